Context: an optimization exercise on an open-source flow, tuned for small area. The choices shown serve that exercise and are no tape-out recipe.
The RTL was checked by simulation tests, not by an equivalence proof against the original design.
The runs stand in the order in which they began. Some may have run side by side, so a run need not build on the results above it, and the first need not be the original design.
Not every run is shown, and edits may drop behaviour that the tests do not exercise.

[config.mk]
export PLATFORM = sky130hd
export DESIGN_NAME = spec_monitor_top
export DESIGN_NICKNAME = spec_monitor_top
export VERILOG_FILES = /design/flow/design.v
export SDC_FILE = /design/flow/constraint.sdc
export NUM_CORES = 4
export LEC_CHECK = 0
export CAP_MARGIN = 20
export CORE_MARGIN = 2
export CORE_UTILIZATION = 45
export PLACE_DENSITY = 0.6
export SLEW_MARGIN = 20
export SYNTH_HIERARCHICAL = 1
export SYNTH_MINIMUM_KEEP_SIZE = 0
[constraint.sdc]
create_clock -name core_clock -period 5.0 [get_ports {logfn_lineSync}]
set_input_delay 1.0000 -clock core_clock [delete_from_list [all_inputs] [get_ports {logfn_lineSync}]]
set_output_delay 1.0000 -clock core_clock [all_outputs]
set_load 0.01 [all_outputs]
[design.v]
`default_nettype none
package spec_pkg;
    localparam int BIN_BITS  = 5;    
    localparam int ROW_BITS  = 3;    
    localparam int AMPL_BITS = 8;    
    typedef logic [AMPL_BITS-1:0] ampl_t;    
    typedef logic [BIN_BITS-1:0]  bin_t;     
    typedef logic [ROW_BITS-1:0]  row_t;     
    typedef struct packed {
        bin_t  bin;
        ampl_t ampl;
    } bin_sample_t;
    typedef struct packed {
        bin_t  addr;     
        ampl_t ampl;
        logic  close;    
        logic  decay;    
    } bin_req_t;
    typedef struct packed {
        bin_t  addr;
        ampl_t spec;      
        ampl_t peak;      
        logic  spec_en;
        logic  peak_en;
    } spec_wr_t;
    typedef struct packed {
        ampl_t spec;
        ampl_t peak;
        ampl_t wf;
    } disp_rd_t;
    typedef enum logic [1:0] {
        RMW_IDLE,
        RMW_FETCH,
        RMW_WRITE
    } rmw_state_t;
endpackage
`default_nettype wire
`timescale 1ns/1ps
`default_nettype none
module sm_or32_bit (
    input  wire logic [31:0] i_d,
    input  wire logic [31:0] i_sel,
    output logic      [3:0]  o_or
);
    for (genvar i = 0; i < 4; i++)
    begin : g_q
        assign o_or[i] = |(i_d[8*i +: 8] & i_sel[8*i +: 8]);
    end
endmodule
module sm_or16_bit (
    input  wire logic [15:0] i_d,
    input  wire logic [15:0] i_sel,
    output logic      [1:0]  o_or
);
    for (genvar i = 0; i < 2; i++)
    begin : g_q
        assign o_or[i] = |(i_d[8*i +: 8] & i_sel[8*i +: 8]);
    end
endmodule
module sm_insert (
    input  wire logic       i_ins,
    input  wire logic       i_keep,
    input  wire logic [7:0] i_new,
    input  wire logic [7:0] i_prev,
    output logic      [7:0] o_next
);
    assign o_next = ({8{i_ins}} & i_new) | ({8{i_keep}} & i_prev);
endmodule
`default_nettype wire
`timescale 1ns/1ps
`default_nettype none
module spec_monitor_top #(
    parameter int WF_LINE_DIV = 4,   
    parameter int DECAY_BITS  = 3    
) (
    input  wire logic                  logfn_lineSync,
    input  wire logic                  global_rst,
    input  wire logic                  i_bin_valid,
    input  wire spec_pkg::bin_sample_t i_bin,
    input  wire logic                  i_frame_sync,
    input  wire logic                  i_line_done,
    input  wire spec_pkg::bin_t        i_rd_addr,
    input  wire spec_pkg::row_t        i_rd_row,
    output spec_pkg::disp_rd_t         o_rd
);
    localparam int NB    = 2 ** spec_pkg::BIN_BITS;
    localparam int NR    = 2 ** spec_pkg::ROW_BITS;
    localparam int NI    = NB / 2;                       
    localparam int MSB   = spec_pkg::BIN_BITS - 1;
    localparam int DW    = spec_pkg::AMPL_BITS;
    localparam int DIV_W = (WF_LINE_DIV > 1) ? $clog2(WF_LINE_DIV) : 1;
    logic rst;
    assign rst = global_rst;
    logic                  sync_q;
    logic [DECAY_BITS-1:0] decay_ctr;
    logic [2:0]            stb;          
    logic                  pend;         
    logic                  rst_q;        
    spec_pkg::bin_t        ph;           
    spec_pkg::bin_req_t    req;          
    spec_pkg::bin_req_t    req_d;        
    spec_pkg::row_t        wr_line;
    spec_pkg::row_t        wr_line_d;
    logic                  odd_now;
    always_ff @(posedge logfn_lineSync)
    begin
        rst_q <= rst;
        if (rst)
        begin
            sync_q    <= 1'b0;
            decay_ctr <= '0;
            stb       <= '0;
            pend      <= 1'b0;
            ph        <= '0;
        end
        else
        begin
            sync_q <= i_frame_sync;
            if (i_frame_sync & ~sync_q)
            begin
                decay_ctr <= decay_ctr - 1'b1;
            end
            stb  <= {stb[1:0], i_bin_valid};
            pend <= stb[2] & ~odd_now;
            ph   <= ph + 1'b1;
        end
    end
    always_ff @(posedge logfn_lineSync)
    begin
        if (i_bin_valid)
        begin
            req.addr  <= {~i_bin.bin[MSB], i_bin.bin[MSB-1:0]};
            req.ampl  <= i_bin.ampl;
            req.close <= i_frame_sync;
            req.decay <= (decay_ctr == '0);
        end
    end
    always_ff @(posedge logfn_lineSync)
    begin
        req_d     <= req;
        wr_line_d <= wr_line;
    end
    logic [DIV_W-1:0] line_div;
    always_ff @(posedge logfn_lineSync)
    begin
        if (rst)
        begin
            line_div <= '0;
            wr_line  <= '0;
        end
        else if (i_line_done)
        begin
            if (line_div == DIV_W'(WF_LINE_DIV - 1))
            begin
                line_div <= '0;
                wr_line  <= wr_line + 1'b1;
            end
            else
            begin
                line_div <= line_div + 1'b1;
            end
        end
    end
    spec_pkg::bin_req_t act;
    spec_pkg::row_t     act_row;
    spec_pkg::bin_t     act_pos;         
    logic               wr;
    spec_pkg::bin_t     ins_stage;
    assign act       = pend ? req_d : req;
    assign act_row   = pend ? wr_line_d : wr_line;
    assign act_pos   = act.addr + ph;
    assign odd_now   = act_pos[0];
    assign wr        = pend | (stb[2] & odd_now);
    assign ins_stage = act_pos + 1'b1;
    logic [DW-1:0] sp [NB];
    logic [DW-1:0] pk [NB];
    logic [DW-1:0] wf [NR][NB];
    logic [NI-1:0]   sel_e;
    logic [1:0][1:0][DW-1:0] old_or;
    spec_pkg::ampl_t old_spec;
    spec_pkg::ampl_t old_peak;
    spec_pkg::ampl_t new_spec;
    spec_pkg::ampl_t new_peak;
    logic [DW-1:0]   new_spec_g;
    logic [DW-1:0]   new_peak_g;
    for (genvar j = 0; j < NI; j++)
    begin : g_sel_e
        assign sel_e[j] = (act_pos[MSB:1] == (MSB)'(j));
    end
    for (genvar b = 0; b < DW; b++)
    begin : g_old
        logic [NI-1:0] d_sp;
        logic [NI-1:0] d_pk;
        for (genvar j = 0; j < NI; j++)
        begin : g_j
            assign d_sp[j] = sp[2*j+1][b];
            assign d_pk[j] = pk[2*j+1][b];
        end
        sm_or16_bit u_sp (.i_d(d_sp), .i_sel(sel_e), .o_or({old_or[0][1][b], old_or[0][0][b]}));
        sm_or16_bit u_pk (.i_d(d_pk), .i_sel(sel_e), .o_or({old_or[1][1][b], old_or[1][0][b]}));
    end
    assign old_spec   = old_or[0][0] | old_or[0][1];
    assign old_peak   = old_or[1][0] | old_or[1][1];
    assign new_spec   = act.close ? '0 : ((old_spec < act.ampl) ? act.ampl : old_spec);
    assign new_peak   = (old_spec < old_peak) ? (old_peak - spec_pkg::ampl_t'(act.decay)) : old_spec;
    assign new_spec_g = new_spec & {DW{~rst}};
    assign new_peak_g = new_peak & {DW{~rst}};
    logic [NI-1:0] ins_sp;
    logic [NI-1:0] ins_pk;
    logic [NI-1:0] ins_wf [NR];
    logic [NI-1:0] keep_sp;
    logic [NI-1:0] keep_pk;
    logic [NI-1:0] keep_wf [NR];
    logic          clr;                  
    assign clr = rst | rst_q;
    for (genvar j = 0; j < NI; j++)
    begin : g_ins
        assign ins_sp[j] = wr && (ins_stage[MSB:1] == (MSB)'(j));
        assign ins_pk[j]  = ins_sp[j] & act.close;
        assign keep_sp[j] = ~ins_sp[j] & ~clr;
        assign keep_pk[j] = ~ins_pk[j] & ~clr;
        for (genvar r = 0; r < NR; r++)
        begin : g_row
            assign ins_wf[r][j]  = ins_sp[j] && (act_row == spec_pkg::row_t'(r));
            assign keep_wf[r][j] = ~ins_wf[r][j] & ~clr;
        end
    end
    for (genvar k = 0; k < NB; k++)
    begin : g_stage
        if (k % 2 == 1)
        begin : g_pass
            always_ff @(posedge logfn_lineSync)
            begin
                sp[k] <= sp[k-1];
                pk[k] <= pk[k-1];
                for (int r = 0; r < NR; r++)
                begin
                    wf[r][k] <= wf[r][k-1];
                end
            end
        end
        else
        begin : g_insert
            localparam int KP = (k + NB - 1) % NB;
            logic [DW-1:0] nx_sp;
            logic [DW-1:0] nx_pk;
            logic [DW-1:0] nx_wf [NR];
            sm_insert u_sp (.i_ins(ins_sp[k/2]), .i_keep(keep_sp[k/2]), .i_new(new_spec_g),
                            .i_prev(sp[KP]), .o_next(nx_sp));
            sm_insert u_pk (.i_ins(ins_pk[k/2]), .i_keep(keep_pk[k/2]), .i_new(new_peak_g),
                            .i_prev(pk[KP]), .o_next(nx_pk));
            for (genvar r = 0; r < NR; r++)
            begin : g_row
                sm_insert u_wf (.i_ins(ins_wf[r][k/2]), .i_keep(keep_wf[r][k/2]), .i_new(new_spec_g),
                                .i_prev(wf[r][KP]), .o_next(nx_wf[r]));
            end
            always_ff @(posedge logfn_lineSync)
            begin
                sp[k] <= nx_sp;
                pk[k] <= nx_pk;
                for (int r = 0; r < NR; r++)
                begin
                    wf[r][k] <= nx_wf[r];
                end
            end
        end
    end
    spec_pkg::row_t rd_line;
    spec_pkg::bin_t rd_pos;
    logic [NB-1:0]  sel_d;
    logic [NR-1:0]  sel_r;
    logic           hit;
    logic           hit_wf;
    logic [3:0][DW-1:0] rd_sp_or;
    logic [3:0][DW-1:0] rd_pk_or;
    logic [NR-1:0][DW-1:0] rd_wf_r;
    spec_pkg::ampl_t rd_sp;
    spec_pkg::ampl_t rd_pk;
    spec_pkg::ampl_t rd_wf;
    assign rd_line = wr_line - spec_pkg::row_t'(1) - i_rd_row;
    assign rd_pos  = i_rd_addr + ph;
    for (genvar k = 0; k < NB; k++)
    begin : g_sel_d
        assign sel_d[k] = (rd_pos == spec_pkg::bin_t'(k));
    end
    for (genvar r = 0; r < NR; r++)
    begin : g_sel_r
        assign sel_r[r] = (rd_line == spec_pkg::row_t'(r));
    end
    for (genvar b = 0; b < DW; b++)
    begin : g_rd
        logic [NB-1:0] d_sp;
        logic [NB-1:0] d_pk;
        for (genvar k = 0; k < NB; k++)
        begin : g_k
            assign d_sp[k] = sp[k][b];
            assign d_pk[k] = pk[k][b];
        end
        sm_or32_bit u_sp (.i_d(d_sp), .i_sel(sel_d),
                          .o_or({rd_sp_or[3][b], rd_sp_or[2][b], rd_sp_or[1][b], rd_sp_or[0][b]}));
        sm_or32_bit u_pk (.i_d(d_pk), .i_sel(sel_d),
                          .o_or({rd_pk_or[3][b], rd_pk_or[2][b], rd_pk_or[1][b], rd_pk_or[0][b]}));
        for (genvar r = 0; r < NR; r++)
        begin : g_r
            logic [NB-1:0] d_wf;
            for (genvar k = 0; k < NB; k++)
            begin : g_k
                assign d_wf[k] = wf[r][k][b];
            end
            logic [3:0] q;
            sm_or32_bit u_wf (.i_d(d_wf), .i_sel(sel_d), .o_or(q));
            assign rd_wf_r[r][b] = (|q) & sel_r[r];
        end
    end
    assign rd_sp = rd_sp_or[0] | rd_sp_or[1] | rd_sp_or[2] | rd_sp_or[3];
    assign rd_pk = rd_pk_or[0] | rd_pk_or[1] | rd_pk_or[2] | rd_pk_or[3];
    assign rd_wf = rd_wf_r[0] | rd_wf_r[1] | rd_wf_r[2] | rd_wf_r[3] |
                   rd_wf_r[4] | rd_wf_r[5] | rd_wf_r[6] | rd_wf_r[7];
    assign hit    = pend && (i_rd_addr == req_d.addr);
    assign hit_wf = hit && (rd_line == wr_line_d);
    always_ff @(posedge logfn_lineSync)
    begin
        o_rd.spec <= rst_q ? '0 : hit ? new_spec : rd_sp;
        o_rd.peak <= rst_q ? '0 : (hit && req_d.close) ? new_peak : rd_pk;
        o_rd.wf   <= rst_q ? '0 : hit_wf ? new_spec : rd_wf;
    end
endmodule
`default_nettype wire
[run.sh]
#!/bin/bash
# synth_recipe.tcl (not shown) runs the flow's synth.tcl, then flattens the netlist and writes it again
# the make line also repeats each setting of config.mk as NAME=value (left out here)
make -C /OpenROAD-flow-scripts/flow DESIGN_CONFIG=/design/flow/config.mk WORK_HOME=/design/flow/orfs CLKGATE_MAP_FILE= SYNTH_SCRIPT=/design/flow/synth_recipe.tcl finish
==> results.yml, run 1 <==
worst_setup_path:
  worst-path-stages: 18
  reg2regPathDepth: 26
  max_stage_delay_ns: 0.82
  cp-start-kind: "primary input"
  crit_path_end_kind: "flop"
  cp_top_family: "compound AO/OA/AOI/OAI gates"
  path_cells: "clkdlybuf4s50_1, ha_1, fa_1, a21o_1, a21oi_1, xor2_1, nand2_1, buf_4, nor2_4, buf_12, buf_4, a22oi_1, nand4_1, nor4_1, buf_4, o22ai_1, o31ai_1, o21ai_0"
  cp_num_buf_inv: 5
  worstPathMaxFanout: 20
  crit_slowest_cell: "nor2_4"
  worst-endpoint-required_ns: 5.81
  cp.arrival_ns: 6.24
  path_class: "in -> reg"
  crit_top_cell: "buf_4"
route:
  wl_met2_mm: 155.7
  routed_wl_mm: 369.0
  wl_per_cell_um: 34.37
  drt-vias-per-instance: 6.771
  routed.top_layer: "met5"
  routedLengthMet1_mm: 141.7
  dr_wl_met3_mm: 41.44
  vias: 72693
  ant_nets: 0
  initialDrtViolationCount: 10350
  drc: 0
  drt_first_pass_iters: 8
synthesis:
  synthTopCellsByArea: "dfxtp_1, a22o_1, a22oi_1"
  syn-cell-area_sq_um: 85600
  synthCells: 7016
  synth_warnings: 33
  synth_top_area_cell: "dfxtp_1"
  synth-async-reset-ratio: 0
  synth_top_area_frac: 0.6130
  synth-seq-cells: 2636
  synth.most_common_cell: "dfxtp_1"
  synthTopCellsByCount: "dfxtp_1, a22oi_1, a22o_1"
  syn_avg_cell_area_sq_um: 12.20
  synth_fp_nets: 7076
  synth_top_flop_cell: "dfxtp_1"
  ys_types: 59
  ys_seq_area_frac: 0.6182
  synth_edf_count: 15
timing:
  fmax_mhz: 184.2
  setup_viol: 1293
  hold_viol: 0
  final.setup.tns_ns: -325.41
  min_period_ns: 5.427
  rsz0062_at_grt: "true"
  maxSlewViolCount: 0
  relSlewSlack: 0.1913
  period_share: 1.085
  worst_pin_slew_ns: 1.213
  skew_ns: 0.06060
  setup_slack_ns: -0.4275
cts:
  cts_tree: "done"
  insertion_delay_ns: 0.94
  path_clk_slew_ns: 0.07
  cts_sinks: 2636
  numCtsBuffers: 283
  cts_root_buf: "clkbuf_16"
  cts_buffer_depth: 4
  cts_max_level: 5
grt:
  grt_overflow: 0
  grt.total_usage: 0.3668
  grt_pass1_vias: 71237
  grt_max_degree: 55
  antenna_found_initial: 17
  grt_pass1_wl_mm: 517.3
die:
  die-width_um: 440.1
  die-area_sq_um: 193700
  initial_utilization: 0.4515
  placementRows: 160
  core_area_sq_um: 189600
  die_h_um: 440.1
  ioPinCount: 50
cells_and_area:
  seq_area_sq_um: 52920
  area_delta_synth_final_pct: 26.55
  n_fill_cell: 15472
  multi_input_area_sq_um: 30840
  drive_gt1_frac: 0.2091
  nets: 8085
min_path:
  hold_path_class: "reg -> reg"
  hold_depth: 0
placed_design:
  gp_congestion: 1.020
  place.detailed.hpwl_mm: 256.2
  port_buffers: 49
status:
  status: "finished with violations"
  violations: "setup timing"
flow_run:
  max_cap_viol_count: 0
-- what timing repair did --
action | 4_1_cts | 5_1_grt
endpoints found under the hold margin | 0 | 0
setup endpoints to repair | 1297 | 1297
hold buffers | 0 | 0
cloned | 28 | 4
gates resized for setup | 141 | 59
setup buffers | 71 | 17
pin swaps | 99 | 73
-- cell usage in the layout, fill, tap and decap left out, drive strengths merged, types with 12 or more instances in the layout --
cell type,Yosys,routed
dfxtp,2621,2621
nand4,366,366
nor2b,12,12
a221oi,65,65
xnor2,19,19
o22ai,90,90
clkdlybuf4s50,0,48
mux2i,19,19
mux2,16,16
a22o,1280,1280
buf,351,1069
nand2,88,88
nor2,244,244
ha,31,31
clkbuf,53,408
a21oi,102,102
nand3,13,13
a22oi,1408,1408
nor4,46,46
o21ai,19,19
bufinv,0,28
clkinv,0,36
xor2,16,16
edfxtp,15,15
inv,15,23
o41ai,34,34
and2,13,13
-- through the flow --
stage                     std cells  hold slack, ns  cell area, sq um    util  setup WS (ns)
final                         10736          0.3130            108300  0.5714        -0.4275
after floorplan                7016          0.3258             85950       -         -1.160
after detailed placement      10134          0.3356             96190  0.5074         -1.382
after CTS                     10713          0.3041            107900  0.5690        -0.3005
after global placement        10131          0.3322             96140  0.5071         -1.452
after global routing          10733          0.3129            108300  0.5713        -0.4749
-- per-layer routing --
metal	track usage	vias up
met1	0.4732	36068
li1	-	30175
met3	0.09100	1293
met4	0.2445	14
met2	0.5433	5143
met5	0	-
-- per-module statistics from Yosys (local to each module, per instance) --
module            flops+latches  times used
spec_monitor_top           2636           1
sm_or32_bit                   0          80
sm_insert                     0         160
sm_or16_bit                   0          16
-- sequential cells by signal, summed over array words and instances, names as in the netlist, 5 cells and up --
| signal | count |
|---|---|
| req_d | 15 |
| pk | 256 |
| wf | 2048 |
| req | 15 |
| o_rd | 24 |
| ph | 5 |
| sp | 256 |
-- final cells by class --
| cell class | count | share of cell area |
|---|---|---|
| Clock inverter | 77 | 0.01040 |
| Sequential cell | 2636 | 0.4886 |
| Multi-Input combinational cell | 3961 | 0.2847 |
| Clock buffer | 404 | 0.07716 |
| Antenna cell | 4 | 0.00009241 |
| Tap cell | 2511 | 0.02900 |
| Inverter | 15 | 0.0005198 |
| Timing Repair Buffer | 1128 | 0.1095 |
-- final timing paths --
check | endpoint | slack, ns | start
setup / recovery | o_rd[6] | -0.43 | i_rd_addr[0]
setup reg to reg | wf[148][3] | -0.40 | req[10]
hold reg to reg | wf[203][5] | 0.31 | wf[202][5]
hold / removal | wf[203][5] | 0.31 | wf[202][5]
-- worst reg2reg max path, cell delays in order (launching register included) --
cell and delay, ns:
edfxtp_1 0.41, mux2_4 0.31, ha_4 0.17, fa_2 0.37, a21o_1 0.22, a21oi_4 0.22, xnor2_4 0.14, nand2_4 0.16
buf_12 0.12, nor2_4 0.05, buf_12 0.15, buf_4 0.14, a22oi_2 0.11, nand4_1 0.24, nor2_2 0.28, inv_2 0.11
ha_4 0.28, o211ai_1 0.09, o21ai_2 0.20, a21oi_4 0.09, buf_12 0.15, buf_4 0.14, mux2_4 0.32, nor2_4 0.19
buf_12 0.26, buf_12 0.26, a22o_1 0.18
-- kinds of logic (layout without fill, tap and decap cells) --
group	count (synthesis)	in the layout	synth area share
adder cells (fa/ha/maj)	34	34	0.005233
other	0	4	0
buffers and inverters	419	1624	0.03515
multiplexers	35	35	0.004414
XOR/XNOR	36	36	0.004195
AO/OA/AOI/OAI	3032	3032	0.2814
AND/OR/NAND/NOR	824	824	0.05139
flip-flops	2636	2636	0.6182
Power of run 1 is not shown: the default activity estimate is doubtful for this run.
==> run 2: changes to the inputs <==
--- a/design.v
+++ b/design.v
@@ -94,14 +94,9 @@
     logic                  sync_q;
     logic [DECAY_BITS-1:0] decay_ctr;
     logic [2:0]            stb;          
-    logic                  pend;         
     logic                  rst_q;        
     spec_pkg::bin_t        ph;           
     spec_pkg::bin_req_t    req;          
-    spec_pkg::bin_req_t    req_d;        
-    spec_pkg::row_t        wr_line;
-    spec_pkg::row_t        wr_line_d;
-    logic                  odd_now;
     always_ff @(posedge logfn_lineSync)
     begin
         rst_q <= rst;
@@ -110,7 +105,6 @@
             sync_q    <= 1'b0;
             decay_ctr <= '0;
             stb       <= '0;
-            pend      <= 1'b0;
             ph        <= '0;
         end
         else
@@ -120,9 +114,8 @@
             begin
                 decay_ctr <= decay_ctr - 1'b1;
             end
-            stb  <= {stb[1:0], i_bin_valid};
-            pend <= stb[2] & ~odd_now;
-            ph   <= ph + 1'b1;
+            stb <= {stb[1:0], i_bin_valid};
+            ph  <= ph + 1'b1;
         end
     end
     always_ff @(posedge logfn_lineSync)
@@ -135,12 +128,11 @@
             req.decay <= (decay_ctr == '0);
         end
     end
-    always_ff @(posedge logfn_lineSync)
-    begin
-        req_d     <= req;
-        wr_line_d <= wr_line;
-    end
     logic [DIV_W-1:0] line_div;
+    spec_pkg::row_t   wr_line;
+    spec_pkg::row_t   wr_line_nx;        
+    assign wr_line_nx = (i_line_done && (line_div == DIV_W'(WF_LINE_DIV - 1))) ?
+                        (wr_line + 1'b1) : wr_line;
     always_ff @(posedge logfn_lineSync)
     begin
         if (rst)
@@ -161,31 +153,22 @@
             end
         end
     end
-    spec_pkg::bin_req_t act;
-    spec_pkg::row_t     act_row;
-    spec_pkg::bin_t     act_pos;         
-    logic               wr;
-    spec_pkg::bin_t     ins_stage;
-    assign act       = pend ? req_d : req;
-    assign act_row   = pend ? wr_line_d : wr_line;
-    assign act_pos   = act.addr + ph;
-    assign odd_now   = act_pos[0];
-    assign wr        = pend | (stb[2] & odd_now);
-    assign ins_stage = act_pos + 1'b1;
     logic [DW-1:0] sp [NB];
     logic [DW-1:0] pk [NB];
     logic [DW-1:0] wf [NR][NB];
+    spec_pkg::bin_t  cur_pos;            
+    logic            cap;                
     logic [NI-1:0]   sel_e;
     logic [1:0][1:0][DW-1:0] old_or;
     spec_pkg::ampl_t old_spec;
     spec_pkg::ampl_t old_peak;
     spec_pkg::ampl_t new_spec;
     spec_pkg::ampl_t new_peak;
-    logic [DW-1:0]   new_spec_g;
-    logic [DW-1:0]   new_peak_g;
+    assign cur_pos = req.addr + ph;
+    assign cap     = (stb[1] | stb[2]) & ~cur_pos[0];
     for (genvar j = 0; j < NI; j++)
     begin : g_sel_e
-        assign sel_e[j] = (act_pos[MSB:1] == (MSB)'(j));
+        assign sel_e[j] = (cur_pos[MSB:1] == (MSB)'(j));
     end
     for (genvar b = 0; b < DW; b++)
     begin : g_old
@@ -193,18 +176,42 @@
         logic [NI-1:0] d_pk;
         for (genvar j = 0; j < NI; j++)
         begin : g_j
-            assign d_sp[j] = sp[2*j+1][b];
-            assign d_pk[j] = pk[2*j+1][b];
+            assign d_sp[j] = sp[2*j][b];
+            assign d_pk[j] = pk[2*j][b];
         end
         sm_or16_bit u_sp (.i_d(d_sp), .i_sel(sel_e), .o_or({old_or[0][1][b], old_or[0][0][b]}));
         sm_or16_bit u_pk (.i_d(d_pk), .i_sel(sel_e), .o_or({old_or[1][1][b], old_or[1][0][b]}));
     end
-    assign old_spec   = old_or[0][0] | old_or[0][1];
-    assign old_peak   = old_or[1][0] | old_or[1][1];
-    assign new_spec   = act.close ? '0 : ((old_spec < act.ampl) ? act.ampl : old_spec);
-    assign new_peak   = (old_spec < old_peak) ? (old_peak - spec_pkg::ampl_t'(act.decay)) : old_spec;
-    assign new_spec_g = new_spec & {DW{~rst}};
-    assign new_peak_g = new_peak & {DW{~rst}};
+    assign old_spec = old_or[0][0] | old_or[0][1];
+    assign old_peak = old_or[1][0] | old_or[1][1];
+    assign new_spec = req.close ? '0 : ((old_spec < req.ampl) ? req.ampl : old_spec);
+    assign new_peak = (old_spec < old_peak) ? (old_peak - spec_pkg::ampl_t'(req.decay)) : old_spec;
+    logic                 wr_q;          
+    logic                 late_q;        
+    logic                 close_q;
+    spec_pkg::bin_t       addr_q;
+    logic [MSB-1:0]       ins_q;         
+    spec_pkg::row_t       row_q;
+    spec_pkg::ampl_t      new_spec_q;
+    spec_pkg::ampl_t      new_peak_q;
+    spec_pkg::bin_t       ins_pos;
+    assign ins_pos = cur_pos + spec_pkg::bin_t'(2);
+    always_ff @(posedge logfn_lineSync)
+    begin
+        wr_q <= cap & ~rst;
+        if (cap)
+        begin
+            late_q     <= stb[2];
+            close_q    <= req.close;
+            addr_q     <= req.addr;
+            ins_q      <= ins_pos[MSB:1];
+            row_q      <= stb[2] ? wr_line : wr_line_nx;
+            new_spec_q <= new_spec;
+            new_peak_q <= new_peak;
+        end
+    end
+    logic [DW-1:0] new_spec_g;
+    logic [DW-1:0] new_peak_g;
     logic [NI-1:0] ins_sp;
     logic [NI-1:0] ins_pk;
     logic [NI-1:0] ins_wf [NR];
@@ -212,16 +219,18 @@
     logic [NI-1:0] keep_pk;
     logic [NI-1:0] keep_wf [NR];
     logic          clr;                  
-    assign clr = rst | rst_q;
+    assign clr        = rst | rst_q;
+    assign new_spec_g = new_spec_q & {DW{~rst}};
+    assign new_peak_g = new_peak_q & {DW{~rst}};
     for (genvar j = 0; j < NI; j++)
     begin : g_ins
-        assign ins_sp[j] = wr && (ins_stage[MSB:1] == (MSB)'(j));
-        assign ins_pk[j]  = ins_sp[j] & act.close;
+        assign ins_sp[j]  = wr_q && (ins_q == (MSB)'(j));
+        assign ins_pk[j]  = ins_sp[j] & close_q;
         assign keep_sp[j] = ~ins_sp[j] & ~clr;
         assign keep_pk[j] = ~ins_pk[j] & ~clr;
         for (genvar r = 0; r < NR; r++)
         begin : g_row
-            assign ins_wf[r][j]  = ins_sp[j] && (act_row == spec_pkg::row_t'(r));
+            assign ins_wf[r][j]  = ins_sp[j] && (row_q == spec_pkg::row_t'(r));
             assign keep_wf[r][j] = ~ins_wf[r][j] & ~clr;
         end
     end
@@ -316,13 +325,13 @@
     assign rd_pk = rd_pk_or[0] | rd_pk_or[1] | rd_pk_or[2] | rd_pk_or[3];
     assign rd_wf = rd_wf_r[0] | rd_wf_r[1] | rd_wf_r[2] | rd_wf_r[3] |
                    rd_wf_r[4] | rd_wf_r[5] | rd_wf_r[6] | rd_wf_r[7];
-    assign hit    = pend && (i_rd_addr == req_d.addr);
-    assign hit_wf = hit && (rd_line == wr_line_d);
+    assign hit    = wr_q && late_q && (i_rd_addr == addr_q);
+    assign hit_wf = hit && (rd_line == row_q);
     always_ff @(posedge logfn_lineSync)
     begin
-        o_rd.spec <= rst_q ? '0 : hit ? new_spec : rd_sp;
-        o_rd.peak <= rst_q ? '0 : (hit && req_d.close) ? new_peak : rd_pk;
-        o_rd.wf   <= rst_q ? '0 : hit_wf ? new_spec : rd_wf;
+        o_rd.spec <= rst_q ? '0 : hit ? new_spec_q : rd_sp;
+        o_rd.peak <= rst_q ? '0 : (hit && close_q) ? new_peak_q : rd_pk;
+        o_rd.wf   <= rst_q ? '0 : hit_wf ? new_spec_q : rd_wf;
     end
 endmodule
 `default_nettype wire
--- a/config.mk
+++ b/config.mk
@@ -8,6 +8,8 @@
 export CAP_MARGIN = 20
 export CORE_MARGIN = 2
 export CORE_UTILIZATION = 45
+export CTS_BUF_LIST = sky130_fd_sc_hd__clkbuf_4 sky130_fd_sc_hd__clkbuf_8
+export GPL_TIMING_DRIVEN = 0
 export PLACE_DENSITY = 0.6
 export SLEW_MARGIN = 20
 export SYNTH_HIERARCHICAL = 1
==> run 2 against run 1 <==
The layout still fails its checks (setup timing). Via count down 6.4%. Register-to-register slack improved by 0.40 ns. Worst hold slack hardly changed. Critical path depth shrank 1. Clock skew down 0.0049 ns. First-iteration DRC count decreased by 19%. Fmax grew 6.6%. Worst setup slack improved by 0.34 ns. Wire length down 9.6%. Die area is 0.97% lower. Critical endpoint is now o_rd[0]. Largest cell class unchanged. Highest routed layer unchanged.
==> results.yml, run 2 <==
timing:
  maxSlewViolCount: 0
  skew_ns: 0.05570
  setup_slack_ns: -0.09003
  worst_pin_slew_ns: 1.129
  min_period_ns: 5.090
  relSlewSlack: 0.2406
  hold_viol: 0
  setup_viol: 3
  fmax_mhz: 196.5
  period_share: 1.018
placed_design:
  port_buffers: 49
  gp_congestion: 0.8963
  pre_cts_ws_ns: -1.983
  place.detailed.hpwl_mm: 220.3
synthesis:
  synth_comb_area_leader: "compound AO/OA/AOI/OAI gates"
  synthMuxAreaShare: 0.001181
  synth.most_common_cell: "dfxtp_1"
  synth_top_area_cell: "dfxtp_1"
  synth-async-reset-ratio: 0
  synth_compound_area_frac: 0.2650
  synth-seq-cells: 2648
  yosys.area_share.simple: 0.05842
  yosys.area_share.adder: 0.005727
  synth_fp_nets: 6956
  ys_types: 50
  synthCells: 6893
  synth_edf_count: 45
  synthTopCellsByArea: "dfxtp_1, a22o_1, a22oi_1"
  synthTopCellsByCount: "dfxtp_1, a22oi_1, a22o_1"
  synth_top_flop_cell: "dfxtp_1"
  synth_warnings: 33
  ys_seq_area_frac: 0.6307
  synth_xor_area_frac: 0.004059
  synth_top_area_frac: 0.6148
  syn-cell-area_sq_um: 84760
  syn_avg_cell_area_sq_um: 12.30
route:
  drc: 0
  vias: 68075
  drt-vias-per-instance: 6.517
  routed_wl_mm: 333.5
  initialDrtViolationCount: 8373
  dr_wl_met3_mm: 40.77
  wl_met2_mm: 140.6
  routed.top_layer: "met5"
  wl_per_cell_um: 31.92
  drt_first_pass_iters: 7
  routedLengthMet1_mm: 131.7
  ant_nets: 0
cts:
  cts_tree: "done"
  holdBufCountCts: 0
  cts_root_buf: "clkbuf_8"
  insertion_delay_ns: 1.10
  numCtsBuffers: 418
  cts_max_level: 5
  cts_buffer_depth: 4
  path_clk_slew_ns: 0.06
  cts_sinks: 2648
worst_setup_path:
  cp-startpoint: "i_rd_addr[0]"
  worst-endpoint-required_ns: 5.90
  worstPathMaxFanout: 19
  cp-start-kind: "primary input"
  reg2reg_slack_ns: 0
  path_class: "in -> reg"
  cp.arrival_ns: 5.99
  crit_path_end_kind: "flop"
  r2r_start: "ph[0]"
  reg2regPathDepth: 16
  r2r-end: "o_rd[0]"
  crit_path_end: "o_rd[0]"
grt:
  antenna_found_initial: 14
  grt_max_degree: 25
  grt_pass1_wl_mm: 470.8
  grt_overflow: 0
  grt_pass1_vias: 67758
  grt.total_usage: 0.3349
die:
  die-width_um: 438.0
  die-area_sq_um: 191900
  placementRows: 159
  ioPinCount: 50
  core_area_sq_um: 187400
  die_h_um: 438.0
  initial_utilization: 0.4523
cells_and_area:
  area_delta_synth_final_pct: 22.37
  nets: 7692
  n_fill_cell: 15770
  layout_common_cells: "dfxtp_1, a22oi_1, a22o_1"
  top_regs: "wf: 2048 flops, pk: 256 flops, sp: 256 flops"
  largest_register_ff_count: 2048
  drive_gt1_frac: 0.1895
  top_register: "wf"
  mostFrequentLayoutCell: "dfxtp_1"
min_path:
  hold_path_class: "reg -> reg"
status:
  violations: "setup timing"
  status: "finished with violations"
flow_run:
  max_cap_viol_count: 0
==> run 2: per-module statistics from Yosys, one instance, submodules excluded <==
module / flip-flops and latches / cell area (sq um) / copies in the design
sm_or32_bit: 0 / 145.1 / 80
spec_monitor_top: 2648 / 58180 / 1
sm_insert: 0 / 86.33 / 160
sm_or16_bit: 0 / 72.57 / 16
==> run 2: per-layer routing <==
metal	global-route usage	up-vias
li1	-	28939
met1	0.4409	33410
met2	0.4844	4652
met3	0.1045	1058
met4	0.1922	16
met5	0	-
==> run 2: worst min-delay path by stage <==
stage / startpoint / slack, ns / to / depth (start not counted)
2_1_floorplan: wf[100][0] / 0.33 / wf[101][0] / 0
4_1_cts: wf[62][2] / 0.31 / wf[63][2] / 0
6_report: wf[62][0] / 0.31 / wf[63][0] / 0
5_1_grt: wf[62][0] / 0.31 / wf[63][0] / 0
3_3_place_gp: wf[90][1] / 0.33 / wf[91][1] / 0
3_5_place_dp: wf[148][7] / 0.34 / wf[149][7] / 0
==> run 2: what timing repair did <==
| item | CTS | global route |
|---|---|---|
| endpoints found under the setup margin | 24 | 24 |
| gates resized for setup | 61 | 45 |
| pin swaps | 14 | 18 |
| setup buffers | 26 | 13 |
==> run 2: logic make-up (layout without fill, tap and decap cells) <==
logic type	Yosys count	after routing
AO/OA/AOI/OAI	2781	2781
XOR/XNOR	36	36
AND/OR/NAND/NOR	968	968
adder cells (fa/ha/maj)	37	37
multiplexers	10	10
other	0	11
flip-flops	2648	2648
buffers and inverters	413	1460
==> run 2: worst max-delay path, cell delays in order <==
cell             delay, ns
clkdlybuf4s50_1       0.47
ha_1                  0.26
fa_1                  0.43
a21o_1                0.23
a21oi_4               0.25
xnor2_2               0.17
nand2_2               0.25
nor2_4                0.06
buf_12                0.19
buf_16                0.18
buf_12                0.18
a22oi_1               0.20
nand4_1               0.26
o41ai_1               0.75
o2111ai_1             0.29
nor4_2                0.53
nor3_2                0.21
==> run 2: area by class of cell <==
class,count,area [sq um],area share
buffer,372,2820,0.02719
timing repair buffer,316,5803,0.05595
clock buffer,677,8461,0.08157
tap,2495,3122,0.03010
antenna,11,27.53,0.0002654
inverter,41,153.9,0.001484
sequential,2648,53460,0.5154
clock inverter,54,390.4,0.003763
multi-input combinational,3832,29490,0.2843
==> run 2: metrics by stage <==
stage          hold WS (ns)  std cells    util   TNS, ns  cell area [sq um]
3_3_place_gp         0.3319       9437  0.4716         -              88380
3_5_place_dp         0.3355       9665  0.5010    -19.81              93900
4_1_cts              0.3057      10422  0.5512  -0.01231             103300
5_1_grt              0.3106      10438  0.5534   -0.1047             103700
2_1_floorplan        0.3316       6893       -  -1763.43              84760
6_report             0.3133      10446  0.5535   -0.2401             103700
Power of run 2 is not shown: the default activity estimate is doubtful for this run.
==> run 3: changes to the inputs <==
--- a/design.v
+++ b/design.v
@@ -57,6 +57,15 @@
         assign o_or[i] = |(i_d[8*i +: 8] & i_sel[8*i +: 8]);
     end
 endmodule
+module sm_dec32 (
+    input  wire logic [4:0]  i_pos,
+    output logic      [31:0] o_sel
+);
+    for (genvar k = 0; k < 32; k++)
+    begin : g_k
+        assign o_sel[k] = (i_pos == 5'(k));
+    end
+endmodule
 module sm_insert (
     input  wire logic       i_ins,
     input  wire logic       i_keep,
@@ -276,21 +285,22 @@
     end
     spec_pkg::row_t rd_line;
     spec_pkg::bin_t rd_pos;
-    logic [NB-1:0]  sel_d;
     logic [NR-1:0]  sel_r;
     logic           hit;
     logic           hit_wf;
     logic [3:0][DW-1:0] rd_sp_or;
     logic [3:0][DW-1:0] rd_pk_or;
-    logic [NR-1:0][DW-1:0] rd_wf_r;
     spec_pkg::ampl_t rd_sp;
     spec_pkg::ampl_t rd_pk;
     spec_pkg::ampl_t rd_wf;
     assign rd_line = wr_line - spec_pkg::row_t'(1) - i_rd_row;
     assign rd_pos  = i_rd_addr + ph;
-    for (genvar k = 0; k < NB; k++)
-    begin : g_sel_d
-        assign sel_d[k] = (rd_pos == spec_pkg::bin_t'(k));
+    logic [NB-1:0] sel_sp;
+    logic [NB-1:0] sel_wf [3];
+    sm_dec32 u_dec_sp (.i_pos(rd_pos), .o_sel(sel_sp));
+    for (genvar g = 0; g < 3; g++)
+    begin : g_dec
+        sm_dec32 u_dec (.i_pos(rd_pos), .o_sel(sel_wf[g]));
     end
     for (genvar r = 0; r < NR; r++)
     begin : g_sel_r
@@ -300,14 +310,17 @@
     begin : g_rd
         logic [NB-1:0] d_sp;
         logic [NB-1:0] d_pk;
+        logic [NB-1:0] q_wf;             
+        logic [NB-1:0] s_wf;
+        logic [3:0]    o_wf;
         for (genvar k = 0; k < NB; k++)
         begin : g_k
             assign d_sp[k] = sp[k][b];
             assign d_pk[k] = pk[k][b];
         end
-        sm_or32_bit u_sp (.i_d(d_sp), .i_sel(sel_d),
+        sm_or32_bit u_sp (.i_d(d_sp), .i_sel(sel_sp),
                           .o_or({rd_sp_or[3][b], rd_sp_or[2][b], rd_sp_or[1][b], rd_sp_or[0][b]}));
-        sm_or32_bit u_pk (.i_d(d_pk), .i_sel(sel_d),
+        sm_or32_bit u_pk (.i_d(d_pk), .i_sel(sel_sp),
                           .o_or({rd_pk_or[3][b], rd_pk_or[2][b], rd_pk_or[1][b], rd_pk_or[0][b]}));
         for (genvar r = 0; r < NR; r++)
         begin : g_r
@@ -316,15 +329,14 @@
             begin : g_k
                 assign d_wf[k] = wf[r][k][b];
             end
-            logic [3:0] q;
-            sm_or32_bit u_wf (.i_d(d_wf), .i_sel(sel_d), .o_or(q));
-            assign rd_wf_r[r][b] = (|q) & sel_r[r];
+            sm_or32_bit u_wf (.i_d(d_wf), .i_sel(sel_wf[r / 3]), .o_or(q_wf[4*r +: 4]));
+            assign s_wf[4*r +: 4] = {4{sel_r[r]}};
         end
+        sm_or32_bit u_row (.i_d(q_wf), .i_sel(s_wf), .o_or(o_wf));
+        assign rd_wf[b] = |o_wf;
     end
     assign rd_sp = rd_sp_or[0] | rd_sp_or[1] | rd_sp_or[2] | rd_sp_or[3];
     assign rd_pk = rd_pk_or[0] | rd_pk_or[1] | rd_pk_or[2] | rd_pk_or[3];
-    assign rd_wf = rd_wf_r[0] | rd_wf_r[1] | rd_wf_r[2] | rd_wf_r[3] |
-                   rd_wf_r[4] | rd_wf_r[5] | rd_wf_r[6] | rd_wf_r[7];
     assign hit    = wr_q && late_q && (i_rd_addr == addr_q);
     assign hit_wf = hit && (rd_line == row_q);
     always_ff @(posedge logfn_lineSync)
--- a/config.mk
+++ b/config.mk
@@ -8,7 +8,8 @@
 export CAP_MARGIN = 20
 export CORE_MARGIN = 2
 export CORE_UTILIZATION = 45
-export CTS_BUF_LIST = sky130_fd_sc_hd__clkbuf_4 sky130_fd_sc_hd__clkbuf_8
+export CTS_CLUSTER_DIAMETER = 100
+export CTS_CLUSTER_SIZE = 30
 export GPL_TIMING_DRIVEN = 0
 export PLACE_DENSITY = 0.6
 export SLEW_MARGIN = 20
==> run 3 against run 2 <==
The layout still fails its checks (setup timing). Worst hold slack improved by 0.0068 ns. Register-to-register slack got worse by 0.03 ns. Global-route usage fell by 2.5 points. Highest routed layer unchanged.
==> results.yml, run 3 <==
synthesis:
  synthMuxAreaShare: 0.002456
  synth-async-reset-ratio: 0
  synthCells: 7091
  synth_top_area_cell: "dfxtp_1"
  synth_comb_area_leader: "compound AO/OA/AOI/OAI gates"
  syn_avg_cell_area_sq_um: 12.14
  synth_top_flop_cell: "dfxtp_1"
  synth_warnings: 34
  ys_types: 54
  yosys.area_share.adder: 0.005623
  synthTopCellsByArea: "dfxtp_1, a22oi_1, a22o_1"
  syn-cell-area_sq_um: 86110
  yosys.area_share.simple: 0.06387
  synth_xor_area_frac: 0.003967
  synth_compound_area_frac: 0.2687
  synth.most_common_cell: "dfxtp_1"
  ys_seq_area_frac: 0.6208
  synth_top_area_frac: 0.6052
  synth-seq-cells: 2648
  synthTopCellsByCount: "dfxtp_1, a22oi_1, a22o_1"
  synth_fp_nets: 7153
  synth_edf_count: 45
route:
  vias: 66117
  ant_nets: 0
  drc: 0
  drt_first_pass_iters: 9
  initialDrtViolationCount: 8493
  drt-vias-per-instance: 6.626
  wl_per_cell_um: 31.44
  routed_wl_mm: 313.8
cells_and_area:
  top_regs: "wf: 2048 flops, pk: 256 flops, sp: 256 flops"
  mostFrequentLayoutCell: "dfxtp_1"
  fin_area_sq_um: 97790
  n_fill_cell: 16664
  multi_input_area_sq_um: 30860
  largest_register_ff_count: 2048
  layout_common_cells: "dfxtp_1, a22oi_1, a22o_1"
  utilization: 0.5142
  seq_area_sq_um: 53460
  top_register: "wf"
  area_delta_synth_final_pct: 13.56
  drive_gt1_frac: 0.1262
  nets: 7503
placed_design:
  port_buffers: 49
  place_area_sq_um: 94660
  place.detailed.hpwl_mm: 216.4
  pre_cts_ws_ns: -2.095
  gp_congestion: 0.9014
cts:
  cts_tree: "done"
  cts_buffer_depth: 3
  cts_sinks: 2648
  cts_root_buf: "clkbuf_16"
  holdBufCountCts: 0
  path_clk_slew_ns: 0.12
  insertion_delay_ns: 0.82
  numCtsBuffers: 99
  cts_max_level: 3
worst_setup_path:
  path_class: "reg -> reg"
  cp.arrival_ns: 5.57
  cp-start-kind: "flop"
  worst-endpoint-required_ns: 5.55
  worstPathMaxFanout: 16
  reg2reg_slack_ns: -0.03
  reg2regPathDepth: 16
  crit_path_end_kind: "flop"
grt:
  grt_pass1_vias: 63641
  grt_max_degree: 33
  grt_pass1_wl_mm: 445.8
  grt_overflow: 0
  antenna_found_initial: 11
  grt.total_usage: 0.3099
timing:
  relSlewSlack: 0.2020
  maxSlewViolCount: 0
  hold_viol: 0
  min_period_ns: 5.027
  period_share: 1.005
  setup_slack_ns: -0.02683
  fmax_mhz: 198.9
  setup_viol: 2
  skew_ns: 0.05736
  worst_pin_slew_ns: 1.194
die:
  placementRows: 160
  core_area_sq_um: 190200
  die-width_um: 441.4
  die_h_um: 441.4
  die-area_sq_um: 194900
  initial_utilization: 0.4528
  ioPinCount: 50
status:
  violations: "setup timing"
  status: "finished with violations"
flow_run:
  max_cap_viol_count: 0
min_path:
  hold_depth: 0
  hold_path_class: "reg -> reg"
## run 3: timing repair
item | 4_1_cts | 5_1_grt
cloned | 0 | 3
endpoints found under the hold margin | 0 | 0
setup buffers | 7 | 3
resized for setup | 67 | 26
endpoints found under the setup margin | 23 | 21
pin swaps | 15 | 12
## run 3: kinds of logic (layout without fill, tap and decap cells)
logic type / after synthesis / in the layout
AOI/OAI and AO/OA: 2867 / 2867
xor gates and xnor gates: 39 / 39
adders and majority gates: 37 / 37
buffers and inverters: 415 / 785
DFF: 2648 / 2648
muxes: 18 / 18
other: 0 / 4
and+or+nand+nor: 1067 / 1070
## run 3: per-module statistics from Yosys (local to each module, per instance)
module / copies in the design / cell area, sq um / flip-flops and latches / cells
sm_dec32: 4 / 221.5 / 0 / 47
sm_insert: 160 / 86.33 / 0 / 10
sm_or16_bit: 16 / 72.57 / 0 / 10
sm_or32_bit: 88 / 145.1 / 0 / 20
spec_monitor_top: 1 / 57480 / 2648 / 3383
## run 3: critical path: stages, from the launching register on
cell and delay (ns):
edfxtp_1 0.53, ha_1 0.28, fa_1 0.44, a21o_1 0.18
a21oi_1 0.16, xnor2_1 0.16, buf_4 0.20, and3_2 0.64
a22oi_1 0.19, nand4_1 0.24, or2_4 0.20, ha_1 0.25
and3_4 0.17, a221o_1 0.37, a31oi_4 0.22, nor2_1 0.07
a211oi_1 0.44
## run 3: area by class of cell
| type | instances | area share |
|---|---|---|
| antenna | 4 | 0.0001024 |
| buffer | 375 | 0.02911 |
| inverter | 31 | 0.001190 |
| sequential | 2648 | 0.5467 |
| timing repair buffer | 255 | 0.04709 |
| multi-input combinational | 4031 | 0.3156 |
| clock buffer | 114 | 0.02634 |
| tap | 2511 | 0.03213 |
| clock inverter | 10 | 0.001766 |
## run 3: metrics by stage
| stage | instances | TNS [ns] | hold WS [ns] |
|---|---|---|---|
| 2_1_floorplan | 7091 | -1743.29 | 0.3316 |
| 4_1_cts | 9969 | 0 | 0.3264 |
| 3_5_place_dp | 9847 | -26.64 | 0.3363 |
| 3_3_place_gp | 9651 | - | 0.3319 |
| 6_report | 9979 | -0.02719 | 0.3201 |
| 5_1_grt | 9977 | -0.02679 | 0.3283 |
## run 3: path summary, 6_finish.rpt
| check | startpoint | endpoint |
|---|---|---|
| worst max register to register | req[10] | new_spec_q[7] |
| worst min register to register | wf[28][6] | wf[29][6] |
| worst max-delay path | req[10] | new_spec_q[7] |
| worst min-delay path | wf[28][6] | wf[29][6] |
## run 3: metal layers
metal / vias up / part of all wire / global-route usage
li1: 28623 / - / -
met1: 33146 / 0.41 / 0.4208
met2: 3644 / 0.44 / 0.4790
met3: 700 / 0.094 / 0.05454
met4: 4 / 0.056 / 0.1465
met5: - / 0.000070 / 0
Power of run 3 is not shown: the default activity estimate is doubtful for this run.
==> run 4: changes to the inputs <==
--- a/design.v
+++ b/design.v
@@ -94,7 +94,7 @@
 );
     localparam int NB    = 2 ** spec_pkg::BIN_BITS;
     localparam int NR    = 2 ** spec_pkg::ROW_BITS;
-    localparam int NI    = NB / 2;                       
+    localparam int NJ    = (NB + 1) / 3;                 
     localparam int MSB   = spec_pkg::BIN_BITS - 1;
     localparam int DW    = spec_pkg::AMPL_BITS;
     localparam int DIV_W = (WF_LINE_DIV > 1) ? $clog2(WF_LINE_DIV) : 1;
@@ -102,13 +102,15 @@
     assign rst = global_rst;
     logic                  sync_q;
     logic [DECAY_BITS-1:0] decay_ctr;
-    logic [2:0]            stb;          
+    logic [1:0]            stb;          
     logic                  rst_q;        
+    logic                  rst_qq;       
     spec_pkg::bin_t        ph;           
     spec_pkg::bin_req_t    req;          
     always_ff @(posedge logfn_lineSync)
     begin
-        rst_q <= rst;
+        rst_q  <= rst;
+        rst_qq <= rst_q;
         if (rst)
         begin
             sync_q    <= 1'b0;
@@ -123,7 +125,7 @@
             begin
                 decay_ctr <= decay_ctr - 1'b1;
             end
-            stb <= {stb[1:0], i_bin_valid};
+            stb <= {stb[0], i_bin_valid};
             ph  <= ph + 1'b1;
         end
     end
@@ -167,73 +169,97 @@
     logic [DW-1:0] wf [NR][NB];
     spec_pkg::bin_t  cur_pos;            
     logic            cap;                
-    logic [NI-1:0]   sel_e;
-    logic [1:0][1:0][DW-1:0] old_or;
+    logic [1:0][3:0][DW-1:0] old_or;
+    logic            byp;                
     spec_pkg::ampl_t old_spec;
     spec_pkg::ampl_t old_peak;
     spec_pkg::ampl_t new_spec;
     spec_pkg::ampl_t new_peak;
+    logic [NB-1:0]   sel_e;
     assign cur_pos = req.addr + ph;
-    assign cap     = (stb[1] | stb[2]) & ~cur_pos[0];
-    for (genvar j = 0; j < NI; j++)
-    begin : g_sel_e
-        assign sel_e[j] = (cur_pos[MSB:1] == (MSB)'(j));
-    end
+    assign cap     = stb[1];
+    sm_dec32 u_dec_e (.i_pos(cur_pos), .o_sel(sel_e));
     for (genvar b = 0; b < DW; b++)
     begin : g_old
-        logic [NI-1:0] d_sp;
-        logic [NI-1:0] d_pk;
-        for (genvar j = 0; j < NI; j++)
-        begin : g_j
-            assign d_sp[j] = sp[2*j][b];
-            assign d_pk[j] = pk[2*j][b];
+        logic [NB-1:0] d_sp;
+        logic [NB-1:0] d_pk;
+        for (genvar k = 0; k < NB; k++)
+        begin : g_k
+            assign d_sp[k] = sp[k][b];
+            assign d_pk[k] = pk[k][b];
         end
-        sm_or16_bit u_sp (.i_d(d_sp), .i_sel(sel_e), .o_or({old_or[0][1][b], old_or[0][0][b]}));
-        sm_or16_bit u_pk (.i_d(d_pk), .i_sel(sel_e), .o_or({old_or[1][1][b], old_or[1][0][b]}));
-    end
-    assign old_spec = old_or[0][0] | old_or[0][1];
-    assign old_peak = old_or[1][0] | old_or[1][1];
-    assign new_spec = req.close ? '0 : ((old_spec < req.ampl) ? req.ampl : old_spec);
-    assign new_peak = (old_spec < old_peak) ? (old_peak - spec_pkg::ampl_t'(req.decay)) : old_spec;
-    logic                 wr_q;          
-    logic                 late_q;        
+        sm_or32_bit u_sp (.i_d(d_sp), .i_sel(sel_e),
+                          .o_or({old_or[0][3][b], old_or[0][2][b], old_or[0][1][b], old_or[0][0][b]}));
+        sm_or32_bit u_pk (.i_d(d_pk), .i_sel(sel_e),
+                          .o_or({old_or[1][3][b], old_or[1][2][b], old_or[1][1][b], old_or[1][0][b]}));
+    end
+    logic                 wr_act;        
+    logic [1:0]           wr_cnt;        
+    logic                 wr_lg;         
     logic                 close_q;
     spec_pkg::bin_t       addr_q;
-    logic [MSB-1:0]       ins_q;         
+    logic [3:0]           ins_q;         
     spec_pkg::row_t       row_q;
     spec_pkg::ampl_t      new_spec_q;
     spec_pkg::ampl_t      new_peak_q;
-    spec_pkg::bin_t       ins_pos;
-    assign ins_pos = cur_pos + spec_pkg::bin_t'(2);
+    logic                 wr_q;          
+    spec_pkg::bin_t       x0;            
+    logic [1:0]           dly;
+    spec_pkg::bin_t       xj;
+    assign wr_q = wr_act & (wr_cnt == 2'd0);
+    assign byp  = wr_q && (addr_q == req.addr);
+    assign old_spec = byp ? new_spec_q :
+                      (old_or[0][0] | old_or[0][1] | old_or[0][2] | old_or[0][3]);
+    assign old_peak = (byp && close_q) ? new_peak_q :
+                      (old_or[1][0] | old_or[1][1] | old_or[1][2] | old_or[1][3]);
+    assign new_spec = req.close ? '0 : ((old_spec < req.ampl) ? req.ampl : old_spec);
+    assign new_peak = (old_spec < old_peak) ? (old_peak - spec_pkg::ampl_t'(req.decay)) : old_spec;
+    assign x0  = cur_pos + spec_pkg::bin_t'(2);
+    spec_pkg::bin_t       x1;
+    assign x1  = x0 + spec_pkg::bin_t'(1);
+    assign dly = (x0 % 3 == 0) ? 2'd0 : (x1 % 3 == 0) ? 2'd1 : 2'd2;
+    assign xj  = x0 + spec_pkg::bin_t'(dly);
     always_ff @(posedge logfn_lineSync)
     begin
-        wr_q <= cap & ~rst;
+        if (rst)
+        begin
+            wr_act <= 1'b0;
+        end
+        else if (cap)
+        begin
+            wr_act <= 1'b1;
+        end
+        else if (wr_q)
+        begin
+            wr_act <= 1'b0;
+        end
+        wr_lg  <= ~cap & wr_act;
+        wr_cnt <= cap ? dly : (wr_cnt - 2'd1);
         if (cap)
         begin
-            late_q     <= stb[2];
             close_q    <= req.close;
             addr_q     <= req.addr;
-            ins_q      <= ins_pos[MSB:1];
-            row_q      <= stb[2] ? wr_line : wr_line_nx;
+            ins_q      <= 4'(xj / 3);
+            row_q      <= wr_line_nx;
             new_spec_q <= new_spec;
             new_peak_q <= new_peak;
         end
     end
     logic [DW-1:0] new_spec_g;
     logic [DW-1:0] new_peak_g;
-    logic [NI-1:0] ins_sp;
-    logic [NI-1:0] ins_pk;
-    logic [NI-1:0] ins_wf [NR];
-    logic [NI-1:0] keep_sp;
-    logic [NI-1:0] keep_pk;
-    logic [NI-1:0] keep_wf [NR];
+    logic [NJ-1:0] ins_sp;
+    logic [NJ-1:0] ins_pk;
+    logic [NJ-1:0] ins_wf [NR];
+    logic [NJ-1:0] keep_sp;
+    logic [NJ-1:0] keep_pk;
+    logic [NJ-1:0] keep_wf [NR];
     logic          clr;                  
-    assign clr        = rst | rst_q;
+    assign clr        = rst | rst_q | rst_qq;
     assign new_spec_g = new_spec_q & {DW{~rst}};
     assign new_peak_g = new_peak_q & {DW{~rst}};
-    for (genvar j = 0; j < NI; j++)
+    for (genvar j = 0; j < NJ; j++)
     begin : g_ins
-        assign ins_sp[j]  = wr_q && (ins_q == (MSB)'(j));
+        assign ins_sp[j]  = wr_q && (ins_q == 4'(j));
         assign ins_pk[j]  = ins_sp[j] & close_q;
         assign keep_sp[j] = ~ins_sp[j] & ~clr;
         assign keep_pk[j] = ~ins_pk[j] & ~clr;
@@ -245,31 +271,31 @@
     end
     for (genvar k = 0; k < NB; k++)
     begin : g_stage
-        if (k % 2 == 1)
+        localparam int KP = (k + NB - 1) % NB;
+        if ((k % 3 != 0) || (k == NB - 1))
         begin : g_pass
             always_ff @(posedge logfn_lineSync)
             begin
-                sp[k] <= sp[k-1];
-                pk[k] <= pk[k-1];
+                sp[k] <= sp[KP];
+                pk[k] <= pk[KP];
                 for (int r = 0; r < NR; r++)
                 begin
-                    wf[r][k] <= wf[r][k-1];
+                    wf[r][k] <= wf[r][KP];
                 end
             end
         end
         else
         begin : g_insert
-            localparam int KP = (k + NB - 1) % NB;
             logic [DW-1:0] nx_sp;
             logic [DW-1:0] nx_pk;
             logic [DW-1:0] nx_wf [NR];
-            sm_insert u_sp (.i_ins(ins_sp[k/2]), .i_keep(keep_sp[k/2]), .i_new(new_spec_g),
+            sm_insert u_sp (.i_ins(ins_sp[k/3]), .i_keep(keep_sp[k/3]), .i_new(new_spec_g),
                             .i_prev(sp[KP]), .o_next(nx_sp));
-            sm_insert u_pk (.i_ins(ins_pk[k/2]), .i_keep(keep_pk[k/2]), .i_new(new_peak_g),
+            sm_insert u_pk (.i_ins(ins_pk[k/3]), .i_keep(keep_pk[k/3]), .i_new(new_peak_g),
                             .i_prev(pk[KP]), .o_next(nx_pk));
             for (genvar r = 0; r < NR; r++)
             begin : g_row
-                sm_insert u_wf (.i_ins(ins_wf[r][k/2]), .i_keep(keep_wf[r][k/2]), .i_new(new_spec_g),
+                sm_insert u_wf (.i_ins(ins_wf[r][k/3]), .i_keep(keep_wf[r][k/3]), .i_new(new_spec_g),
                                 .i_prev(wf[r][KP]), .o_next(nx_wf[r]));
             end
             always_ff @(posedge logfn_lineSync)
@@ -337,13 +363,13 @@
     end
     assign rd_sp = rd_sp_or[0] | rd_sp_or[1] | rd_sp_or[2] | rd_sp_or[3];
     assign rd_pk = rd_pk_or[0] | rd_pk_or[1] | rd_pk_or[2] | rd_pk_or[3];
-    assign hit    = wr_q && late_q && (i_rd_addr == addr_q);
+    assign hit    = wr_act && wr_lg && (i_rd_addr == addr_q);
     assign hit_wf = hit && (rd_line == row_q);
     always_ff @(posedge logfn_lineSync)
     begin
-        o_rd.spec <= rst_q ? '0 : hit ? new_spec_q : rd_sp;
-        o_rd.peak <= rst_q ? '0 : (hit && close_q) ? new_peak_q : rd_pk;
-        o_rd.wf   <= rst_q ? '0 : hit_wf ? new_spec_q : rd_wf;
+        o_rd.spec <= (rst_q | rst_qq) ? '0 : hit ? new_spec_q : rd_sp;
+        o_rd.peak <= (rst_q | rst_qq) ? '0 : (hit && close_q) ? new_peak_q : rd_pk;
+        o_rd.wf   <= (rst_q | rst_qq) ? '0 : hit_wf ? new_spec_q : rd_wf;
     end
 endmodule
 `default_nettype wire
--- a/config.mk
+++ b/config.mk
@@ -10,7 +10,6 @@
 export CORE_UTILIZATION = 45
 export CTS_CLUSTER_DIAMETER = 100
 export CTS_CLUSTER_SIZE = 30
-export GPL_TIMING_DRIVEN = 0
 export PLACE_DENSITY = 0.6
 export SLEW_MARGIN = 20
 export SYNTH_HIERARCHICAL = 1
==> run 4 against run 3 <==
Register-to-register slack lost 2.6 ns. The layout still fails its checks (setup timing). Critical path depth grew 25. Largest cell class unchanged. Critical endpoint is now ins_q[0]. Cell area grew 2.2%.
==> results.yml, run 4 <==
status:
  status: "finished with violations"
  violations: "setup timing"
cts:
  cts_tree: "done"
  numCtsBuffers: 98
  cts_max_level: 3
  insertion_delay_ns: 0.79
  cts_root_buf: "clkbuf_16"
  holdBufCountCts: 0
  path_clk_slew_ns: 0.11
  cts_sinks: 2650
  cts_buffer_depth: 3
grt:
  grt_pass1_wl_mm: 434.5
  grt_pass1_vias: 65438
  grt.total_usage: 0.2988
  antenna_found_initial: 6
  grt_overflow: 0
  grt_max_degree: 89
cells_and_area:
  largest_register_ff_count: 2048
  top_regs: "wf: 2048 flops, pk: 256 flops, sp: 256 flops"
  utilization: 0.5378
  area_delta_synth_final_pct: 18.45
  top_register: "wf"
  nets: 7971
  drive_gt1_frac: 0.1870
  mostFrequentLayoutCell: "dfxtp_1"
  layout_common_cells: "dfxtp_1, a22oi_1, buf_4"
synthesis:
  synth_top_flop_cell: "dfxtp_1"
  synthTopCellsByCount: "dfxtp_1, a22oi_1, a22o_1"
  ys_types: 75
  syn_avg_cell_area_sq_um: 12.16
  synthTopCellsByArea: "dfxtp_1, a22oi_1, a22o_1"
  synth_fp_nets: 7018
  synth_top_area_frac: 0.6184
  synthCells: 6939
  synth.most_common_cell: "dfxtp_1"
  synth_warnings: 29
  synth-async-reset-ratio: 0
  ys_seq_area_frac: 0.6340
  syn-cell-area_sq_um: 84370
  synth_edf_count: 44
  synth_top_area_cell: "dfxtp_1"
  synth-seq-cells: 2650
die:
  die-width_um: 437
  initial_utilization: 0.4540
  placementRows: 158
  core_area_sq_um: 185800
  ioPinCount: 50
  die-area_sq_um: 191000
  die_h_um: 437
worst_setup_path:
  max_stage_delay_ns: 0.39
  worstPathMaxFanout: 5
  r2r_start: "req[10]"
  cp.arrival_ns: 8.18
  crit_slowest_cell: "edfxtp_1"
  crit_top_cell: "ha_4"
  worst-endpoint-required_ns: 5.53
  reg2reg_slack_ns: -2.65
  reg2regPathDepth: 41
  cp-start-kind: "flop"
  path_class: "reg -> reg"
  crit_path_end_kind: "flop"
  cp-startpoint: "req[10]"
  r2r-end: "ins_q[0]"
  crit_path_end: "ins_q[0]"
placed_design:
  port_buffers: 49
  gp_congestion: 0.9808
  place.detailed.hpwl_mm: 207.7
timing:
  maxSlewViolCount: 0
  min_period_ns: 7.647
  setup_slack_ns: -2.647
  setup_viol: 22
  period_share: 1.529
  fmax_mhz: 130.8
  rsz0062_at_grt: "true"
  skew_ns: 0.02550
  worst_pin_slew_ns: 1.207
  relSlewSlack: 0.1945
  hold_viol: 0
route:
  drc: 0
  ant_nets: 0
  wl_per_cell_um: 28.62
  drt_first_pass_iters: 19
  routed_wl_mm: 297.4
  initialDrtViolationCount: 7895
  vias: 66222
  drt-vias-per-instance: 6.373
min_path:
  hold_path_class: "reg -> reg"
flow_run:
  max_cap_viol_count: 0
run 4: cell types whose count changed after synthesis, moves of 10 or more:
cell,delta
o21ai_0,+18
xnor2_1,+10
a22oi_1,+128
nand2_1,+36
a22o_1,-400
a21oi_1,+35
buf_2,-54
buf_6,-51
nand4_1,+36
inv_1,+29
nor2_1,-52
mux2_2,+11
nor4_1,+22
ha_1,+16
run 4: through the flow:
stage                     cells  instance area [sq um]  setup WS, ns  hold WS (ns)  setup TNS [ns]
after floorplan            6939                  84800        -3.165        0.3316          -12.72
after global placement    10228                  96040        -2.886        0.3326          -25.23
after detailed placement  10228                  96050        -2.993        0.3355          -25.57
after CTS                 10375                  99470        -2.605        0.3390          -12.08
after global routing      10388                  99920        -3.069        0.3487          -18.34
final                     10391                  99930        -2.647        0.3353          -13.63
run 4: worst max-delay path, delay by kind of cell (launching register included):
kind | cells | cell delay (ns)
flip-flops | 1 | 0.39
XOR/XNOR | 6 | 1.14
AO/OA/AOI/OAI | 9 | 1.33
AND/OR/NAND/NOR | 10 | 1.52
adder cells (fa/ha/maj) | 8 | 2.04
multiplexers | 1 | 0.34
buffers and inverters | 7 | 0.62
run 4: metal layers:
layer	track usage	vias up	wire (um)
met2	0.4726	3423	134000
met4	0.1147	6	13260
met5	0	-	49
li1	-	29143	-
met1	0.4074	33015	124300
met3	0.05152	635	25740
run 4: Yosys stat by module, one instance, submodules excluded:
module,copies in the design,area [sq um],cells inside
sm_dec32,5,221.5,47
sm_insert,110,86.33,10
spec_monitor_top,1,58670,3524
sm_or32_bit,104,145.1,20
run 4: cells by family (layout without fill, tap and decap cells):
group                      after synthesis  after routing  synth area share
adders and majority gates               53             53          0.008216
xor gates and xnor gates                52             52          0.006466
buffers and inverters                  344           1312           0.02677
DFF                                   2650           2650            0.6340
muxes                                   29             29          0.003618
other                                    0              4                 0
AOI/OAI and AO/OA                     2685           2685            0.2508
and+or+nand+nor                       1126           1126           0.07015
run 4: cell type report:
cell class,count,area (sq um)
Clock buffer,108,2575
Timing Repair Buffer,1134,10350
Tap cell,2480,3103
Inverter,63,247.7
Sequential cell,2650,53490
Antenna cell,4,10.01
Clock inverter,7,100.1
Multi-Input combinational cell,3945,30060
Fill cell,16086,85900
run 4: worst min-delay path by stage:
stage / slack, ns / start / end / cells past startpoint
CTS: 0.34 / wf[106][5] / wf[107][5] / 0
global route: 0.35 / wf[118][7] / wf[119][7] / 0
detailed placement: 0.34 / wf[126][7] / wf[127][7] / 0
finish: 0.34 / wf[131][0] / wf[132][0] / 0
global placement: 0.33 / wf[196][6] / wf[197][6] / 0
floorplan: 0.33 / wf[100][0] / wf[101][0] / 0
run 4: timing repair:
| item | 4_1_cts | 5_1_grt |
|---|---|---|
| pin swaps | 60 | 57 |
| endpoints found under the setup margin | 22 | 28 |
| resized for setup | 100 | 71 |
| setup buffers | 35 | 14 |
Power of run 4 is not shown: the default activity estimate is doubtful for this run.
==> run 5: changes to the inputs <==
--- a/design.v
+++ b/design.v
@@ -176,7 +176,12 @@
     spec_pkg::ampl_t new_spec;
     spec_pkg::ampl_t new_peak;
     logic [NB-1:0]   sel_e;
-    assign cur_pos = req.addr + ph;
+    spec_pkg::bin_t  pos_q;
+    always_ff @(posedge logfn_lineSync)
+    begin
+        pos_q <= req.addr + ph + spec_pkg::bin_t'(1);
+    end
+    assign cur_pos = pos_q;
     assign cap     = stb[1];
     sm_dec32 u_dec_e (.i_pos(cur_pos), .o_sel(sel_e));
     for (genvar b = 0; b < DW; b++)
@@ -203,9 +208,7 @@
     spec_pkg::ampl_t      new_spec_q;
     spec_pkg::ampl_t      new_peak_q;
     logic                 wr_q;          
-    spec_pkg::bin_t       x0;            
     logic [1:0]           dly;
-    spec_pkg::bin_t       xj;
     assign wr_q = wr_act & (wr_cnt == 2'd0);
     assign byp  = wr_q && (addr_q == req.addr);
     assign old_spec = byp ? new_spec_q :
@@ -214,11 +217,20 @@
                       (old_or[1][0] | old_or[1][1] | old_or[1][2] | old_or[1][3]);
     assign new_spec = req.close ? '0 : ((old_spec < req.ampl) ? req.ampl : old_spec);
     assign new_peak = (old_spec < old_peak) ? (old_peak - spec_pkg::ampl_t'(req.decay)) : old_spec;
-    assign x0  = cur_pos + spec_pkg::bin_t'(2);
-    spec_pkg::bin_t       x1;
-    assign x1  = x0 + spec_pkg::bin_t'(1);
-    assign dly = (x0 % 3 == 0) ? 2'd0 : (x1 % 3 == 0) ? 2'd1 : 2'd2;
-    assign xj  = x0 + spec_pkg::bin_t'(dly);
+    logic [3:0] jx;
+    always_comb
+    begin
+        dly = 2'd0;
+        jx  = 4'd0;
+        for (int p = 0; p < NB; p++)
+        begin
+            if (cur_pos == spec_pkg::bin_t'(p))
+            begin
+                dly = 2'(((p + 2) % NB % 3 == 0) ? 0 : ((p + 3) % NB % 3 == 0) ? 1 : 2);
+                jx  = 4'((((p + 2) % NB) + int'(dly)) % NB / 3);
+            end
+        end
+    end
     always_ff @(posedge logfn_lineSync)
     begin
         if (rst)
@@ -239,7 +251,7 @@
         begin
             close_q    <= req.close;
             addr_q     <= req.addr;
-            ins_q      <= 4'(xj / 3);
+            ins_q      <= jx;
             row_q      <= wr_line_nx;
             new_spec_q <= new_spec;
             new_peak_q <= new_peak;
==> run 5 against run 4 <==
First-iteration DRC count grew 12%. Sequential cell count grew 5. Fmax grew 56%. Register-to-register slack gained 2.8 ns. Now clean on timing, DRC and antenna. Clock skew grew 0.0043 ns. Worst hold slack gained 0.0061 ns. Global-route usage grew 0.20 points. Cell area shrank 4.9%. Largest cell class unchanged. Critical path type is now in -> reg.
==> results.yml, run 5 <==
die:
  ioPinCount: 50
  initial_utilization: 0.4542
  core_area_sq_um: 183500
  die-area_sq_um: 188600
  placementRows: 157
  die-width_um: 434.3
  die_h_um: 434.3
cts:
  cts_buffer_depth: 3
  cts_max_level: 3
  cts_root_buf: "clkbuf_16"
  numCtsBuffers: 98
  insertion_delay_ns: 0.78
  path_clk_slew_ns: 0.11
  cts_sinks: 2655
  cts_tree: "done"
synthesis:
  synth_warnings: 29
  synth-seq-cells: 2655
  syn_avg_cell_area_sq_um: 12.32
  synthCells: 6764
  synth.most_common_cell: "dfxtp_1"
  synth_top_area_cell: "dfxtp_1"
  synthTopCellsByArea: "dfxtp_1, a22oi_1, a22o_1"
  synth_top_flop_cell: "dfxtp_1"
  synth_top_area_frac: 0.6273
  synth_fp_nets: 6824
  synth-async-reset-ratio: 0
  synthTopCellsByCount: "dfxtp_1, a22oi_1, a22o_1"
  ys_seq_area_frac: 0.6431
  ys_types: 60
  synth_edf_count: 44
  syn-cell-area_sq_um: 83330
worst_setup_path:
  worst-endpoint-required_ns: 5.64
  crit_path_end_kind: "flop"
  cp-start-kind: "primary input"
  worstPathMaxFanout: 15
  cp.arrival_ns: 5.55
  path_class: "in -> reg"
cells_and_area:
  largest_register_ff_count: 2048
  drive_gt1_frac: 0.1327
  layout_common_cells: "dfxtp_1, a22oi_1, a22o_1"
  top_regs: "wf: 2048 flops, pk: 256 flops, sp: 256 flops"
  top_register: "wf"
  fin_area_sq_um: 95040
  area_delta_synth_final_pct: 14.05
  nets: 7396
  n_fill_cell: 16035
  mostFrequentLayoutCell: "dfxtp_1"
timing:
  fmax_mhz: 203.6
  hold_viol: 0
  rsz0062_at_grt: "false"
  setup_viol: 0
  period_share: 0.9825
  skew_ns: 0.02977
  min_period_ns: 4.912
  worst_pin_slew_ns: 1.246
  relSlewSlack: 0.1684
  maxSlewViolCount: 0
route:
  ant_nets: 0
  drt_first_pass_iters: 7
  routed_wl_mm: 292.5
  drc: 0
  initialDrtViolationCount: 8852
  vias: 63440
  wl_per_cell_um: 29.79
  drt-vias-per-instance: 6.460
grt:
  grt_overflow: 0
  grt.total_usage: 0.3008
  grt_pass1_vias: 62195
  grt_max_degree: 74
  antenna_found_initial: 12
  grt_pass1_wl_mm: 424.2
min_path:
  hold_path_class: "reg -> reg"
flow_run:
  max_cap_viol_count: 0
placed_design:
  place.detailed.hpwl_mm: 200.3
  port_buffers: 49
  gp_congestion: 0.9700
  place_area_sq_um: 92190
status:
  status: "complete, no violations"
==> run 5: changes by cell type in the layout (fill, tap and decap cells not counted), moves of 12 or more <==
cell     before   now
a22oi_1    1642  1657
and3_1       14     2
buf_6        17     2
a21oi_1      31    18
nand2_1      59    30
mux2i_1      16    28
a22oi_2      22     7
buf_4       936   556
==> run 5: Yosys stat by module, one instance, submodules excluded <==
| module | area (sq um) | times used | cells |
|---|---|---|---|
| spec_monitor_top | 57630 | 1 | 3349 |
| sm_dec32 | 221.5 | 5 | 47 |
| sm_or32_bit | 145.1 | 104 | 20 |
| sm_insert | 86.33 | 110 | 10 |
==> run 5: per-layer routing <==
layer  up-vias  global-route usage  routed length (um)
met2      3647              0.4584              127600
met3       691             0.05221               26800
met4        18              0.1437               15900
met5         -                   0                 124
met1     31321              0.4142              122100
li1      27763                   -                   -
==> run 5: what timing repair did <==
| action | in CTS | in global routing |
|---|---|---|
| gates cloned | 0 | 0 |
| gates resized for setup | 2 | 32 |
| endpoints found under the hold margin | 0 | 0 |
| setup endpoints to repair | 1 | 19 |
| hold buffers | 0 | 0 |
| pin swaps | 2 | 15 |
| setup buffers | 0 | 4 |
==> run 5: critical path, stage by stage <==
cell	delay, ns
clkdlybuf4s50_1	0.43
buf_4	0.15
ha_1	0.27
a21o_1	0.19
a21oi_1	0.23
xnor2_2	0.16
buf_12	0.21
buf_4	0.13
buf_4	0.13
nand3b_1	0.16
nor2_1	0.10
buf_12	0.16
buf_4	0.18
a22oi_1	0.19
nand4_1	0.19
a22oi_1	0.25
buf_4	0.16
nand4_1	0.38
or4_1	0.62
mux2i_1	0.16
nor2_1	0.06
==> run 5: logic make-up (layout without fill, tap and decap cells) <==
| family | Yosys count | in the layout | synth area share |
|---|---|---|---|
| buffers and inverters | 319 | 904 | 0.02607 |
| multiplexers | 40 | 40 | 0.005300 |
| XOR/XNOR | 41 | 41 | 0.004400 |
| AND/OR/NAND/NOR | 1066 | 1066 | 0.06799 |
| other | 0 | 7 | 0 |
| adder cells (fa/ha/maj) | 34 | 34 | 0.005376 |
| flip-flops | 2655 | 2655 | 0.6431 |
| AO/OA/AOI/OAI | 2609 | 2609 | 0.2477 |
==> run 5: path summary, 6_finish.rpt <==
kind	from	endpoint	slack, ns	depth (start not counted)
worst max-delay path	i_rd_addr[1]	o_rd[4]	0.09	21
worst max register to register	pos_q[4]	new_peak_q[6]	0.19	15
worst min-delay path	wf[129][0]	wf[130][0]	0.34	0
worst min register to register	wf[129][0]	wf[130][0]	0.34	0
==> run 5: area by class of cell <==
cell class | instances | area [sq um] | area share
antenna | 7 | 17.52 | 0.0001843
clock buffer | 105 | 2510 | 0.02641
clock inverter | 8 | 83.83 | 0.0008821
inverter | 41 | 153.9 | 0.001619
multi-input combinational | 3790 | 28050 | 0.2951
sequential | 2655 | 53590 | 0.5639
tap | 2464 | 3083 | 0.03244
timing repair buffer | 750 | 7547 | 0.07941
==> run 5: through the flow <==
step           instances  hold WS, ns  setup TNS (ns)    util  setup slack (ns)
4_1_cts             9809       0.3454               0  0.5167          0.001282
6_report            9820       0.3414               0  0.5180           0.08772
3_5_place_dp        9696       0.3358          -6.971  0.5025            -1.183
3_3_place_gp        9695       0.3327          -6.906  0.5023            -1.159
2_1_floorplan       6764       0.3316               0       -           0.03576
5_1_grt             9813       0.3495               0  0.5179          0.004305
Power of run 5 is not shown: the default activity estimate is doubtful for this run.
==> run 6: changes to the inputs <==
--- a/config.mk
+++ b/config.mk
@@ -11,6 +11,7 @@
 export CTS_CLUSTER_DIAMETER = 100
 export CTS_CLUSTER_SIZE = 30
 export PLACE_DENSITY = 0.6
+export SETUP_SLACK_MARGIN = 0.1
 export SLEW_MARGIN = 20
 export SYNTH_HIERARCHICAL = 1
 export SYNTH_MINIMUM_KEEP_SIZE = 0
==> run 6 against run 5 <==
Worst hold slack got worse by 0.0027 ns. Synthesized cell count unchanged. Fmax increased by 0.85%. Critical endpoint unchanged. First-iteration DRC count shrank 1.3%.
==> results.yml, run 6 <==
status:
  status: "complete, no violations"
synthesis:
  synthTopCellsByCount: "dfxtp_1, a22oi_1, a22o_1"
  syn_avg_cell_area_sq_um: 12.32
  synth_top_area_cell: "dfxtp_1"
  synth_fp_nets: 6824
  synth.most_common_cell: "dfxtp_1"
  synthTopCellsByArea: "dfxtp_1, a22oi_1, a22o_1"
  synth-async-reset-ratio: 0
  syn-cell-area_sq_um: 83330
  synthCells: 6764
  ys_types: 60
  synth_top_flop_cell: "dfxtp_1"
  synth-seq-cells: 2655
  synth_warnings: 29
  ys_seq_area_frac: 0.6431
  synth_edf_count: 44
  synth_top_area_frac: 0.6273
timing:
  hold_viol: 0
  fmax_mhz: 205.3
  min_period_ns: 4.871
  rsz0062_at_grt: "true"
  setup_viol: 0
  worst_pin_slew_ns: 1.222
  skew_ns: 0.03448
  relSlewSlack: 0.1847
  maxSlewViolCount: 0
  period_share: 0.9742
die:
  placementRows: 157
  die_h_um: 434.3
  initial_utilization: 0.4542
  ioPinCount: 50
  die-width_um: 434.3
  die-area_sq_um: 188600
  core_area_sq_um: 183500
cts:
  cts_sinks: 2655
  cts_root_buf: "clkbuf_16"
  cts_max_level: 3
  numCtsBuffers: 98
  cts_buffer_depth: 3
  path_clk_slew_ns: 0.12
  holdBufCountCts: 0
  insertion_delay_ns: 0.78
  cts_tree: "done"
worst_setup_path:
  crit_path_end_kind: "flop"
  worst-endpoint-required_ns: 5.64
  cp.arrival_ns: 5.51
  path_class: "in -> reg"
  worstPathMaxFanout: 16
  cp-start-kind: "primary input"
placed_design:
  gp_congestion: 0.9700
  port_buffers: 49
  place.detailed.hpwl_mm: 200.3
  place_inst: 9696
cells_and_area:
  drive_gt1_frac: 0.1347
  n_fill_cell: 16012
  top_register: "wf"
  mostFrequentLayoutCell: "dfxtp_1"
  top_regs: "wf: 2048 flops, pk: 256 flops, sp: 256 flops"
  area_delta_synth_final_pct: 14.29
  largest_register_ff_count: 2048
  nets: 7409
  layout_common_cells: "dfxtp_1, a22oi_1, a22o_1"
  instances_no_fill: 9834
flow_run:
  max_cap_viol_count: 0
route:
  routed_wl_mm: 292.9
  initialDrtViolationCount: 8738
  drc: 0
  ant_nets: 0
  drt_first_pass_iters: 8
  drt-vias-per-instance: 6.455
  wl_per_cell_um: 29.78
  vias: 63478
grt:
  grt_max_degree: 74
  antenna_found_initial: 11
  grt_pass1_wl_mm: 424.2
  grt_overflow: 0
  grt_pass1_vias: 62222
  grt.total_usage: 0.3008
min_path:
  hold_path_class: "reg -> reg"
run 6: Yosys stat by module, one instance, submodules excluded:
| module | flops+latches | area (sq um) | copies in the design | cells |
|---|---|---|---|---|
| sm_dec32 | 0 | 221.5 | 5 | 47 |
| spec_monitor_top | 2655 | 57630 | 1 | 3349 |
| sm_or32_bit | 0 | 145.1 | 104 | 20 |
| sm_insert | 0 | 86.33 | 110 | 10 |
run 6: what timing repair did:
item | CTS | global route
resized for setup | 6 | 50
setup endpoints to repair | 2 | 24
pin swaps | 5 | 19
setup buffers | 1 | 16
cloned | 0 | 0
run 6: routing by layer:
layer | up-vias | track usage | share of wire
li1 | 27790 | - | -
met1 | 31310 | 0.4141 | 0.42
met2 | 3681 | 0.4574 | 0.44
met3 | 681 | 0.05221 | 0.094
met4 | 16 | 0.1458 | 0.054
met5 | - | 0 | 0.00038
run 6: final timing paths:
| kind | startpoint | cells after the start | end | slack (ns) |
|---|---|---|---|---|
| setup / recovery | i_rd_addr[1] | 20 | o_rd[4] | 0.13 |
| hold / removal | wf[106][5] | 0 | wf[107][5] | 0.34 |
| setup reg to reg | pos_q[4] | 15 | new_peak_q[6] | 0.20 |
| hold reg to reg | wf[106][5] | 0 | wf[107][5] | 0.34 |
run 6: area by class of cell:
class,count,area (sq um),share of cell area
Tap cell,2464,3083,0.03237
Inverter,41,153.9,0.001616
Multi-Input combinational cell,3790,28120,0.2953
Timing Repair Buffer,763,7671,0.08055
Clock buffer,105,2510,0.02636
Antenna cell,8,20.02,0.0002102
Clock inverter,8,83.83,0.0008803
Sequential cell,2655,53590,0.5627
run 6: kinds of logic after synthesis:
| kind of cell | share of synthesized area |
|---|---|
| fa+ha+maj | 0.005376 |
| buf+inv | 0.02607 |
| compound gates | 0.2477 |
| mux | 0.005300 |
| flops | 0.6431 |
| simple gates | 0.06799 |
| xor+xnor | 0.004400 |
run 6: metrics by stage:
step                utilization  cell area [sq um]  worst slack, ns  setup TNS [ns]  hold WS, ns
floorplan                     -              83330          0.03576               0       0.3316
global placement         0.5023              92160           -1.159          -6.906       0.3327
detailed placement       0.5025              92190           -1.183          -6.971       0.3358
CTS                      0.5168              94830          0.08292               0       0.3454
global route             0.5190              95210          0.03155               0       0.3495
finish                   0.5191              95230           0.1292               0       0.3387
run 6: worst max-delay path, cell delays in order:
cell	delay [ns]
clkdlybuf4s50_1	0.44
buf_4	0.16
ha_1	0.27
a21o_1	0.19
a21oi_2	0.18
xnor2_2	0.10
buf_12	0.17
buf_4	0.15
buf_4	0.15
nand3b_1	0.13
buf_4	0.16
nor2_2	0.21
buf_4	0.27
a22oi_1	0.15
nand4_1	0.21
a22oi_1	0.25
nand4_1	0.44
or4_1	0.63
mux2i_1	0.18
nor2_1	0.06
Power of run 6 is not shown: the default activity estimate is doubtful for this run.
==> run 7: changes to the inputs <==
--- a/config.mk
+++ b/config.mk
@@ -7,10 +7,10 @@
 export LEC_CHECK = 0
 export CAP_MARGIN = 20
 export CORE_MARGIN = 2
-export CORE_UTILIZATION = 45
+export CORE_UTILIZATION = 60
 export CTS_CLUSTER_DIAMETER = 100
 export CTS_CLUSTER_SIZE = 30
-export PLACE_DENSITY = 0.6
+export PLACE_DENSITY = 0.75
 export SETUP_SLACK_MARGIN = 0.1
 export SLEW_MARGIN = 20
 export SYNTH_HIERARCHICAL = 1
==> run 7 against run 6 <==
Synthesized cell count unchanged. Sequential share of layout area rose by 1.2 points. Cell area is 2.1% lower. Register-to-register slack better by 0.06 ns. First-iteration DRC count up 17%. Worst setup slack gained 0.053 ns. Utilization increased by 16 points. Final cell count down 7.9%.
==> results.yml, run 7 <==
synthesis:
  syn-cell-area_sq_um: 83330
  synth_compound_area_frac: 0.2477
  synth_top_area_frac: 0.6273
  synth_warnings: 29
  yosys.area_share.simple: 0.06799
  synth-async-reset-ratio: 0
  synth.most_common_cell: "dfxtp_1"
  synth-seq-cells: 2655
  synth_comb_area_leader: "compound AO/OA/AOI/OAI gates"
  synth_xor_area_frac: 0.004400
  syn_avg_cell_area_sq_um: 12.32
  synthTopCellsByArea: "dfxtp_1, a22oi_1, a22o_1"
  synthTopCellsByCount: "dfxtp_1, a22oi_1, a22o_1"
  ys_types: 60
  synthMuxAreaShare: 0.005300
  yosys.area_share.adder: 0.005376
  synth_top_flop_cell: "dfxtp_1"
  synthCells: 6764
  synth_fp_nets: 6824
  synth_edf_count: 44
  ys_seq_area_frac: 0.6431
  synth_top_area_cell: "dfxtp_1"
grt:
  grt.total_usage: 0.3730
  antenna_found_initial: 5
  grt_pass1_vias: 62188
  grt_max_degree: 63
  grt_overflow: 0
  grt_pass1_wl_mm: 401.1
cells_and_area:
  layout_common_cells: "dfxtp_1, a22oi_1, a22o_1"
  fin_area_sq_um: 93250
  nets: 7311
  area_delta_synth_final_pct: 11.91
  largest_register_ff_count: 2048
  top_regs: "wf: 2048 flops, pk: 256 flops, sp: 256 flops"
  instances_no_fill: 9060
  top_register: "wf"
  drive_gt1_frac: 0.1195
  mostFrequentLayoutCell: "dfxtp_1"
route:
  drc: 0
  wl_per_cell_um: 30.20
  drt_first_pass_iters: 8
  initialDrtViolationCount: 10212
  ant_nets: 0
  routed_wl_mm: 273.6
  drt-vias-per-instance: 7.119
  vias: 64500
timing:
  final.setup.tns_ns: 0
  fmax_mhz: 207.6
  rsz0062_at_grt: "true"
  worst_pin_slew_ns: 1.272
  maxSlewViolCount: 0
  period_share: 0.9636
  setup_slack_ns: 0.1820
  hold_viol: 0
  min_period_ns: 4.818
  setup_viol: 0
  skew_ns: 0.02033
  relSlewSlack: 0.1498
worst_setup_path:
  path_class: "in -> reg"
  cp.arrival_ns: 5.47
  crit_path_end_kind: "flop"
  worst-endpoint-required_ns: 5.66
  worstPathMaxFanout: 16
  cp-start-kind: "primary input"
cts:
  cts_buffer_depth: 3
  path_clk_slew_ns: 0.11
  cts_tree: "done"
  numCtsBuffers: 98
  cts_max_level: 3
  holdBufCountCts: 0
  cts_root_buf: "clkbuf_16"
  insertion_delay_ns: 0.79
  cts_sinks: 2655
die:
  die_h_um: 376.7
  placementRows: 136
  die-width_um: 376.7
  core_area_sq_um: 137700
  initial_utilization: 0.6053
  ioPinCount: 50
  die-area_sq_um: 141900
placed_design:
  place.detailed.hpwl_mm: 185.4
  place_inst: 8942
  place_area_sq_um: 90530
  port_buffers: 49
  pre_cts_ws_ns: -0.6421
  gp_congestion: 1.007
min_path:
  hold_path_class: "reg -> reg"
flow_run:
  max_cap_viol_count: 0
status:
  status: "complete, no violations"
-- run 7: cell types whose count changed in the layout (fill, tap and decap cells not counted), moves of 4 or more --
cell	before	now
buf_4	563	484
a22oi_1	1654	1658
nor2_4	26	0
nor4_1	29	24
buf_12	143	129
diode_2	8	2
nor2_1	352	367
nor2_2	54	65
buf_6	7	3
nor4_2	2	6
a22oi_2	10	6
-- run 7: worst paths after layout --
path	from	endpoint	slack [ns]	depth (start not counted)
min reg2reg	wf[188][0]	wf[189][0]	0.35	0
max reg2reg	pos_q[3]	new_peak_q[2]	0.26	15
min	wf[188][0]	wf[189][0]	0.35	0
max	i_rd_addr[0]	o_rd[0]	0.18	20
-- run 7: what timing repair did --
action,in CTS,in global routing
setup buffers,0,1
gates resized for setup,0,15
endpoints found under the setup margin,0,24
-- run 7: metrics by stage --
stage,hold WS (ns),util
floorplan,0.3316,-
global placement,0.3331,0.6574
detailed placement,0.3355,0.6576
CTS,0.3506,0.6765
global route,0.3527,0.6774
finish,0.3473,0.6774
-- run 7: layer usage --
metal | share of wire | GRT usage
met5 | 0.00014 | 0
met1 | 0.38 | 0.4987
met2 | 0.43 | 0.5517
met3 | 0.12 | 0.09800
met4 | 0.065 | 0.2047
-- run 7: layout make-up --
class                           count  area (sq um)
Fill cell                       10112         44410
Inverter                           41         153.9
Sequential cell                  2655         53590
Multi-Input combinational cell   3790         27920
Clock buffer                      106          2525
Timing Repair Buffer              665          6735
Antenna cell                        2         5.005
Clock inverter                      7         81.33
Tap cell                         1794          2245
-- run 7: per-module statistics from Yosys, one instance, submodules excluded --
module            times used  cells  area, sq um  flops+latches
sm_dec32                   5     47        221.5              0
sm_insert                110     10        86.33              0
sm_or32_bit              104     20        145.1              0
spec_monitor_top           1   3349        57630           2655
-- run 7: logic make-up after synthesis --
family / count (synthesis)
AOI/OAI and AO/OA: 2609
xor gates and xnor gates: 41
adders and majority gates: 34
buffers and inverters: 319
DFF: 2655
muxes: 40
and+or+nand+nor: 1066
-- run 7: critical path, stage by stage --
cell	delay (ns)
clkdlybuf4s50_1	0.54
ha_1	0.19
inv_1	0.06
fa_1	0.37
buf_4	0.15
xnor2_2	0.26
buf_12	0.16
buf_4	0.16
nand2b_1	0.25
buf_12	0.17
nor2_1	0.08
buf_12	0.17
a22oi_1	0.23
nand4_1	0.18
a22oi_2	0.34
nand4_1	0.32
buf_4	0.24
or4_1	0.39
mux2i_1	0.13
nor2_1	0.06
Power of run 7 is not shown: the default activity estimate is doubtful for this run.
==> run 8: changes to the inputs <==
--- a/config.mk
+++ b/config.mk
@@ -10,6 +10,7 @@
 export CORE_UTILIZATION = 60
 export CTS_CLUSTER_DIAMETER = 100
 export CTS_CLUSTER_SIZE = 30
+export GPL_ROUTABILITY_DRIVEN = 0
 export PLACE_DENSITY = 0.75
 export SETUP_SLACK_MARGIN = 0.1
 export SLEW_MARGIN = 20
==> run 8 against run 7 <==
Non-clock buffer count shrank 44. Synthesized cell count is the same. Worst hold slack lost 0.0084 ns. Synthesized area is the same. Global-route usage is essentially flat. Fmax shrank 0.88%. Cell area is essentially flat. Critical path depth shrank 2. Sequential cell count is the same.
==> results.yml, run 8 <==
worst_setup_path:
  path_cells: "clkdlybuf4s50_1, buf_4, ha_1, a21o_1, a21oi_1, xnor2_2, buf_4, nand3b_1, nor2_2, a22oi_1, nand4_1, a22oi_1, buf_4, nand4_1, buf_4, or4_1, mux2i_1, nor2_1"
  cp-start-kind: "primary input"
  worst-endpoint-required_ns: 5.63
  crit_path_end_kind: "flop"
  crit_slowest_cell: "or4_1"
  cp.arrival_ns: 5.49
  cp_num_buf_inv: 5
  reg2regPathDepth: 16
  max_stage_delay_ns: 0.51
  worstPathMaxFanout: 17
  path_class: "in -> reg"
  cp_top_family: "simple AND/OR/NAND/NOR gates"
  reg2reg_slack_ns: 0.14
  r2r_start: "pos_q[4]"
  r2r-end: "new_peak_q[2]"
  crit_top_cell: "buf_4"
cts:
  cts_sinks: 2655
  post_cts_buffers: 0
  insertion_delay_ns: 0.78
  numCtsBuffers: 98
  cts_buffer_depth: 3
  path_clk_slew_ns: 0.11
  cts_max_level: 3
  holdBufCountCts: 0
  cts_root_buf: "clkbuf_16"
  cts_tree: "done"
cells_and_area:
  largest_register_ff_count: 2048
  n_fill_cell: 10025
  mostFrequentLayoutCell: "dfxtp_1"
  fin_area_sq_um: 93180
  area_delta_synth_final_pct: 11.83
  layout_common_cells: "dfxtp_1, a22oi_1, a22o_1"
  drive_gt1_frac: 0.1159
  top_register: "wf"
  top_regs: "wf: 2048 flops, pk: 256 flops, sp: 256 flops"
  nets: 7267
min_path:
  hold_depth: 0
  min-delay-start: "wf[42][0]"
  min_to: "wf[43][0]"
  hold_path_class: "reg -> reg"
synthesis:
  synth_top_flop_cell: "dfxtp_1"
  synth_top_area_cell: "dfxtp_1"
  synth_top_area_frac: 0.6273
  synth.most_common_cell: "dfxtp_1"
  syn_avg_cell_area_sq_um: 12.32
  synthCells: 6764
  synth_warnings: 29
  synth_edf_count: 44
  syn-cell-area_sq_um: 83330
  synth_fp_nets: 6824
  ys_seq_area_frac: 0.6431
  synth-seq-cells: 2655
  synthTopCellsByArea: "dfxtp_1, a22oi_1, a22o_1"
  synthTopCellsByCount: "dfxtp_1, a22oi_1, a22o_1"
  synth-async-reset-ratio: 0
  ys_types: 60
timing:
  min_period_ns: 4.861
  period_share: 0.9722
  relSlewSlack: 0.1649
  fmax_mhz: 205.7
  rsz0062_at_grt: "false"
  setup_viol: 0
  hold_viol: 0
  maxSlewViolCount: 0
  skew_ns: 0.02949
  hold_ws_ns: 0.3389
  worst_pin_slew_ns: 1.253
grt:
  grt_overflow: 0
  grt.total_usage: 0.3733
  grt_pass1_vias: 63029
  antenna_found_initial: 9
  grt_pass1_wl_mm: 402.1
  grt_max_degree: 100
flow_run:
  max_cap_viol_count: 0
die:
  die_h_um: 376.7
  placementRows: 136
  initial_utilization: 0.6053
  die-area_sq_um: 141900
  ioPinCount: 50
  die-width_um: 376.7
  core_area_sq_um: 137700
route:
  drt-vias-per-instance: 7.170
  vias: 64654
  ant_nets: 0
  dr_wl_met3_mm: 35.24
  routed_wl_mm: 274.6
  routed.top_layer: "met5"
  drt_first_pass_iters: 9
  routedLengthMet1_mm: 103.7
  wl_met2_mm: 117.9
  wl_per_cell_um: 30.45
  drc: 0
  initialDrtViolationCount: 9982
placed_design:
  place_area_sq_um: 90340
  place.detailed.hpwl_mm: 184.6
  port_buffers: 49
status:
  status: "complete, no violations"
## run 8: cell counts after synthesis
No cell type changed its count.
## run 8: stage by stage
| step | worst slack, ns | utilization | cells | TNS, ns |
|---|---|---|---|---|
| 2_1_floorplan | 0.03576 | - | 6764 | 0 |
| 5_1_grt | 0.09345 | 0.6768 | 9014 | 0 |
| 3_3_place_gp | -0.9179 | 0.6561 | 8900 | -7.394 |
| 6_report | 0.1392 | 0.6769 | 9017 | 0 |
| 3_5_place_dp | -0.9301 | 0.6562 | 8900 | -7.905 |
| 4_1_cts | 0.1109 | 0.6755 | 9013 | 0 |
## run 8: final cells by class
type	instances	area (sq um)	area share
multi-input combinational	3790	28040	0.3009
inverter	41	153.9	0.001652
antenna	3	7.507	0.00008057
timing repair buffer	621	6510	0.06986
tap	1794	2245	0.02409
clock inverter	5	80.08	0.0008594
clock buffer	108	2554	0.02741
sequential	2655	53590	0.5751
## run 8: worst max path at each step
stage	startpoint	end	slack [ns]	cells after the start
final	i_rd_addr[1]	o_rd[7]	0.14	18
after global placement	i_rd_addr[0]	o_rd[3]	-0.92	17
after global routing	i_rd_addr[0]	o_rd[1]	0.09	22
after floorplan	global_rst	sp[0][1]	0.04	3
after CTS	i_rd_addr[0]	o_rd[3]	0.11	21
after detailed placement	i_rd_addr[0]	o_rd[3]	-0.93	17
## run 8: cells by family (layout without fill, tap and decap cells)
kind of cell	count (synthesis)	count (layout)	synth area share
buffers and inverters	319	775	0.02607
muxes	40	40	0.005300
and+or+nand+nor	1066	1066	0.06799
adders and majority gates	34	34	0.005376
AOI/OAI and AO/OA	2609	2609	0.2477
other	0	3	0
xor gates and xnor gates	41	41	0.004400
DFF	2655	2655	0.6431
## run 8: worst register-to-register path, cell delays in order (launching register included)
cell and delay [ns]:
dfxtp_1 0.47, buf_4 0.25, nand2_1 0.15, buf_4 0.21, nor2_2 0.80, buf_4 0.30
a22oi_1 0.07, nand4_1 0.20, or4_1 0.27, mux2i_1 0.17, ha_1 0.36, nand4_1 0.08
nor2_1 0.09, nand4b_1 0.11, mux2i_1 0.11, a211oi_4 0.61, mux2_4 0.36
## run 8: Yosys stat by module, one instance, submodules excluded
module / times used / cells / cell area [sq um]
sm_dec32: 5 / 47 / 221.5
sm_insert: 110 / 10 / 86.33
sm_or32_bit: 104 / 20 / 145.1
spec_monitor_top: 1 / 3349 / 57630
## run 8: what timing repair did
item / 4_1_cts / 5_1_grt
resized for setup: 4 / 30
setup endpoints to repair: 8 / 24
pin swaps: 0 / 4
## run 8: layer usage
layer / GRT usage / vias up
met3: 0.1012 / 998
met2: 0.5559 / 4757
met5: 0 / -
met4: 0.2007 / 8
met1: 0.4955 / 31406
li1: - / 27485
Power of run 8 is not shown: the default activity estimate is doubtful for this run.
==> run 9: changes to the inputs <==
--- a/design.v
+++ b/design.v
@@ -334,9 +334,9 @@
     assign rd_line = wr_line - spec_pkg::row_t'(1) - i_rd_row;
     assign rd_pos  = i_rd_addr + ph;
     logic [NB-1:0] sel_sp;
-    logic [NB-1:0] sel_wf [3];
+    logic [NB-1:0] sel_wf [2];
     sm_dec32 u_dec_sp (.i_pos(rd_pos), .o_sel(sel_sp));
-    for (genvar g = 0; g < 3; g++)
+    for (genvar g = 0; g < 2; g++)
     begin : g_dec
         sm_dec32 u_dec (.i_pos(rd_pos), .o_sel(sel_wf[g]));
     end
@@ -367,7 +367,7 @@
             begin : g_k
                 assign d_wf[k] = wf[r][k][b];
             end
-            sm_or32_bit u_wf (.i_d(d_wf), .i_sel(sel_wf[r / 3]), .o_or(q_wf[4*r +: 4]));
+            sm_or32_bit u_wf (.i_d(d_wf), .i_sel(sel_wf[r / 4]), .o_or(q_wf[4*r +: 4]));
             assign s_wf[4*r +: 4] = {4{sel_r[r]}};
         end
         sm_or32_bit u_row (.i_d(q_wf), .i_sel(s_wf), .o_or(o_wf));
--- a/config.mk
+++ b/config.mk
@@ -10,7 +10,6 @@
 export CORE_UTILIZATION = 60
 export CTS_CLUSTER_DIAMETER = 100
 export CTS_CLUSTER_SIZE = 30
-export GPL_ROUTABILITY_DRIVEN = 0
 export PLACE_DENSITY = 0.75
 export SETUP_SLACK_MARGIN = 0.1
 export SLEW_MARGIN = 20
==> run 9 against run 8 <==
Worst hold slack improved by 0.0063 ns. Die area shrank 0.26%. First-iteration DRC count shrank 14%. Sequential share of layout area about the same. Via count shrank 0.57%. Fmax is 0.47% lower. Register-to-register slack gained 0.03 ns.
==> results.yml, run 9 <==
placed_design:
  gp_congestion: 1.032
  port_buffers: 49
  place_area_sq_um: 90270
  place_inst: 8899
  place.detailed.hpwl_mm: 195.0
die:
  ioPinCount: 50
  placementRows: 136
  die-area_sq_um: 141500
  initial_utilization: 0.6044
  die_h_um: 376.2
  die-width_um: 376.2
  core_area_sq_um: 137500
timing:
  rsz0062_at_grt: "true"
  maxSlewViolCount: 0
  skew_ns: 0.03595
  setup_viol: 0
  min_period_ns: 4.884
  hold_viol: 0
  relSlewSlack: 0.1971
  period_share: 0.9768
  fmax_mhz: 204.8
  worst_pin_slew_ns: 1.201
synthesis:
  ys_types: 60
  synth-async-reset-ratio: 0
  synthTopCellsByCount: "dfxtp_1, a22oi_1, a22o_1"
  ys_seq_area_frac: 0.6449
  synthCells: 6717
  syn-cell-area_sq_um: 83110
  synth-seq-cells: 2655
  synth_warnings: 29
  synth_fp_nets: 6777
  synth_top_area_frac: 0.6290
  synth_top_area_cell: "dfxtp_1"
  synthTopCellsByArea: "dfxtp_1, a22oi_1, a22o_1"
  synth_edf_count: 44
  syn_avg_cell_area_sq_um: 12.37
  synth_top_flop_cell: "dfxtp_1"
  synth.most_common_cell: "dfxtp_1"
route:
  drc: 0
  drt-vias-per-instance: 7.114
  routed_wl_mm: 282.6
  vias: 64286
  initialDrtViolationCount: 8567
  wl_per_cell_um: 31.28
  ant_nets: 0
  drt_first_pass_iters: 7
cts:
  cts_root_buf: "clkbuf_16"
  cts_tree: "done"
  path_clk_slew_ns: 0.11
  cts_sinks: 2655
  insertion_delay_ns: 0.81
  holdBufCountCts: 0
  numCtsBuffers: 99
  cts_buffer_depth: 3
  cts_max_level: 3
worst_setup_path:
  cp.arrival_ns: 5.54
  reg2reg_slack_ns: 0.17
  crit_path_end_kind: "flop"
  worstPathMaxFanout: 23
  worst-endpoint-required_ns: 5.65
  path_class: "in -> reg"
  cp-start-kind: "primary input"
cells_and_area:
  mostFrequentLayoutCell: "dfxtp_1"
  instances_no_fill: 9036
  layout_common_cells: "dfxtp_1, a22oi_1, a22o_1"
  area_delta_synth_final_pct: 12.15
  drive_gt1_frac: 0.1247
  top_register: "wf"
  nets: 7272
  n_fill_cell: 10138
  top_regs: "wf: 2048 flops, pk: 256 flops, sp: 256 flops"
  fin_area_sq_um: 93200
  largest_register_ff_count: 2048
grt:
  antenna_found_initial: 10
  grt_pass1_wl_mm: 409.7
  grt.total_usage: 0.3855
  grt_max_degree: 79
  grt_pass1_vias: 61749
  grt_overflow: 0
status:
  status: "complete, no violations"
min_path:
  hold_path_class: "reg -> reg"
flow_run:
  max_cap_viol_count: 0
-- run 9: changes by cell type after synthesis, moves of 2 or more --
cell,previous run,this run
nor2_1,431,399
clkbuf_1,53,50
nand3b_1,19,16
or3b_4,15,12
nand2b_1,13,11
-- run 9: cells by family (layout without fill, tap and decap cells) --
kind of cell / Yosys count / after routing / share of synthesized area
compound gates: 2609 / 2609 / 0.2484
buf+inv: 316 / 833 / 0.02600
xor+xnor: 41 / 41 / 0.004411
fa+ha+maj: 34 / 34 / 0.005390
flops: 2655 / 2655 / 0.6449
mux: 40 / 40 / 0.005315
simple gates: 1022 / 1022 / 0.06564
other cells: 0 / 8 / 0
-- run 9: through the flow --
step	worst slack [ns]	TNS [ns]	util	hold WS, ns
6_report	0.1162	0	0.6779	0.3451
4_1_cts	0.07976	0	0.6768	0.3449
5_1_grt	0.08327	0	0.6777	0.3407
2_1_floorplan	0.03576	0	-	0.3316
3_3_place_gp	-1.347	-12.84	0.6565	0.3323
3_5_place_dp	-1.324	-13.08	0.6566	0.3356
-- run 9: final timing paths --
check | startpoint | end | depth (start not counted)
hold / removal | wf[185][1] | wf[186][1] | 0
setup / recovery | i_rd_addr[2] | o_rd[7] | 19
hold reg to reg | wf[185][1] | wf[186][1] | 0
setup reg to reg | ph[0] | o_rd[7] | 19
-- run 9: layout make-up --
class                   count  area (sq um)  area share
multi-input cells        3746         27790      0.2982
clock buffers             113          2551     0.02737
clock inverters            10         163.9    0.001759
well taps                1794          2245     0.02408
repair buffers            669          6678     0.07165
flip-flops and latches   2655         53590      0.5750
inverters                  41         157.7    0.001692
diodes                      8         20.02   0.0002148
-- run 9: Yosys stat by module, one instance, submodules excluded --
module / cell area (sq um) / flops+latches / cells inside
spec_monitor_top: 57630 / 2655 / 3349
sm_dec32: 221.5 / 0 / 47
sm_insert: 86.33 / 0 / 10
sm_or32_bit: 145.1 / 0 / 20
-- run 9: what timing repair did --
| action | in CTS | in global routing |
|---|---|---|
| endpoints found under the setup margin | 8 | 15 |
| cloned | 0 | 0 |
| setup buffers | 2 | 4 |
| pin swaps | 4 | 5 |
| gates resized for setup | 8 | 23 |
-- run 9: worst max-delay path, stage by stage --
cell	delay (ns)
clkdlybuf4s50_1	0.55
ha_2	0.36
a21o_1	0.19
a21oi_2	0.18
xnor2_2	0.14
buf_6	0.16
buf_6	0.15
nand2b_1	0.12
buf_4	0.16
buf_12	0.12
nor2_2	0.05
buf_12	0.16
a22oi_1	0.17
nand4_1	0.19
a22oi_2	0.34
nand4_1	0.57
or4_1	0.71
mux2i_1	0.14
nor2_1	0.05
-- run 9: per-layer routing --
metal / track usage / vias up / wire (um)
met2: 0.5649 / 4699 / 118700
met4: 0.1678 / 12 / 15440
met1: 0.5247 / 31230 / 109800
met3: 0.1211 / 911 / 38590
met5: 0 / - / 75
li1: - / 27434 / -
Power of run 9 is not shown: the default activity estimate is doubtful for this run.
==> run 10: changes to the inputs <==
--- a/design.v
+++ b/design.v
@@ -37,24 +37,65 @@
 `default_nettype wire
 `timescale 1ns/1ps
 `default_nettype none
+module sm_aoi222 (
+    input  wire logic a1,
+    input  wire logic a2,
+    input  wire logic b1,
+    input  wire logic b2,
+    input  wire logic c1,
+    input  wire logic c2,
+    output logic      y
+);
+    assign y = ~((a1 & a2) | (b1 & b2) | (c1 & c2));
+endmodule
+module sm_nand2 (
+    input  wire logic a,
+    input  wire logic b,
+    output logic      y
+);
+    assign y = ~(a & b);
+endmodule
+module sm_nand4 (
+    input  wire logic a,
+    input  wire logic b,
+    input  wire logic c,
+    input  wire logic d,
+    output logic      y
+);
+    assign y = ~(a & b & c & d);
+endmodule
 module sm_or32_bit (
     input  wire logic [31:0] i_d,
     input  wire logic [31:0] i_sel,
-    output logic      [3:0]  o_or
+    output logic      [2:0]  o_or
 );
-    for (genvar i = 0; i < 4; i++)
-    begin : g_q
-        assign o_or[i] = |(i_d[8*i +: 8] & i_sel[8*i +: 8]);
+    logic [11:0] n;                      
+    for (genvar i = 0; i < 10; i++)
+    begin : g_a
+        sm_aoi222 u_a (.a1(i_sel[3*i]), .a2(i_d[3*i]), .b1(i_sel[3*i+1]), .b2(i_d[3*i+1]),
+                       .c1(i_sel[3*i+2]), .c2(i_d[3*i+2]), .y(n[i]));
+    end
+    sm_nand2 u_n30 (.a(i_sel[30]), .b(i_d[30]), .y(n[10]));
+    sm_nand2 u_n31 (.a(i_sel[31]), .b(i_d[31]), .y(n[11]));
+    for (genvar i = 0; i < 3; i++)
+    begin : g_o
+        sm_nand4 u_o (.a(n[4*i]), .b(n[4*i+1]), .c(n[4*i+2]), .d(n[4*i+3]), .y(o_or[i]));
     end
 endmodule
-module sm_or16_bit (
-    input  wire logic [15:0] i_d,
-    input  wire logic [15:0] i_sel,
+module sm_or24_bit (
+    input  wire logic [23:0] i_d,
+    input  wire logic [23:0] i_sel,
     output logic      [1:0]  o_or
 );
+    logic [7:0] n;
+    for (genvar i = 0; i < 8; i++)
+    begin : g_a
+        sm_aoi222 u_a (.a1(i_sel[3*i]), .a2(i_d[3*i]), .b1(i_sel[3*i+1]), .b2(i_d[3*i+1]),
+                       .c1(i_sel[3*i+2]), .c2(i_d[3*i+2]), .y(n[i]));
+    end
     for (genvar i = 0; i < 2; i++)
-    begin : g_q
-        assign o_or[i] = |(i_d[8*i +: 8] & i_sel[8*i +: 8]);
+    begin : g_o
+        sm_nand4 u_o (.a(n[4*i]), .b(n[4*i+1]), .c(n[4*i+2]), .d(n[4*i+3]), .y(o_or[i]));
     end
 endmodule
 module sm_dec32 (
@@ -169,7 +210,7 @@
     logic [DW-1:0] wf [NR][NB];
     spec_pkg::bin_t  cur_pos;            
     logic            cap;                
-    logic [1:0][3:0][DW-1:0] old_or;
+    logic [1:0][2:0][DW-1:0] old_or;
     logic            byp;                
     spec_pkg::ampl_t old_spec;
     spec_pkg::ampl_t old_peak;
@@ -194,9 +235,9 @@
             assign d_pk[k] = pk[k][b];
         end
         sm_or32_bit u_sp (.i_d(d_sp), .i_sel(sel_e),
-                          .o_or({old_or[0][3][b], old_or[0][2][b], old_or[0][1][b], old_or[0][0][b]}));
+                          .o_or({old_or[0][2][b], old_or[0][1][b], old_or[0][0][b]}));
         sm_or32_bit u_pk (.i_d(d_pk), .i_sel(sel_e),
-                          .o_or({old_or[1][3][b], old_or[1][2][b], old_or[1][1][b], old_or[1][0][b]}));
+                          .o_or({old_or[1][2][b], old_or[1][1][b], old_or[1][0][b]}));
     end
     logic                 wr_act;        
     logic [1:0]           wr_cnt;        
@@ -212,9 +253,9 @@
     assign wr_q = wr_act & (wr_cnt == 2'd0);
     assign byp  = wr_q && (addr_q == req.addr);
     assign old_spec = byp ? new_spec_q :
-                      (old_or[0][0] | old_or[0][1] | old_or[0][2] | old_or[0][3]);
+                      (old_or[0][0] | old_or[0][1] | old_or[0][2]);
     assign old_peak = (byp && close_q) ? new_peak_q :
-                      (old_or[1][0] | old_or[1][1] | old_or[1][2] | old_or[1][3]);
+                      (old_or[1][0] | old_or[1][1] | old_or[1][2]);
     assign new_spec = req.close ? '0 : ((old_spec < req.ampl) ? req.ampl : old_spec);
     assign new_peak = (old_spec < old_peak) ? (old_peak - spec_pkg::ampl_t'(req.decay)) : old_spec;
     logic [3:0] jx;
@@ -326,17 +367,17 @@
     logic [NR-1:0]  sel_r;
     logic           hit;
     logic           hit_wf;
-    logic [3:0][DW-1:0] rd_sp_or;
-    logic [3:0][DW-1:0] rd_pk_or;
+    logic [2:0][DW-1:0] rd_sp_or;
+    logic [2:0][DW-1:0] rd_pk_or;
     spec_pkg::ampl_t rd_sp;
     spec_pkg::ampl_t rd_pk;
     spec_pkg::ampl_t rd_wf;
     assign rd_line = wr_line - spec_pkg::row_t'(1) - i_rd_row;
     assign rd_pos  = i_rd_addr + ph;
     logic [NB-1:0] sel_sp;
-    logic [NB-1:0] sel_wf [2];
+    logic [NB-1:0] sel_wf [3];
     sm_dec32 u_dec_sp (.i_pos(rd_pos), .o_sel(sel_sp));
-    for (genvar g = 0; g < 2; g++)
+    for (genvar g = 0; g < 3; g++)
     begin : g_dec
         sm_dec32 u_dec (.i_pos(rd_pos), .o_sel(sel_wf[g]));
     end
@@ -348,18 +389,18 @@
     begin : g_rd
         logic [NB-1:0] d_sp;
         logic [NB-1:0] d_pk;
-        logic [NB-1:0] q_wf;             
-        logic [NB-1:0] s_wf;
-        logic [3:0]    o_wf;
+        logic [3*NR-1:0] q_wf;           
+        logic [3*NR-1:0] s_wf;
+        logic [1:0]      o_wf;
         for (genvar k = 0; k < NB; k++)
         begin : g_k
             assign d_sp[k] = sp[k][b];
             assign d_pk[k] = pk[k][b];
         end
         sm_or32_bit u_sp (.i_d(d_sp), .i_sel(sel_sp),
-                          .o_or({rd_sp_or[3][b], rd_sp_or[2][b], rd_sp_or[1][b], rd_sp_or[0][b]}));
+                          .o_or({rd_sp_or[2][b], rd_sp_or[1][b], rd_sp_or[0][b]}));
         sm_or32_bit u_pk (.i_d(d_pk), .i_sel(sel_sp),
-                          .o_or({rd_pk_or[3][b], rd_pk_or[2][b], rd_pk_or[1][b], rd_pk_or[0][b]}));
+                          .o_or({rd_pk_or[2][b], rd_pk_or[1][b], rd_pk_or[0][b]}));
         for (genvar r = 0; r < NR; r++)
         begin : g_r
             logic [NB-1:0] d_wf;
@@ -367,14 +408,14 @@
             begin : g_k
                 assign d_wf[k] = wf[r][k][b];
             end
-            sm_or32_bit u_wf (.i_d(d_wf), .i_sel(sel_wf[r / 4]), .o_or(q_wf[4*r +: 4]));
-            assign s_wf[4*r +: 4] = {4{sel_r[r]}};
+            sm_or32_bit u_wf (.i_d(d_wf), .i_sel(sel_wf[r / 3]), .o_or(q_wf[3*r +: 3]));
+            assign s_wf[3*r +: 3] = {3{sel_r[r]}};
         end
-        sm_or32_bit u_row (.i_d(q_wf), .i_sel(s_wf), .o_or(o_wf));
+        sm_or24_bit u_row (.i_d(q_wf), .i_sel(s_wf), .o_or(o_wf));
         assign rd_wf[b] = |o_wf;
     end
-    assign rd_sp = rd_sp_or[0] | rd_sp_or[1] | rd_sp_or[2] | rd_sp_or[3];
-    assign rd_pk = rd_pk_or[0] | rd_pk_or[1] | rd_pk_or[2] | rd_pk_or[3];
+    assign rd_sp = rd_sp_or[0] | rd_sp_or[1] | rd_sp_or[2];
+    assign rd_pk = rd_pk_or[0] | rd_pk_or[1] | rd_pk_or[2];
     assign hit    = wr_act && wr_lg && (i_rd_addr == addr_q);
     assign hit_wf = hit && (rd_line == row_q);
     always_ff @(posedge logfn_lineSync)
==> run 10 against run 9 <==
The layout now fails its checks (setup timing). Sequential cell count is the same. Fmax decreased by 3.4%. Clock-buffer cell count fell by 4. Die area fell by 2.5%.
==> results.yml, run 10 <==
synthesis:
  synth_fp_nets: 6270
  synthTopCellsByCount: "dfxtp_1, a222oi_1, a22o_1"
  synth_top_flop_cell: "dfxtp_1"
  synth_edf_count: 44
  ys_seq_area_frac: 0.6618
  ys_types: 54
  syn_avg_cell_area_sq_um: 13.04
  syn-cell-area_sq_um: 80970
  synth_top_area_cell: "dfxtp_1"
  synth_top_area_frac: 0.6455
  synthTopCellsByArea: "dfxtp_1, a222oi_1, a22o_1"
  synthCells: 6210
  synth_warnings: 29
  synth-seq-cells: 2655
  synth-async-reset-ratio: 0
  synth.most_common_cell: "dfxtp_1"
cts:
  cts_max_level: 3
  holdBufCountCts: 0
  cts_root_buf: "clkbuf_16"
  numCtsBuffers: 98
  cts_buffer_depth: 3
  path_clk_slew_ns: 0.11
  cts_sinks: 2655
  insertion_delay_ns: 0.80
  cts_tree: "done"
grt:
  grt.total_usage: 0.3670
  grt_overflow: 0
  antenna_found_initial: 10
  grt_pass1_wl_mm: 381.6
  grt_max_degree: 52
  grt_pass1_vias: 59463
die:
  initial_utilization: 0.6060
  die-area_sq_um: 137900
  die-width_um: 371.4
  core_area_sq_um: 133600
  placementRows: 134
  die_h_um: 371.4
  ioPinCount: 50
cells_and_area:
  drive_gt1_frac: 0.1346
  layout_common_cells: "dfxtp_1, a222oi_1, a22o_1"
  top_register: "wf"
  top_regs: "wf: 2048 flops, pk: 256 flops, sp: 256 flops"
  mostFrequentLayoutCell: "dfxtp_1"
  area_delta_synth_final_pct: 12.63
  largest_register_ff_count: 2048
  fin_area_sq_um: 91200
  nets: 6823
worst_setup_path:
  worst-endpoint-required_ns: 5.65
  crit_top_cell: "buf_4"
  worstPathMaxFanout: 13
  cp_top_family: "buffers and inverters"
  cp_num_buf_inv: 8
  crit_path_end_kind: "flop"
  cp.arrival_ns: 5.71
  path_cells: "clkdlybuf4s50_1, ha_4, buf_4, xnor2_2, buf_12, buf_12, nand3b_1, buf_4, nor2_2, buf_4, buf_4, a222oi_1, nand4_1, buf_4, a222oi_1, nand4_1, nor3_2, a211oi_1"
  max_stage_delay_ns: 0.73
  cp-start-kind: "primary input"
  crit_slowest_cell: "a222oi_1"
  path_class: "in -> reg"
timing:
  min_period_ns: 5.056
  relSlewSlack: 0.2182
  period_share: 1.011
  hold_ws_ns: 0.3461
  hold_viol: 0
  setup_viol: 2
  skew_ns: 0.03587
  setup_slack_ns: -0.05598
  maxSlewViolCount: 0
  fmax_mhz: 197.8
  worst_pin_slew_ns: 1.167
  rsz0062_at_grt: "true"
  final.setup.tns_ns: -0.1054
placed_design:
  port_buffers: 49
  gp_congestion: 0.9972
  pre_cts_ws_ns: -1.094
  place.detailed.hpwl_mm: 181.0
  place_area_sq_um: 88070
status:
  violations: "setup timing"
  status: "finished with violations"
route:
  initialDrtViolationCount: 13747
  dr_wl_met3_mm: 32.76
  drc: 0
  drt-vias-per-instance: 7.263
  routed_wl_mm: 262.3
  ant_nets: 0
  drt_first_pass_iters: 14
  routedLengthMet1_mm: 102.0
  wl_per_cell_um: 30.67
  routed.top_layer: "met5"
  vias: 62109
  wl_met2_mm: 111.8
flow_run:
  max_cap_viol_count: 0
min_path:
  hold_path_class: "reg -> reg"
[run 10: worst paths after layout]
| kind | start | to | slack [ns] | depth (start not counted) |
|---|---|---|---|---|
| setup / recovery | i_rd_addr[3] | o_rd[0] | -0.06 | 18 |
| hold / removal | wf[94][2] | wf[95][2] | 0.35 | 0 |
| setup reg to reg | ph[1] | o_rd[4] | 0.04 | 18 |
| hold reg to reg | wf[94][2] | wf[95][2] | 0.35 | 0 |
[run 10: per-module statistics from Yosys, one instance, submodules excluded, a selection]
module / times used / cells
sm_dec32: 5 / 47
sm_insert: 110 / 10
spec_monitor_top: 1 / 3355
sm_nand2: 192 / 1
sm_aoi222: 1024 / 1
sm_nand4: 304 / 1
[run 10: per-stage QoR]
step | util | std cells
finish | 0.6825 | 8552
detailed placement | 0.6591 | 8417
CTS | 0.6811 | 8546
global route | 0.6824 | 8550
floorplan | - | 6210
global placement | 0.6589 | 8416
[run 10: worst register-to-register path, delay by kind of cell (launching register included)]
family | cells | cell delay (ns)
DFF | 1 | 0.49
AOI/OAI and AO/OA | 4 | 1.38
xor gates and xnor gates | 1 | 0.21
adders and majority gates | 1 | 0.36
and+or+nand+nor | 6 | 1.65
buffers and inverters | 6 | 0.74
[run 10: cell families after synthesis]
kind of cell    Yosys count  synth area share
simple gates           1154           0.06950
fa+ha+maj                34          0.005532
xor+xnor                 40          0.004327
mux                      29          0.003770
buf+inv                 322           0.02686
compound gates         1976            0.2282
flops                  2655            0.6618
[run 10: cell type report]
cell class	instances	area (sq um)
tap	1768	2212
clock buffer	109	2504
sequential	2655	53600
multi-input combinational	3233	25630
timing repair buffer	732	6948
clock inverter	10	136.4
antenna	2	5.005
fill	9503	42430
inverter	43	161.4
[run 10: routing by layer]
layer / track usage / vias to the layer above
met5: 0 / -
met4: 0.1830 / 12
met3: 0.09155 / 800
met2: 0.5460 / 4437
met1: 0.4991 / 30305
li1: - / 26555
[run 10: repair_timing]
item / in CTS / in global routing
setup buffers: 8 / 5
pin swaps: 19 / 32
gates cloned: 2 / 0
setup endpoints to repair: 15 / 22
gates resized for setup: 38 / 32
Power of run 10 is not shown: the default activity estimate is doubtful for this run.
==> run 11: changes to the inputs <==
--- a/design.v
+++ b/design.v
@@ -85,17 +85,11 @@
 module sm_or24_bit (
     input  wire logic [23:0] i_d,
     input  wire logic [23:0] i_sel,
-    output logic      [1:0]  o_or
+    output logic      [2:0]  o_or
 );
-    logic [7:0] n;
-    for (genvar i = 0; i < 8; i++)
-    begin : g_a
-        sm_aoi222 u_a (.a1(i_sel[3*i]), .a2(i_d[3*i]), .b1(i_sel[3*i+1]), .b2(i_d[3*i+1]),
-                       .c1(i_sel[3*i+2]), .c2(i_d[3*i+2]), .y(n[i]));
-    end
-    for (genvar i = 0; i < 2; i++)
-    begin : g_o
-        sm_nand4 u_o (.a(n[4*i]), .b(n[4*i+1]), .c(n[4*i+2]), .d(n[4*i+3]), .y(o_or[i]));
+    for (genvar i = 0; i < 3; i++)
+    begin : g_q
+        assign o_or[i] = |(i_d[8*i +: 8] & i_sel[8*i +: 8]);
     end
 endmodule
 module sm_dec32 (
@@ -391,7 +385,7 @@
         logic [NB-1:0] d_pk;
         logic [3*NR-1:0] q_wf;           
         logic [3*NR-1:0] s_wf;
-        logic [1:0]      o_wf;
+        logic [2:0]      o_wf;
         for (genvar k = 0; k < NB; k++)
         begin : g_k
             assign d_sp[k] = sp[k][b];
--- a/config.mk
+++ b/config.mk
@@ -11,7 +11,7 @@
 export CTS_CLUSTER_DIAMETER = 100
 export CTS_CLUSTER_SIZE = 30
 export PLACE_DENSITY = 0.75
-export SETUP_SLACK_MARGIN = 0.1
+export SETUP_SLACK_MARGIN = 0.2
 export SLEW_MARGIN = 20
 export SYNTH_HIERARCHICAL = 1
 export SYNTH_MINIMUM_KEEP_SIZE = 0
==> run 11 against run 10 <==
The run now finishes clean. Sequential share of layout area increased by 0.48 points. Final cell count decreased by 0.35%. Utilization down 0.64 points. Via count up 0.12%. Worst setup slack improved by 0.30 ns. Critical path depth is the same. Wire length rose by 0.49%. Clock-buffer cell count shrank 2. Non-clock buffer count shrank 61. Critical endpoint is now o_rd[1].
==> results.yml, run 11 <==
die:
  initial_utilization: 0.6062
  ioPinCount: 50
  core_area_sq_um: 133800
  die-area_sq_um: 138100
  placementRows: 134
  die-width_um: 371.7
  die_h_um: 371.7
cells_and_area:
  top_register: "wf"
  fin_area_sq_um: 90450
  n_fill_cell: 9726
  mostFrequentLayoutCell: "dfxtp_1"
  drive_gt1_frac: 0.1199
  top_regs: "wf: 2048 flops, pk: 256 flops, sp: 256 flops"
  layout_common_cells: "dfxtp_1, a222oi_1, a22o_1"
  nets: 6795
  area_delta_synth_final_pct: 11.52
  instances_no_fill: 8522
  largest_register_ff_count: 2048
synthesis:
  ys_seq_area_frac: 0.6607
  synth.most_common_cell: "dfxtp_1"
  synth_warnings: 29
  syn_avg_cell_area_sq_um: 12.99
  synth_edf_count: 44
  synth_top_flop_cell: "dfxtp_1"
  synth-seq-cells: 2655
  ys_types: 58
  synth_top_area_cell: "dfxtp_1"
  synthTopCellsByCount: "dfxtp_1, a222oi_1, a22o_1"
  synthTopCellsByArea: "dfxtp_1, a222oi_1, a22o_1"
  syn-cell-area_sq_um: 81110
  synthCells: 6242
  synth-async-reset-ratio: 0
  synth_top_area_frac: 0.6444
  synth_fp_nets: 6302
route:
  drt-vias-per-instance: 7.297
  vias: 62183
  drt_first_pass_iters: 13
  initialDrtViolationCount: 13442
  ant_nets: 0
  drc: 0
  routed_wl_mm: 263.6
  wl_per_cell_um: 30.93
grt:
  grt_overflow: 0
  antenna_found_initial: 9
  grt_pass1_wl_mm: 384.4
  grt.total_usage: 0.3688
  grt_max_degree: 89
  grt_pass1_vias: 59762
min_path:
  hold_path_class: "reg -> reg"
  hold_depth: 0
  min-delay-start: "wf[22][0]"
  min_to: "wf[23][0]"
timing:
  min_period_ns: 4.752
  worst_pin_slew_ns: 1.202
  maxSlewViolCount: 0
  relSlewSlack: 0.1981
  setup_viol: 0
  rsz0062_at_grt: "true"
  period_share: 0.9504
  hold_viol: 0
  fmax_mhz: 210.4
  hold_ws_ns: 0.3295
  skew_ns: 0.03495
worst_setup_path:
  worstPathMaxFanout: 16
  reg2regPathDepth: 14
  reg2reg_slack_ns: 0.28
  crit_path_end_kind: "flop"
  cp.arrival_ns: 5.39
  worst-endpoint-required_ns: 5.64
  path_class: "in -> reg"
  r2r_start: "pos_q[1]"
  cp-start-kind: "primary input"
  r2r-end: "new_spec_q[7]"
placed_design:
  place_area_sq_um: 87750
  place_inst: 8403
  gp_congestion: 0.9821
  place.detailed.hpwl_mm: 182.3
  port_buffers: 49
cts:
  holdBufCountCts: 0
  cts_tree: "done"
  cts_root_buf: "clkbuf_16"
  numCtsBuffers: 98
  cts_max_level: 3
  cts_sinks: 2655
  insertion_delay_ns: 0.78
  path_clk_slew_ns: 0.11
  post_cts_buffers: 0
  cts_buffer_depth: 3
status:
  status: "complete, no violations"
flow_run:
  max_cap_viol_count: 0
==> run 11: cells by family (layout without fill, tap and decap cells) <==
kind of cell | Yosys count | after routing | synth area share
AO/OA/AOI/OAI | 2001 | 2001 | 0.2283
flip-flops | 2655 | 2655 | 0.6607
other | 0 | 4 | 0
buffers and inverters | 318 | 826 | 0.02672
AND/OR/NAND/NOR | 1163 | 1163 | 0.07033
XOR/XNOR | 39 | 39 | 0.004304
multiplexers | 32 | 32 | 0.004119
adder cells (fa/ha/maj) | 34 | 34 | 0.005523
==> run 11: stage by stage <==
stage	setup WS (ns)	utilization	setup TNS (ns)
after global placement	-0.5015	0.6557	-3.609
after global routing	0.1711	0.6760	0
after floorplan	0.03576	-	0
after CTS	0.2442	0.6754	0
final	0.2479	0.6760	0
after detailed placement	-0.4940	0.6559	-3.335
==> run 11: worst max-delay path by stage <==
stage	startpoint	to	slack (ns)	cells past startpoint
2_1_floorplan	global_rst	sp[0][0]	0.04	3
3_3_place_gp	i_rd_addr[0]	o_rd[7]	-0.50	20
3_5_place_dp	i_rd_addr[0]	o_rd[7]	-0.49	20
4_1_cts	pos_q[0]	new_spec_q[7]	0.24	14
5_1_grt	i_rd_addr[0]	o_rd[7]	0.17	19
6_report	i_rd_addr[0]	o_rd[1]	0.25	18
==> run 11: critical path, stage by stage <==
cell	delay (ns)
clkdlybuf4s50_1	0.49
ha_1	0.18
inv_1	0.06
fa_1	0.39
inv_1	0.08
a21o_1	0.11
a21oi_1	0.09
xnor2_2	0.20
buf_12	0.23
or2_2	0.27
nor2_1	0.25
a222oi_1	0.56
buf_4	0.20
nand4_1	0.12
a22oi_1	0.40
nand4_1	0.33
nor4_1	0.34
nor3_1	0.07
==> run 11: final cells by class <==
cell class                 instances  area [sq um]  share of cell area
antenna                            4         10.01           0.0001107
tap                             1768          2212             0.02446
sequential                      2655         53600              0.5925
clock inverter                     8         87.58           0.0009683
clock buffer                     107          2529             0.02796
timing repair buffer             671          6314             0.06980
multi-input combinational       3269         25550              0.2825
inverter                          40         150.1            0.001660
==> run 11: per-layer routing <==
metal / track usage / up-vias / wire length (um)
met2: 0.5539 / 4550 / 113700
met5: 0 / - / 27
met4: 0.1861 / 4 / 14650
met1: 0.5066 / 30410 / 101800
met3: 0.07546 / 754 / 33380
li1: - / 26465 / -
==> run 11: what timing repair did <==
item,CTS,global route
gates resized for setup,0,14
endpoints found under the hold margin,0,0
endpoints found under the setup margin,0,21
==> run 11: Yosys stat by module, one instance, submodules excluded, excerpt <==
module            cell area [sq um]  times used  flip-flops and latches  cells
sm_nand4                      6.256         288                       0      1
sm_nand2                      3.754         192                       0      1
sm_or24_bit                   108.9           8                       0     15
spec_monitor_top              57500           1                    2655   3347
sm_dec32                      221.5           5                       0     47
sm_aoi222                     10.01         960                       0      1
sm_insert                     86.33         110                       0     10
Power of run 11 is not shown: the default activity estimate is doubtful for this run.
==> run 12: changes to the inputs <==
--- a/config.mk
+++ b/config.mk
@@ -11,7 +11,7 @@
 export CTS_CLUSTER_DIAMETER = 100
 export CTS_CLUSTER_SIZE = 30
 export PLACE_DENSITY = 0.75
-export SETUP_SLACK_MARGIN = 0.2
+export SETUP_SLACK_MARGIN = 0.35
 export SLEW_MARGIN = 20
 export SYNTH_HIERARCHICAL = 1
 export SYNTH_MINIMUM_KEEP_SIZE = 0
==> run 12 against run 11 <==
Clock-buffer cell count is the same. Still clean on timing, DRC and antenna. Non-clock buffer count grew 3. Die area is the same. Fmax grew 2.3%. Via count is essentially flat. Final cell count is essentially flat.
==> results.yml, run 12 <==
status:
  status: "complete, no violations"
route:
  routed_wl_mm: 264.2
  ant_nets: 0
  drt-vias-per-instance: 7.296
  vias: 62200
  drc: 0
  wl_per_cell_um: 30.99
  initialDrtViolationCount: 13733
  drt_first_pass_iters: 11
die:
  die-area_sq_um: 138100
  die_h_um: 371.7
  initial_utilization: 0.6062
  core_area_sq_um: 133800
  die-width_um: 371.7
  placementRows: 134
  ioPinCount: 50
min_path:
  hold_path_class: "reg -> reg"
worst_setup_path:
  reg2reg_slack_ns: 0.35
  cp.arrival_ns: 5.18
  crit_path_end: "new_spec_q[7]"
  path_class: "reg -> reg"
  worst-endpoint-required_ns: 5.54
  worstPathMaxFanout: 16
  r2r-end: "new_spec_q[7]"
  cp-start-kind: "flop"
  cp-startpoint: "pos_q[1]"
  reg2regPathDepth: 15
  r2r_start: "pos_q[1]"
  crit_path_end_kind: "flop"
grt:
  grt_overflow: 0
  grt.total_usage: 0.3687
  grt_pass1_vias: 59763
  antenna_found_initial: 9
  grt_max_degree: 89
  grt_pass1_wl_mm: 384.3
timing:
  rsz0062_at_grt: "true"
  worst_pin_slew_ns: 1.196
  setup_slack_ns: 0.3526
  skew_ns: 0.03428
  setup_viol: 0
  min_period_ns: 4.647
  fmax_mhz: 215.2
  period_share: 0.9295
  hold_viol: 0
  relSlewSlack: 0.2016
  maxSlewViolCount: 0
synthesis:
  synth_warnings: 29
  synthTopCellsByArea: "dfxtp_1, a222oi_1, a22o_1"
  ys_types: 58
  synth_edf_count: 44
  synth_top_area_frac: 0.6444
  synth_top_area_cell: "dfxtp_1"
  synth-async-reset-ratio: 0
  syn_avg_cell_area_sq_um: 12.99
  syn-cell-area_sq_um: 81110
  synth-seq-cells: 2655
  synth_fp_nets: 6302
  synthTopCellsByCount: "dfxtp_1, a222oi_1, a22o_1"
  synth.most_common_cell: "dfxtp_1"
  synthCells: 6242
  ys_seq_area_frac: 0.6607
  synth_top_flop_cell: "dfxtp_1"
placed_design:
  gp_congestion: 0.9821
  pre_cts_ws_ns: -0.4940
  place_area_sq_um: 87750
  port_buffers: 49
  place.detailed.hpwl_mm: 182.3
cts:
  cts_sinks: 2655
  holdBufCountCts: 0
  path_clk_slew_ns: 0.12
  cts_buffer_depth: 3
  cts_root_buf: "clkbuf_16"
  numCtsBuffers: 98
  cts_tree: "done"
  insertion_delay_ns: 0.78
  cts_max_level: 3
cells_and_area:
  area_delta_synth_final_pct: 11.67
  layout_common_cells: "dfxtp_1, a222oi_1, a22o_1"
  largest_register_ff_count: 2048
  mostFrequentLayoutCell: "dfxtp_1"
  n_fill_cell: 9719
  multi_input_area_sq_um: 25640
  top_regs: "wf: 2048 flops, pk: 256 flops, sp: 256 flops"
  fin_area_sq_um: 90580
  nets: 6798
  seq_area_sq_um: 53600
  top_register: "wf"
  drive_gt1_frac: 0.1235
flow_run:
  max_cap_viol_count: 0
==> run 12: cell types whose count changed in the layout (fill, tap and decap cells not counted), moves of 3 or more <==
| cell | previous run | this run |
|---|---|---|
| nor3_2 | 3 | 6 |
| nor3_1 | 45 | 42 |
| nor2_1 | 412 | 402 |
| a22oi_1 | 92 | 89 |
| a22oi_2 | 4 | 7 |
| nor2_2 | 8 | 18 |
| nand2b_1 | 12 | 9 |
==> run 12: stage by stage <==
step                std cells    util  hold slack [ns]  TNS, ns
CTS                      8518  0.6756           0.3462        0
floorplan                6242       -           0.3298        0
global route             8525  0.6770           0.3528        0
global placement         8402  0.6557           0.3313   -3.609
finish                   8525  0.6770           0.3374        0
detailed placement       8403  0.6559           0.3346   -3.335
==> run 12: critical path, stage by stage, from the launching register on <==
cell       delay [ns]
dfxtp_1          0.57
buf_4            0.28
nand3b_1         0.36
nor2_4           0.61
a222oi_1         0.23
nand4_1          0.21
nor3_2           0.12
a21oi_1          0.32
ha_1             0.30
and4_1           0.21
o21ai_0          0.17
a311oi_4         0.09
a2111oi_4        0.41
buf_4            0.21
mux2i_1          0.23
nor2_1           0.06
==> run 12: what timing repair did <==
item,in CTS,in global routing
pin swaps,2,24
endpoints found under the hold margin,0,0
setup endpoints to repair,15,24
gates cloned,0,1
resized for setup,7,35
setup buffers,0,2
==> run 12: final cells by class <==
cell class | count | share of cell area
Antenna cell | 4 | 0.0001105
Clock buffer | 107 | 0.02792
Clock inverter | 8 | 0.0009669
Inverter | 40 | 0.001658
Multi-Input combinational cell | 3269 | 0.2830
Sequential cell | 2655 | 0.5917
Tap cell | 1768 | 0.02442
Timing Repair Buffer | 674 | 0.07020
==> run 12: worst min-delay path by stage <==
stage | start | cells after the start | end | slack (ns)
finish | wf[22][0] | 0 | wf[23][0] | 0.34
global route | wf[19][3] | 0 | wf[20][3] | 0.35
CTS | wf[199][0] | 0 | wf[200][0] | 0.35
detailed placement | wf[158][4] | 0 | wf[159][4] | 0.33
global placement | wf[102][0] | 0 | wf[103][0] | 0.33
floorplan | wf[99][0] | 0 | wf[100][0] | 0.33
==> run 12: layer usage <==
layer	wire length (um)	part of all wire	vias up	global-route usage
met5	43	0.00016	-	0
met4	14580	0.055	6	0.1860
met3	32930	0.12	732	0.07546
met2	114000	0.43	4551	0.5539
met1	102600	0.39	30453	0.5064
li1	-	-	26458	-
==> run 12: Yosys stat by module, one instance, submodules excluded, a selection <==
module            cells inside  flip-flops and latches  copies in the design
sm_or24_bit                 15                       0                     8
sm_dec32                    47                       0                     5
spec_monitor_top          3347                    2655                     1
sm_insert                   10                       0                   110
sm_nand4                     1                       0                   288
sm_aoi222                    1                       0                   960
==> run 12: cells by family (layout without fill, tap and decap cells) <==
| logic type | after synthesis | count (layout) | share of synthesized area |
|---|---|---|---|
| other | 0 | 4 | 0 |
| AND/OR/NAND/NOR | 1163 | 1163 | 0.07033 |
| buffers and inverters | 318 | 829 | 0.02672 |
| AO/OA/AOI/OAI | 2001 | 2001 | 0.2283 |
| flip-flops | 2655 | 2655 | 0.6607 |
| XOR/XNOR | 39 | 39 | 0.004304 |
| adder cells (fa/ha/maj) | 34 | 34 | 0.005523 |
| multiplexers | 32 | 32 | 0.004119 |
Power of run 12 is not shown: the default activity estimate is doubtful for this run.

==> what the ideal ports hide <==
How much do the figures lean on ideal ports? The routed layouts below were timed once more, with nothing changed but the port constraints. Step 1 assumes that a clkbuf_16 drives the clock port and a buf_2 every other input. Step 2 also shifts input and output timing later by t, the mid clock arrival at the registers, as if the neighbouring blocks saw the same clock. a / b / c = ideal ports / drivers / drivers and shift; a / b = the first two.
| run | t, ns | setup slack, ns | hold WS [ns] | worst setup path after step 2 | worst register clock-pin slew, ns |
|---|---|---|---|---|---|
| run 1 | 1.010 | -0.427 / -0.399 / -1.361 | 0.313 / 0.313 / 0.313 | input to register | 0.07 / 0.07 |
| run 2 | 1.141 | -0.090 / -0.060 / -1.201 | 0.313 / 0.313 / 0.313 | input to register | 0.07 / 0.07 |
| run 3 | 0.873 | -0.027 / -0.027 / -0.807 | 0.320 / 0.320 / 0.320 | input to register | 0.12 / 0.12 |
| run 4 | 0.869 | -2.647 / -2.647 / -2.647 | 0.335 / 0.335 / 0.335 | register to register | 0.12 / 0.12 |
| run 5 | 0.843 | 0.088 / 0.136 / -0.707 | 0.341 / 0.341 / 0.341 | input to register | 0.12 / 0.12 |
| run 6 | 0.842 | 0.129 / 0.178 / -0.664 | 0.339 / 0.339 / 0.339 | input to register | 0.12 / 0.12 |
| run 7 | 0.866 | 0.182 / 0.243 / -0.623 | 0.347 / 0.347 / 0.347 | input to register | 0.12 / 0.12 |
| run 8 | 0.849 | 0.139 / 0.141 / -0.658 | 0.339 / 0.339 / 0.339 | input to register | 0.12 / 0.12 |
| run 9 | 0.871 | 0.116 / 0.166 / -0.705 | 0.345 / 0.345 / 0.345 | input to register | 0.12 / 0.12 |
| run 10 | 0.855 | -0.056 / -0.009 / -0.864 | 0.346 / 0.346 / 0.346 | input to register | 0.12 / 0.12 |
| run 11 | 0.849 | 0.248 / 0.282 / -0.551 | 0.330 / 0.330 / 0.330 | input to register | 0.12 / 0.12 |
| run 12 | 0.851 | 0.353 / 0.353 / -0.339 | 0.337 / 0.337 / 0.337 | input to register | 0.12 / 0.12 |
Met with ideal ports but missed after step 2: setup timing in 7 of these runs. For run 2, which loses most, drivers alone change the setup slack by +0.030 ns; drivers and shift together by -1.111 ns.
